Context: an optimization exercise on an open-source flow, tuned for small area, a short achievable clock period and few clock cycles. The choices shown serve that exercise and are no tape-out recipe. At most, simulation tests tie the RTL to the original design; equivalence was not proved. The runs stand in the order in which they began. Some may have run side by side, so a run need not build on the results above it, and the first need not be the original design. The series may have gaps, and a smaller design here may also do less where the tests do not look. The RTL of runs 3 to 6 was laid out without a check of its function. Power and IR drop assume default switching activity.

$ cat design.v
package teq_pkg;
	localparam logic [1:0] MODE_SCHEDULE = 2'd0;
	localparam logic [1:0] MODE_TICK     = 2'd1;
	localparam logic [1:0] MODE_CLEAR    = 2'd2;
	localparam logic [2:0] KIND_FIRED     = 3'd0;
	localparam logic [2:0] KIND_NO_EVENT  = 3'd1;
	localparam logic [2:0] KIND_SCHEDULED = 3'd2;
	localparam logic [2:0] KIND_DROPPED   = 3'd3;
	localparam logic [2:0] KIND_CLEARED   = 3'd4;
	localparam int unsigned MAX_FIRED = 16;
	localparam int unsigned FIRED_W   = 5;
	typedef enum logic [1:0] {
		OP_HOLD,
		OP_INSERT,
		OP_POP
	} queue_op_t;
endpackage
module teq_cell #(
	parameter int TIME_WIDTH   = 48,
	parameter int HANDLE_WIDTH = 8
) (
	input  logic                    clk,
	input  teq_pkg::queue_op_t      op,
	input  logic                    occ,
	input  logic                    prev_keep,
	input  logic [TIME_WIDTH-1:0]   new_due,
	input  logic [HANDLE_WIDTH-1:0] new_handle,
	input  logic [TIME_WIDTH-1:0]   left_due,
	input  logic [HANDLE_WIDTH-1:0] left_handle,
	input  logic [TIME_WIDTH-1:0]   right_due,
	input  logic [HANDLE_WIDTH-1:0] right_handle,
	output logic                    keep,
	output logic [TIME_WIDTH-1:0]   due,
	output logic [HANDLE_WIDTH-1:0] handle
);
	logic [TIME_WIDTH-1:0]   due_q;
	logic [HANDLE_WIDTH-1:0] handle_q;
	assign keep   = occ && (due_q <= new_due);
	assign due    = due_q;
	assign handle = handle_q;
	always_ff @(posedge clk) begin
		case (op)
			teq_pkg::OP_INSERT: begin
				if (!keep) begin
					if (prev_keep) begin
						due_q    <= new_due;
						handle_q <= new_handle;
					end else begin
						due_q    <= left_due;
						handle_q <= left_handle;
					end
				end
			end
			teq_pkg::OP_POP: begin
				due_q    <= right_due;
				handle_q <= right_handle;
			end
			default: ;
		endcase
	end
endmodule
module teq_row #(
	parameter int QUEUE_DEPTH  = 16,
	parameter int TIME_WIDTH   = 48,
	parameter int HANDLE_WIDTH = 8,
	parameter int COUNT_W      = $clog2(QUEUE_DEPTH + 1)
) (
	input  logic                    clk,
	input  teq_pkg::queue_op_t      op,
	input  logic [COUNT_W-1:0]      count,
	input  logic [TIME_WIDTH-1:0]   new_due,
	input  logic [HANDLE_WIDTH-1:0] new_handle,
	output logic [TIME_WIDTH-1:0]   head_due,
	output logic [HANDLE_WIDTH-1:0] head_handle,
	output logic [TIME_WIDTH-1:0]   next_due
);
	logic [TIME_WIDTH-1:0]   due_w    [QUEUE_DEPTH];
	logic [HANDLE_WIDTH-1:0] handle_w [QUEUE_DEPTH];
	logic                    keep_w   [QUEUE_DEPTH];
	assign head_due    = due_w[0];
	assign head_handle = handle_w[0];
	assign next_due    = due_w[1];
	for (genvar i = 0; i < QUEUE_DEPTH; i++) begin : g_cell
		logic                    occ;
		logic                    prev_keep;
		logic [TIME_WIDTH-1:0]   left_due;
		logic [HANDLE_WIDTH-1:0] left_handle;
		logic [TIME_WIDTH-1:0]   right_due;
		logic [HANDLE_WIDTH-1:0] right_handle;
		assign occ = count > COUNT_W'(i);
		if (i == 0) begin : g_head
			assign prev_keep   = 1'b1;
			assign left_due    = new_due;
			assign left_handle = new_handle;
		end else begin : g_body
			assign prev_keep   = keep_w[i-1];
			assign left_due    = due_w[i-1];
			assign left_handle = handle_w[i-1];
		end
		if (i == QUEUE_DEPTH - 1) begin : g_tail
			assign right_due    = due_w[i];
			assign right_handle = handle_w[i];
		end else begin : g_inner
			assign right_due    = due_w[i+1];
			assign right_handle = handle_w[i+1];
		end
		teq_cell #(
			.TIME_WIDTH  (TIME_WIDTH),
			.HANDLE_WIDTH(HANDLE_WIDTH)
		) u_cell (
			.clk         (clk),
			.op          (op),
			.occ         (occ),
			.prev_keep   (prev_keep),
			.new_due     (new_due),
			.new_handle  (new_handle),
			.left_due    (left_due),
			.left_handle (left_handle),
			.right_due   (right_due),
			.right_handle(right_handle),
			.keep        (keep_w[i]),
			.due         (due_w[i]),
			.handle      (handle_w[i])
		);
	end
endmodule
module timer_event_queue_top #(
	parameter int QUEUE_DEPTH  = 16,
	parameter int HANDLE_WIDTH = 8,
	parameter int TIME_WIDTH   = 48
) (
	input  logic                    clk,
	input  logic                    arst_n,
	input  logic                    in_valid,
	output logic                    in_ready,
	input  logic [1:0]              mode,
	input  logic [TIME_WIDTH-1:0]   due_time,
	input  logic [HANDLE_WIDTH-1:0] event_handle,
	input  logic [TIME_WIDTH-1:0]   clock_reading,
	output logic                    out_valid,
	input  logic                    out_ready,
	output logic [2:0]              kind,
	output logic [HANDLE_WIDTH-1:0] fired_handle,
	output logic [TIME_WIDTH-1:0]   fire_time,
	output logic [TIME_WIDTH-1:0]   tick_gap,
	output logic [63:0]             total_elapsed,
	output logic                    last,
	input  logic                    cfg_valid,
	output logic                    cfg_ready,
	input  logic [TIME_WIDTH-1:0]   cfg_data
);
	localparam int COUNT_W = $clog2(QUEUE_DEPTH + 1);
	localparam int FW      = teq_pkg::FIRED_W;
	typedef enum logic [2:0] {
		ST_IDLE,
		ST_SCHED,
		ST_FLOOR,
		ST_CUR,
		ST_DELTA,
		ST_SUM,
		ST_POP,
		ST_CLEAR
	} state_t;
	state_t                  state_q;
	logic [TIME_WIDTH-1:0]   target_q;
	logic [TIME_WIDTH-1:0]   due_q;
	logic [HANDLE_WIDTH-1:0] handle_q;
	logic [TIME_WIDTH-1:0]   clock_q;
	logic [COUNT_W-1:0]      count_q;
	logic [TIME_WIDTH-1:0]   last_tick_q;
	logic [TIME_WIDTH-1:0]   last_delta_q;
	logic [63:0]             elapsed_q;
	logic [TIME_WIDTH-1:0]   floor_q;
	logic [TIME_WIDTH-1:0]   cur_q;
	logic [FW-1:0]           popped_q;
	logic                    out_valid_q;
	logic [2:0]              kind_q;
	logic [HANDLE_WIDTH-1:0] fired_handle_q;
	logic [TIME_WIDTH-1:0]   fire_time_q;
	logic [TIME_WIDTH-1:0]   tick_gap_q;
	logic [63:0]             total_elapsed_q;
	logic                    last_q;
	logic [TIME_WIDTH-1:0]   head_due;
	logic [HANDLE_WIDTH-1:0] head_handle;
	logic [TIME_WIDTH-1:0]   next_due;
	logic [TIME_WIDTH:0]     floor_sum;
	logic                    out_free;
	logic                    due_past;
	logic                    q_full;
	logic                    head_exp;
	logic                    next_exp;
	teq_pkg::queue_op_t      op;
	logic                    emit_en;
	logic [2:0]              emit_kind;
	logic [HANDLE_WIDTH-1:0] emit_handle;
	logic [TIME_WIDTH-1:0]   emit_time;
	logic                    emit_last;
	logic                    emit_clear;
	assign in_ready  = (state_q == ST_IDLE);
	assign cfg_ready = 1'b1;
	assign out_valid     = out_valid_q;
	assign kind          = kind_q;
	assign fired_handle  = fired_handle_q;
	assign fire_time     = fire_time_q;
	assign tick_gap      = tick_gap_q;
	assign total_elapsed = total_elapsed_q;
	assign last          = last_q;
	teq_row #(
		.QUEUE_DEPTH (QUEUE_DEPTH),
		.TIME_WIDTH  (TIME_WIDTH),
		.HANDLE_WIDTH(HANDLE_WIDTH),
		.COUNT_W     (COUNT_W)
	) u_row (
		.clk        (clk),
		.op         (op),
		.count      (count_q),
		.new_due    (due_q),
		.new_handle (handle_q),
		.head_due   (head_due),
		.head_handle(head_handle),
		.next_due   (next_due)
	);
	assign floor_sum = {1'b0, last_tick_q} + {1'b0, target_q};
	assign out_free = !out_valid_q || out_ready;
	assign due_past = due_q <= last_tick_q;
	assign q_full   = count_q == COUNT_W'(QUEUE_DEPTH);
	assign head_exp = (count_q != '0) && (popped_q < FW'(teq_pkg::MAX_FIRED))
		&& (head_due <= cur_q);
	assign next_exp = (count_q > COUNT_W'(1)) && (popped_q < FW'(teq_pkg::MAX_FIRED - 1))
		&& (next_due <= cur_q);
	always_comb begin
		emit_en     = 1'b0;
		emit_kind   = teq_pkg::KIND_FIRED;
		emit_handle = '0;
		emit_time   = '0;
		emit_last   = 1'b1;
		emit_clear  = 1'b0;
		op          = teq_pkg::OP_HOLD;
		case (state_q)
			ST_SCHED: begin
				if (out_free) begin
					emit_en     = 1'b1;
					emit_handle = handle_q;
					if (due_past) begin
						emit_kind = teq_pkg::KIND_FIRED;
						emit_time = last_tick_q;
					end else if (q_full) begin
						emit_kind = teq_pkg::KIND_DROPPED;
					end else begin
						emit_kind = teq_pkg::KIND_SCHEDULED;
						op        = teq_pkg::OP_INSERT;
					end
				end
			end
			ST_POP: begin
				if (out_free) begin
					emit_en   = 1'b1;
					emit_time = cur_q;
					if (head_exp) begin
						emit_kind   = teq_pkg::KIND_FIRED;
						emit_handle = head_handle;
						emit_last   = !next_exp;
						op          = teq_pkg::OP_POP;
					end else begin
						emit_kind = teq_pkg::KIND_NO_EVENT;
					end
				end
			end
			ST_CLEAR: begin
				if (out_free) begin
					emit_en    = 1'b1;
					emit_kind  = teq_pkg::KIND_CLEARED;
					emit_clear = 1'b1;
				end
			end
			default: ;
		endcase
	end
	always_ff @(posedge clk or negedge arst_n) begin
		if (!arst_n) begin
			state_q      <= ST_IDLE;
			target_q     <= '0;
			count_q      <= '0;
			last_tick_q  <= '0;
			last_delta_q <= '0;
			elapsed_q    <= '0;
			popped_q     <= '0;
			out_valid_q  <= 1'b0;
		end else begin
			if (cfg_valid && cfg_ready) begin
				target_q <= cfg_data;
			end
			if (emit_en) begin
				out_valid_q     <= 1'b1;
				kind_q          <= emit_kind;
				fired_handle_q  <= emit_handle;
				fire_time_q     <= emit_time;
				tick_gap_q      <= emit_clear ? '0 : last_delta_q;
				total_elapsed_q <= emit_clear ? '0 : elapsed_q;
				last_q          <= emit_last;
			end else if (out_ready) begin
				out_valid_q <= 1'b0;
			end
			case (op)
				teq_pkg::OP_INSERT: count_q <= count_q + COUNT_W'(1);
				teq_pkg::OP_POP:    count_q <= count_q - COUNT_W'(1);
				default: ;
			endcase
			unique case (state_q)
				ST_IDLE: begin
					if (in_valid) begin
						due_q    <= due_time;
						handle_q <= event_handle;
						clock_q  <= clock_reading;
						case (mode)
							teq_pkg::MODE_SCHEDULE: state_q <= ST_SCHED;
							teq_pkg::MODE_TICK:     state_q <= ST_FLOOR;
							teq_pkg::MODE_CLEAR:    state_q <= ST_CLEAR;
							default:                state_q <= ST_IDLE;
						endcase
					end
				end
				ST_SCHED: begin
					if (emit_en) begin
						state_q <= ST_IDLE;
					end
				end
				ST_FLOOR: begin
					floor_q <= floor_sum[TIME_WIDTH] ? '1 : floor_sum[TIME_WIDTH-1:0];
					state_q <= ST_CUR;
				end
				ST_CUR: begin
					cur_q   <= (clock_q < floor_q) ? floor_q : clock_q;
					state_q <= ST_DELTA;
				end
				ST_DELTA: begin
					last_delta_q <= cur_q - last_tick_q;
					last_tick_q  <= cur_q;
					state_q      <= ST_SUM;
				end
				ST_SUM: begin
					elapsed_q <= elapsed_q + 64'(last_delta_q);
					popped_q  <= '0;
					state_q   <= ST_POP;
				end
				ST_POP: begin
					if (emit_en) begin
						popped_q <= popped_q + FW'(1);
						if (emit_last) begin
							state_q <= ST_IDLE;
						end
					end
				end
				ST_CLEAR: begin
					if (emit_en) begin
						count_q      <= '0;
						last_delta_q <= '0;
						elapsed_q    <= '0;
						last_tick_q  <= clock_q;
						state_q      <= ST_IDLE;
					end
				end
				default: state_q <= ST_IDLE;
			endcase
		end
	end
endmodule
$ cat run.sh
#!/bin/bash
# synth_recipe.tcl (not shown) runs the flow's synth.tcl, then flattens the netlist and writes it again
# the make line also repeats each setting of config.mk as NAME=value (left out here)
make -C /OpenROAD-flow-scripts/flow DESIGN_CONFIG=/design/flow/config.mk WORK_HOME=/design/flow/orfs CLKGATE_MAP_FILE= SYNTH_SCRIPT=/design/flow/synth_recipe.tcl finish
$ cat config.mk
export PLATFORM = sky130hd
export DESIGN_NAME = timer_event_queue_top
export DESIGN_NICKNAME = timer_event_queue_top
export VERILOG_FILES = /design/flow/design.v
export SDC_FILE = /design/flow/constraint.sdc
export NUM_CORES = 4
export LEC_CHECK = 0
export CAP_MARGIN = 35
export CORE_MARGIN = 2
export CORE_UTILIZATION = 35
export SLEW_MARGIN = 30
$ cat constraint.sdc
create_clock -name core_clock -period 7.0 [get_ports {clk}]
set_input_delay 1.4000 -clock core_clock [delete_from_list [all_inputs] [get_ports {clk}]]
set_output_delay 1.4000 -clock core_clock [all_outputs]
set_load 0.01 [all_outputs]
==> results of run 1 <==
==> final timing paths <==
check	slack, ns	cells past startpoint	from	to
worst max-delay path	1.11	17	due_q[45]	u_row.g_cell[4].u_cell.handle_q[5]
worst min-delay path	0.46	1	arst_n	elapsed_q[0]
worst max register to register	1.11	17	due_q[45]	u_row.g_cell[4].u_cell.handle_q[5]
worst min register to register	0.49	1	elapsed_q[50]	elapsed_q[50]
max in group asynchronous	4.64	3	arst_n	last_tick_q[43]
min in group core_clock	0.49	1	elapsed_q[50]	elapsed_q[50]
==> logic make-up after synthesis <==
logic type                 after synthesis
muxes                                  722
and+or+nand+nor                       2531
adders and majority gates             1117
buffers and inverters                  912
AOI/OAI and AO/OA                     2906
other                                    1
DFF                                   1490
xor gates and xnor gates               127
==> worst max-delay path: cells and delay by family (launching register included) <==
family,cells,cell delay (ns)
AO/OA/AOI/OAI,2,0.53
buffers and inverters,5,1.15
AND/OR/NAND/NOR,8,2.38
adder cells (fa/ha/maj),2,0.76
flip-flops,1,0.69
==> area by class of cell <==
class,count,area share (%)
inverter,269,0.8791
sequential,1490,37.99
timing repair buffer,581,4.997
antenna,9,0.01961
multi-input combinational,7404,46.66
clock buffer,218,4.189
tap,3762,4.098
clock inverter,114,1.169
==> metrics by stage <==
stage | total power, W | worst slack (ns)
2_1_floorplan | 0.02884 | -0.3618
3_3_place_gp | 0.03560 | 0.4948
3_5_place_dp | 0.03620 | 1.322
4_1_cts | 0.04636 | 1.275
5_1_grt | 0.04914 | 0.9105
6_report | 0.04663 | 1.108
==> power groups by stage <==
stage          combinational [W]  sequential, W  clock, W
2_1_floorplan             0.0143         0.0145         0
3_3_place_gp              0.0204         0.0152         0
3_5_place_dp              0.0210         0.0152         0
4_1_cts                   0.0211         0.0150    0.0102
5_1_grt                   0.0233         0.0153    0.0105
6_report                  0.0214         0.0151    0.0101
==> Yosys cell counts (all sizes together), types with 6 or more instances <==
master   instances  area (µm²)
o221ai          12       105.1
nand3           71       355.3
nor3           334        1672
xor2            64       560.5
and3            87       544.3
a21oi          648        3243
nor2           495        1858
a221oi          10       87.58
o21bai          29       217.7
a21o           462        3468
o21a            47       352.8
buf            129       696.9
and2           118       738.2
o41ai            6       52.55
nand2          964        3618
a211oi          28       215.2
nand2b          57       356.6
edfxtp        1268       38080
or3             22       137.6
a22o            60       525.5
clkbuf         514        1929
a311oi         417        3659
a2111oi         16       171.4
a221o           63       630.6
a211o            7       61.31
and4            14       122.6
ha            1114       13940
dfrtp          222        5555
nor2b           74       462.9
a21boi          17       127.6
o31a             7       61.31
mux2i          611        6116
nand4          236        1476
xnor2           63       551.8
o21ai          951        4771
mux2           111        1325
a41oi            6       52.55
o211a            7       70.07
a31oi           29       187.7
or2             20       125.1
o2111ai         10       93.84
nor4            23       156.4
o211ai          29       217.7
inv            267        1002
o31ai           19       142.6
==> flip-flops by register name (all words and copies together) (netlist names), 8 cells and up <==
register and flops:
handle_q 8, fire_time_q 48, last_delta_q 48, last_tick_q 48, total_elapsed_q 64, u_row.g_cell.u_cell.due_q 768
u_row.g_cell.u_cell.handle_q 128, fired_handle_q 8, elapsed_q 64, cur_q 48, floor_q 48, due_q 48
target_q 48, tick_gap_q 48, clock_q 48
==> layer usage <==
layer  share of wire [%]  vias up  wire (µm)  GRT usage [%]
met5              0.0099        -         37              0
met1                  43    41370     159900          34.35
met3                 8.6      741      32200          4.025
met4                 4.9        6      18250          10.90
li1                    -    37730          -              -
met2                  44     4170     162900          37.41
==> impl_metrics.json, run 1 <==
{
  "run_status": "no timing/DRC/antenna violations",
  "critical_path_required_ns": 7.56,
  "cts.clk_slew.worst_paths_ns": 0.06,
  "cell_internal_pwr_w": 0.02704,
  "synth_compound_area_share_pct": 18.68,
  "layout_common_cells": "edfxtp_1, ha_1, nand2_1",
  "clock_path_buffers": 4,
  "number_of_global_route_vias_before_repair": 80450,
  "detail_route.drc_violations": 0,
  "grt_antenna_before_repair": 14,
  "synth-seq-cells": 1490,
  "power.sequential.fraction_pct": 32.4,
  "fp.dieArea_um2": 290900,
  "placeableCoreArea_um2": 285200,
  "port-buffer-count": 332,
  "crit_path_cell_trace": "ha_1 -> and4_1 -> nand3_1 -> nor4_1 -> buf_4 -> nand3_1 -> nor2_1 -> inv_1 -> o21ai_0 -> nand3_1 -> inv_1 -> nand2_1 -> ha_4 -> buf_12 -> buf_4 -> nor2_1 -> a311oi_1",
  "worstSetupStartpointType": "register",
  "timing.critical_path.slowest_stage_cell": "nor4_1",
  "num_rows": 196,
  "cellPowerDensity_nw_per_um2": 406.0,
  "cts_tree": "done",
  "root_buf_cell": "clkbuf_16",
  "netlist_area_um2": 100300,
  "synth_mux_area_share_pct": 7.417,
  "report.final.slew_viol_count": 0,
  "fin_skew_ns": 0.09115,
  "worstMarginPinSlew_ns": 1.031,
  "final_antenna_net_count": 0,
  "avgRoutedWirePerCell_um": 26.96,
  "placed_cell_area_um2": 108600,
  "max-vdd-ir-drop_v": 0.0002910,
  "dominantRegCellSynth": "edfxtp_1",
  "period_share_pct": 84.17,
  "max_slew_margin_pct": 30.64,
  "drt-initial-drc-count": 10300,
  "area_growth_pct": 14.49,
  "cp_common_cell": "nand3_1",
  "cts.htree.levels": 4,
  "netSwitchingPower_w": 0.01959,
  "final_common_cell": "edfxtp_1",
  "hpwl_um": 275600,
  "setup_total_negative_slack_ns": 0,
  "cellLeakagePower_nw": 45.56,
  "worst_path_max_stage_delay_ns": 0.80,
  "grt_setup_unrepaired": "false",
  "cts-buffers-inserted": 181,
  "multiInputGateArea_um2": 53600,
  "count_of_flip_flops_with_a_built_in_enable_after_synthesis": 1268,
  "final_cell_area_excluding_filler_cells_um2": 114900,
  "wire_length_of_the_first_global_routing_pass_um": 544900,
  "route.detailed.vias_per_inst": 6.067,
  "nets": 11200,
  "hold_ws_ns": 0.4607,
  "synthesis.instances": 9806,
  "p_sw_share_pct": 42.02,
  "cap_violations": 0,
  "synth_seq_area_share_pct": 43.49,
  "dpl.cell_count": 13500,
  "setup_viol_count_final": 0,
  "worst_min_delay_path_category": "in2async",
  "route.vias.total": 84020,
  "fillerInstances": 27330,
  "layout.cells.non_filler": 13850,
  "final_layout_size_suffix_gt1_share_pct": 7.304,
  "drt-total-wl_um": 373300,
  "yosys.area_share.xor_xnor_pct": 1.109,
  "place_congestion": 0.9824,
  "hold_viol_final": 0,
  "post_cts.resized_instances": 0,
  "post_cts.repair.setup_buffers": 0,
  "clock_insertion_delay_at_the_later_pin_of_the_skew_report_ns": 0.91,
  "cp_data_arrival_time_ns": 6.46,
  "main_combinational_cell_family_by_area_after_synthesis": "compound AO/OA/AOI/OAI gates",
  "global_route.overflow_total": 0,
  "hold_buffers": 0,
  "num_io_pins": 334,
  "clkPwrFrac_pct": 21.6,
  "grt_usage_pct": 24.63,
  "layout.area.seq_um2": 43630,
  "grt_start_max_net_pins": 182,
  "horizontal_die_dimension_um": 539.4,
  "timing_worst_setup_path_type": "reg2reg",
  "detailedRoute.firstPassIterationCount": 6,
  "synth_fa_ha_area_share_pct": 13.95,
  "worst-path-max-fanout": 98,
  "effective_utilization_at_floorplan_pct": 35.18,
  "cp-end-kind": "register",
  "post_synthesis_share_of_cell_area_spent_on_and_or_nand_and_nor_gates_pct": 11.72,
  "power_frac_comb_pct": 46.0,
  "timing.fmax_mhz": 169.7,
  "synthArstFlopShare_pct": 14.90,
  "avgSynthCellArea_um2": 10.23,
  "ys_types": 87,
  "ys.warnings.count": 6,
  "cts_num_sinks": 1490,
  "utilization_after_layout_pct": 40.27,
  "period_needed_ns": 5.892,
  "chipHeight_um": 539.4
}
Testbench counts, summed over its fixed seeds: cycles 36,141.
==> inputs of run 2 (changes only) <==
==> design.v (replaced) <==
package teq_pkg;
	localparam logic [1:0] MODE_SCHEDULE = 2'd0;
	localparam logic [1:0] MODE_TICK     = 2'd1;
	localparam logic [1:0] MODE_CLEAR    = 2'd2;
	localparam logic [2:0] KIND_FIRED     = 3'd0;
	localparam logic [2:0] KIND_NO_EVENT  = 3'd1;
	localparam logic [2:0] KIND_SCHEDULED = 3'd2;
	localparam logic [2:0] KIND_DROPPED   = 3'd3;
	localparam logic [2:0] KIND_CLEARED   = 3'd4;
	localparam int unsigned MAX_FIRED = 16;
	localparam int unsigned FIRED_W   = 5;
	typedef enum logic [1:0] {
		OP_HOLD,
		OP_INSERT,
		OP_POP
	} queue_op_t;
endpackage
module teq_row #(
	parameter int QUEUE_DEPTH  = 16,
	parameter int TIME_WIDTH   = 48,
	parameter int HANDLE_WIDTH = 8
) (
	input  logic                    clk,
	input  logic                    arst_n,
	input  logic                    ins,
	input  logic                    pop,
	input  logic                    clr,
	input  logic [TIME_WIDTH-1:0]   new_due,
	input  logic [HANDLE_WIDTH-1:0] new_handle,
	output logic                    full,
	output logic                    head_occ,
	output logic                    next_occ,
	output logic [TIME_WIDTH-1:0]   head_due,
	output logic [HANDLE_WIDTH-1:0] head_handle,
	output logic [TIME_WIDTH-1:0]   next_due
);
	logic [TIME_WIDTH-1:0]   due_q    [QUEUE_DEPTH];
	logic [HANDLE_WIDTH-1:0] handle_q [QUEUE_DEPTH];
	logic [QUEUE_DEPTH-1:0]  occ_q;
	logic [QUEUE_DEPTH-1:0]  keep;
	assign full        = occ_q[QUEUE_DEPTH-1];
	assign head_occ    = occ_q[0];
	assign next_occ    = occ_q[1];
	assign head_due    = due_q[0];
	assign head_handle = handle_q[0];
	assign next_due    = due_q[1];
	for (genvar i = 0; i < QUEUE_DEPTH; i++) begin : g_keep
		assign keep[i] = occ_q[i] && (due_q[i] <= new_due);
	end
	always_ff @(posedge clk or negedge arst_n) begin
		if (!arst_n) begin
			occ_q <= '0;
		end else if (clr) begin
			occ_q <= '0;
		end else if (ins) begin
			occ_q <= {occ_q[QUEUE_DEPTH-2:0], 1'b1};
		end else if (pop) begin
			occ_q <= {1'b0, occ_q[QUEUE_DEPTH-1:1]};
		end
	end
	for (genvar i = 0; i < QUEUE_DEPTH; i++) begin : g_slot
		logic                    prev_keep;
		logic [TIME_WIDTH-1:0]   left_due;
		logic [HANDLE_WIDTH-1:0] left_handle;
		logic [TIME_WIDTH-1:0]   right_due;
		logic [HANDLE_WIDTH-1:0] right_handle;
		if (i == 0) begin : g_head
			assign prev_keep   = 1'b1;
			assign left_due    = new_due;
			assign left_handle = new_handle;
		end else begin : g_body
			assign prev_keep   = keep[i-1];
			assign left_due    = due_q[i-1];
			assign left_handle = handle_q[i-1];
		end
		if (i == QUEUE_DEPTH - 1) begin : g_tail
			assign right_due    = due_q[i];
			assign right_handle = handle_q[i];
		end else begin : g_inner
			assign right_due    = due_q[i+1];
			assign right_handle = handle_q[i+1];
		end
		always_ff @(posedge clk) begin
			if (ins && !keep[i]) begin
				if (prev_keep) begin
					due_q[i]    <= new_due;
					handle_q[i] <= new_handle;
				end else begin
					due_q[i]    <= left_due;
					handle_q[i] <= left_handle;
				end
			end else if (pop) begin
				due_q[i]    <= right_due;
				handle_q[i] <= right_handle;
			end
		end
	end
endmodule
module timer_event_queue_top #(
	parameter int QUEUE_DEPTH  = 16,
	parameter int HANDLE_WIDTH = 8,
	parameter int TIME_WIDTH   = 48
) (
	input  logic                    clk,
	input  logic                    arst_n,
	input  logic                    in_valid,
	output logic                    in_ready,
	input  logic [1:0]              mode,
	input  logic [TIME_WIDTH-1:0]   due_time,
	input  logic [HANDLE_WIDTH-1:0] event_handle,
	input  logic [TIME_WIDTH-1:0]   clock_reading,
	output logic                    out_valid,
	input  logic                    out_ready,
	output logic [2:0]              kind,
	output logic [HANDLE_WIDTH-1:0] fired_handle,
	output logic [TIME_WIDTH-1:0]   fire_time,
	output logic [TIME_WIDTH-1:0]   tick_gap,
	output logic [63:0]             total_elapsed,
	output logic                    last,
	input  logic                    cfg_valid,
	output logic                    cfg_ready,
	input  logic [TIME_WIDTH-1:0]   cfg_data
);
	localparam int TW = TIME_WIDTH;
	localparam int HW = HANDLE_WIDTH;
	logic          s_v_q;
	logic [1:0]    s_mode_q;
	logic [TW-1:0] s_val_q;
	logic [HW-1:0] s_hdl_q;
	logic          x_v_q;
	logic [1:0]    x_mode_q;
	logic [TW-1:0] x_val_q;
	logic [HW-1:0] x_hdl_q;
	logic          x_first_q;
	logic [TW-1:0] t_q;
	logic [TW-1:0] t0_q;
	logic [TW-1:0] g_q;
	logic [TW-1:0] e_q;
	logic [TW-1:0] p_q;
	logic [TW-1:0] f_q;
	logic          sf_q;
	logic          o_v_q;
	logic [2:0]    o_kind_q;
	logic [HW-1:0] o_hdl_q;
	logic          o_last_q;
	logic          o_show_q;
	logic          ins;
	logic          pop;
	logic          clr;
	logic          full;
	logic          head_occ;
	logic          next_occ;
	logic [TW-1:0] head_due;
	logic [HW-1:0] head_hdl;
	logic [TW-1:0] next_due;
	teq_row #(
		.QUEUE_DEPTH (QUEUE_DEPTH),
		.TIME_WIDTH  (TW),
		.HANDLE_WIDTH(HW)
	) u_row (
		.clk        (clk),
		.arst_n     (arst_n),
		.ins        (ins),
		.pop        (pop),
		.clr        (clr),
		.new_due    (x_val_q),
		.new_handle (x_hdl_q),
		.full       (full),
		.head_occ   (head_occ),
		.next_occ   (next_occ),
		.head_due   (head_due),
		.head_handle(head_hdl),
		.next_due   (next_due)
	);
	assign in_ready      = !s_v_q;
	assign cfg_ready     = 1'b1;
	assign out_valid     = o_v_q;
	assign kind          = o_kind_q;
	assign fired_handle  = o_hdl_q;
	assign last          = o_last_q;
	assign fire_time     = o_show_q ? t_q : '0;
	assign tick_gap      = g_q;
	assign total_elapsed = {{(64 - TW){1'b0}}, e_q};
	logic          acc;
	logic [TW-1:0] in_val;
	assign acc    = in_valid && !s_v_q && (mode != 2'd3);
	assign in_val = (mode == teq_pkg::MODE_SCHEDULE) ? due_time : clock_reading;
	logic is_s, is_t, is_c;
	logic adv;
	logic due_past;
	logic lt;
	logic hf, nf;
	logic [TW-1:0] n_time;
	logic [TW:0]   cp_sum, fp_sum, tp_sum;
	logic [TW-1:0] cp_sat, fp_sat, tp_sat;
	logic [TW-1:0] gf;
	logic [TW-1:0] c_minus_t;
	logic [TW-1:0] c_minus_t0;
	logic [TW-1:0] e_plus_gf;
	logic          x_done;
	assign is_s = (x_mode_q == teq_pkg::MODE_SCHEDULE);
	assign is_t = (x_mode_q == teq_pkg::MODE_TICK);
	assign is_c = (x_mode_q == teq_pkg::MODE_CLEAR);
	assign adv  = x_v_q && (!o_v_q || out_ready);
	assign due_past = x_val_q <= t_q;
	assign lt       = x_val_q < f_q;
	assign n_time   = lt ? f_q : x_val_q;
	assign hf = head_occ && ((head_due <= x_val_q) || (head_due <= f_q));
	assign nf = next_occ && ((next_due <= x_val_q) || (next_due <= f_q));
	assign cp_sum = {1'b0, x_val_q} + {1'b0, p_q};
	assign fp_sum = {1'b0, f_q} + {1'b0, p_q};
	assign tp_sum = {1'b0, t_q} + {1'b0, p_q};
	assign cp_sat = cp_sum[TW] ? '1 : cp_sum[TW-1:0];
	assign fp_sat = fp_sum[TW] ? '1 : fp_sum[TW-1:0];
	assign tp_sat = tp_sum[TW] ? '1 : tp_sum[TW-1:0];
	assign gf         = sf_q ? ~t_q : p_q;
	assign c_minus_t  = x_val_q - t_q;
	assign c_minus_t0 = x_val_q - t0_q;
	assign e_plus_gf  = e_q + gf;
	assign ins = adv && is_s && !due_past && !full;
	assign pop = adv && is_t && hf;
	assign clr = adv && is_c;
	assign x_done = adv && !(is_t && hf && nf);
	always_ff @(posedge clk or negedge arst_n) begin
		if (!arst_n) begin
			s_v_q <= 1'b0;
			x_v_q <= 1'b0;
			o_v_q <= 1'b0;
			t_q   <= '0;
			t0_q  <= '0;
			g_q   <= '0;
			e_q   <= '0;
			p_q   <= '0;
			f_q   <= '0;
			sf_q  <= 1'b0;
		end else begin
			if (cfg_valid) begin
				p_q <= cfg_data;
			end
			if (!x_v_q || x_done) begin
				if (s_v_q) begin
					x_v_q <= 1'b1;
					s_v_q <= 1'b0;
				end else begin
					x_v_q <= acc;
				end
			end else if (acc) begin
				s_v_q <= 1'b1;
			end
			if (adv) begin
				o_v_q <= 1'b1;
			end else if (out_ready) begin
				o_v_q <= 1'b0;
			end
			if (!x_v_q) begin
				f_q  <= tp_sat;
				sf_q <= tp_sum[TW];
			end else if (adv) begin
				if (is_t) begin
					if (x_first_q) begin
						t_q <= n_time;
						g_q <= lt ? gf : c_minus_t;
						e_q <= lt ? e_plus_gf : c_minus_t0;
					end
					if (x_done) begin
						f_q  <= lt ? fp_sat : cp_sat;
						sf_q <= lt ? fp_sum[TW] : cp_sum[TW];
					end
				end else if (is_c) begin
					t_q  <= x_val_q;
					t0_q <= x_val_q;
					g_q  <= '0;
					e_q  <= '0;
					f_q  <= cp_sat;
					sf_q <= cp_sum[TW];
				end
			end
		end
	end
	always_ff @(posedge clk) begin
		if (!x_v_q || x_done) begin
			x_first_q <= 1'b1;
			if (s_v_q) begin
				x_mode_q <= s_mode_q;
				x_val_q  <= s_val_q;
				x_hdl_q  <= s_hdl_q;
			end else begin
				x_mode_q <= mode;
				x_val_q  <= in_val;
				x_hdl_q  <= event_handle;
			end
		end else if (adv) begin
			x_first_q <= 1'b0;
		end
		if (!s_v_q) begin
			s_mode_q <= mode;
			s_val_q  <= in_val;
			s_hdl_q  <= event_handle;
		end
		if (adv) begin
			o_last_q <= 1'b1;
			o_show_q <= 1'b0;
			o_hdl_q  <= '0;
			o_kind_q <= teq_pkg::KIND_CLEARED;
			if (is_s) begin
				o_hdl_q <= x_hdl_q;
				if (due_past) begin
					o_kind_q <= teq_pkg::KIND_FIRED;
					o_show_q <= 1'b1;
				end else if (full) begin
					o_kind_q <= teq_pkg::KIND_DROPPED;
				end else begin
					o_kind_q <= teq_pkg::KIND_SCHEDULED;
				end
			end else if (is_t) begin
				o_show_q <= 1'b1;
				if (hf) begin
					o_kind_q <= teq_pkg::KIND_FIRED;
					o_hdl_q  <= head_hdl;
					o_last_q <= !nf;
				end else begin
					o_kind_q <= teq_pkg::KIND_NO_EVENT;
				end
			end
		end
	end
endmodule
==> run 2 against run 1 <==
  * Setup slack improved by 0.25 ns
  * Flip-flop and latch count fell by 156
  * Combinational power rose by 14%
  * Clock skew fell by 0.0026 ns
  * Global-route usage fell by 0.58 points
  * Critical path type unchanged
  * Critical endpoint is now u_row.due_q[2][9]
==> impl_metrics.json, run 2 <==
{
  "synth_top_area_share_pct": 29.11,
  "hp-start": "x_first_q",
  "worst_min_delay_path_category": "reg2reg",
  "drt-initial-drc-count": 8174,
  "cellPowerDensity_nw_per_um2": 398.0,
  "timing.critical_path.slowest_stage_cell": "nand2_8",
  "main_combinational_cell_family_by_area_after_synthesis": "compound AO/OA/AOI/OAI gates",
  "timing.fmax_mhz": 177.2,
  "cpLargestDelayFamily": "simple AND/OR/NAND/NOR gates",
  "post_cts.resized_instances": 0,
  "final_layout_size_suffix_gt1_share_pct": 12.85,
  "fin_skew_ns": 0.08860,
  "period_needed_ns": 5.645,
  "synthTopCellsByArea": "edfxtp_1, ha_1, dfrtp_1, mux2_2, a21oi_1",
  "dominantRegCellSynth": "edfxtp_1",
  "cts.htree.levels": 4,
  "nets": 11540,
  "ys.warnings.count": 4,
  "cts_tree": "done",
  "grt_usage_pct": 24.05,
  "route.detailed.vias_per_inst": 5.829,
  "hold_viol_final": 0,
  "horizontal_die_dimension_um": 537.9,
  "yosys.area_share.xor_xnor_pct": 2.116,
  "yosys-top-cells-count": "ha_1, a21oi_1, edfxtp_1",
  "synthesis.instances": 10020,
  "detail_route.drc_violations": 0,
  "clock_path_buffers": 4,
  "worstMarginPinSlew_ns": 0.9597,
  "reg2reg_setup_slack_ns": 1.36,
  "area_growth_pct": 13.41,
  "report.final.slew_viol_count": 0,
  "num_io_pins": 334,
  "global_route.overflow_total": 0,
  "count_of_flip_flops_with_a_built_in_enable_after_synthesis": 967,
  "max-vdd-ir-drop_v": 0.0002350,
  "grt_antenna_before_repair": 9,
  "crit_start": "x_val_q[0]",
  "fillerInstances": 27690,
  "grt_start_max_net_pins": 131,
  "place_congestion": 1.022,
  "timing_worst_setup_path_type": "reg2reg",
  "timing.critical_path.buf_inv": 5,
  "synth_fa_ha_area_share_pct": 14.53,
  "reg_top3": "u_row.due_q: 768 flops, u_row.handle_q: 128 flops",
  "critical_path_required_ns": 7.55,
  "max_slew_margin_pct": 35.43,
  "synth-seq-cells": 1334,
  "hold_buffers": 0,
  "synth_seq_area_share_pct": 38.02,
  "worst-path-max-fanout": 80,
  "final_common_cell": "ha_1",
  "avgRoutedWirePerCell_um": 25.51,
  "placeableCoreArea_um2": 284200,
  "worstSetupStartpointType": "register",
  "synth_mux_area_share_pct": 13.75,
  "effective_utilization_at_floorplan_pct": 35.09,
  "cts_num_sinks": 1334,
  "period_share_pct": 80.64,
  "wire_length_of_the_first_global_routing_pass_um": 527800,
  "post_synthesis_share_of_cell_area_spent_on_and_or_nand_and_nor_gates_pct": 10.42,
  "route.vias.total": 82290,
  "cap_violations": 0,
  "hpwl_um": 279600,
  "layout.area.seq_um2": 37930,
  "setup_viol_count_final": 0,
  "avgSynthCellArea_um2": 9.960,
  "dpl.cell_count": 13810,
  "crit-reg2reg-launch": "x_val_q[0]",
  "synth_top_area_cell": "edfxtp_1",
  "cellLeakagePower_nw": 47.10,
  "port-buffer-count": 316,
  "power.total_w": 0.04503,
  "grt_setup_unrepaired": "false",
  "detailedRoute.firstPassIterationCount": 8,
  "final_cell_area_excluding_filler_cells_um2": 113100,
  "root_buf_cell": "clkbuf_16",
  "number_of_global_route_vias_before_repair": 80740,
  "multiInputGateArea_um2": 58580,
  "run_status": "no timing/DRC/antenna violations",
  "cp_data_arrival_time_ns": 6.19,
  "chipHeight_um": 537.9,
  "ys_types": 91,
  "synth_compound_area_share_pct": 17.45,
  "synthArstFlopShare_pct": 23.09,
  "cp-end-kind": "register",
  "clock_insertion_delay_at_the_later_pin_of_the_skew_report_ns": 0.89,
  "placed_cell_area_um2": 107900,
  "worst_path_max_stage_delay_ns": 0.42,
  "hold_ws_ns": 0.4596,
  "final_antenna_net_count": 0,
  "yosys.cell_count.top_type": "ha_1",
  "netlist_area_um2": 99750,
  "cts.clk_slew.worst_paths_ns": 0.06,
  "crit_path_cell_trace": "inv_1 -> ha_1 -> inv_1 -> fa_1 -> a21oi_1 -> o21ai_0 -> o211ai_1 -> o211ai_2 -> nor3b_1 -> nor3b_1 -> o21ai_2 -> a22oi_4 -> inv_4 -> nand2_8 -> inv_2 -> nand2_2 -> nand2_2 -> buf_12",
  "num_rows": 196,
  "layout_common_cells": "ha_1, a21oi_1, edfxtp_1",
  "drt-total-wl_um": 360100,
  "post_cts.repair.setup_buffers": 0,
  "max_ffs_per_register": 768,
  "cts-buffers-inserted": 166,
  "max_flop_register": "u_row.due_q",
  "fp.dieArea_um2": 289300,
  "layout.cells.non_filler": 14120
}
## run 2: cell count changes after synthesis, sizes merged, moves of 59 or more
cell,delta
nor2,+229
dfxtp,+59
nor3,-253
a311oi,-409
xnor2,+80
edfxtp,-301
mux2i,-133
dfrtp,+86
inv,+75
a21o,-98
mux2,+628
clkbuf,-137
a21oi,+418
nand2,-270
## run 2: area by class of cell
class	count	area share [%]
clock inverters	73	0.5032
inverters	342	1.137
repair buffers	562	4.844
multi-input cells	7817	51.78
clock buffers	221	4.027
flip-flops and latches	1334	33.53
diodes	6	0.01327
well taps	3762	4.161
## run 2: logic make-up (layout without fill, tap and decap cells)
logic type / count (synthesis) / after routing
other: 2 / 23
adder cells (fa/ha/maj): 1155 / 1155
XOR/XNOR: 241 / 241
multiplexers: 1217 / 1217
AO/OA/AOI/OAI: 2944 / 2944
buffers and inverters: 879 / 1198
AND/OR/NAND/NOR: 2243 / 2243
flip-flops: 1334 / 1334
## run 2: power by group
part	total (W)	internal [W]	switching, W
registers	0.0123	0.0104	0.00183
logic	0.0243	0.00949	0.0148
clock network	0.00845	0.00482	0.00363
total	0.0450	0.0247	0.0203
## run 2: through the flow
stage / TNS [ns] / util (%) / setup WS, ns
after floorplan: -187.88 / - / -0.6740
after global placement: 0 / 37.90 / 1.412
after detailed placement: 0 / 37.96 / 1.481
after CTS: 0 / 39.77 / 1.485
after global routing: 0 / 39.80 / 1.175
final: 0 / 39.80 / 1.355
## run 2: path summary, 6_finish.rpt
check | end | cells after the start
min | x_first_q | 1
max in group asynchronous | sf_q | 2
max reg2reg | u_row.due_q[2][9] | 18
max | u_row.due_q[2][9] | 18
min in group asynchronous | p_q[10] | 1
min reg2reg | x_first_q | 1
## run 2: routing by layer
| metal | part of all wire, % | up-vias | global-route usage, % |
|---|---|---|---|
| li1 | - | 37840 | - |
| met4 | 4.9 | 2 | 11.10 |
| met3 | 7.6 | 670 | 3.262 |
| met2 | 43 | 3591 | 37.25 |
| met1 | 44 | 40190 | 33.17 |
| met5 | 0.0025 | - | 0 |
Testbench counts for the RTL of run 2, summed over its fixed seeds: cycles 11,011.
==> inputs of run 3 (changes only) <==
--- a/design.v
+++ b/design.v
@@ -15,6 +15,75 @@
 		OP_POP
 	} queue_op_t;
 endpackage
+module teq_le #(
+	parameter int W = 48
+) (
+	input  logic [W-1:0] a,
+	input  logic [W-1:0] b,
+	output logic         y
+);
+	localparam int L = $clog2(W);
+	localparam int N = 1 << L;
+	logic [N-1:0] g [L+1];
+	logic [N-1:0] q [L+1];
+	assign g[0] = {{(N - W){1'b0}}, b & ~a};
+	assign q[0] = {{(N - W){1'b1}}, b | ~a};
+	for (genvar l = 0; l < L; l++) begin : g_lvl
+		for (genvar i = 0; i < (N >> (l + 1)); i++) begin : g_node
+			assign g[l+1][i] = g[l][2*i+1] | (q[l][2*i+1] & g[l][2*i]);
+			assign q[l+1][i] = g[l][2*i+1] | (q[l][2*i+1] & q[l][2*i]);
+		end
+		if ((N >> (l + 1)) < N) begin : g_pad
+			assign g[l+1][N-1:(N >> (l + 1))] = '0;
+			assign q[l+1][N-1:(N >> (l + 1))] = '0;
+		end
+	end
+	assign y = q[L][0];
+endmodule
+module teq_add #(
+	parameter int W = 48
+) (
+	input  logic [W-1:0] a,
+	input  logic [W-1:0] b,
+	input  logic         ci,
+	output logic [W-1:0] y,
+	output logic         co
+);
+	localparam int L = $clog2(W + 1);
+	logic [W:0] gp [2*L+1];
+	logic [W:0] pp [2*L+1];
+	logic [W-1:0] p;
+	logic [W:0]   c;
+	assign p     = a ^ b;
+	assign gp[0] = {a & b, ci};
+	assign pp[0] = {p, 1'b0};
+	for (genvar l = 0; l < L; l++) begin : g_up
+		for (genvar i = 0; i <= W; i++) begin : g_bit
+			if (((i + 1) % (2 << l)) == 0 && i >= (1 << l)) begin : g_node
+				assign gp[l+1][i] = gp[l][i] | (pp[l][i] & gp[l][i-(1<<l)]);
+				assign pp[l+1][i] = pp[l][i] & pp[l][i-(1<<l)];
+			end else begin : g_wire
+				assign gp[l+1][i] = gp[l][i];
+				assign pp[l+1][i] = pp[l][i];
+			end
+		end
+	end
+	for (genvar l = 0; l < L; l++) begin : g_down
+		localparam int D = 1 << (L - 1 - l);
+		for (genvar i = 0; i <= W; i++) begin : g_bit
+			if (((i + 1) % (2 * D)) == D && i >= 2 * D) begin : g_node
+				assign gp[L+l+1][i] = gp[L+l][i] | (pp[L+l][i] & gp[L+l][i-D]);
+				assign pp[L+l+1][i] = pp[L+l][i] & pp[L+l][i-D];
+			end else begin : g_wire
+				assign gp[L+l+1][i] = gp[L+l][i];
+				assign pp[L+l+1][i] = pp[L+l][i];
+			end
+		end
+	end
+	assign c  = gp[2*L];
+	assign y  = p ^ c[W-1:0];
+	assign co = c[W];
+endmodule
 module teq_row #(
 	parameter int QUEUE_DEPTH  = 16,
 	parameter int TIME_WIDTH   = 48,
@@ -25,11 +94,12 @@
 	input  logic                    ins,
 	input  logic                    pop,
 	input  logic                    clr,
+	input  logic [QUEUE_DEPTH-1:0]  keep,
 	input  logic [TIME_WIDTH-1:0]   new_due,
 	input  logic [HANDLE_WIDTH-1:0] new_handle,
-	output logic                    full,
-	output logic                    head_occ,
-	output logic                    next_occ,
+	input  logic [TIME_WIDTH-1:0]   nv,
+	output logic [QUEUE_DEPTH-1:0]  occ,
+	output logic [QUEUE_DEPTH-1:0]  le_n,
 	output logic [TIME_WIDTH-1:0]   head_due,
 	output logic [HANDLE_WIDTH-1:0] head_handle,
 	output logic [TIME_WIDTH-1:0]   next_due
@@ -37,15 +107,12 @@
 	logic [TIME_WIDTH-1:0]   due_q    [QUEUE_DEPTH];
 	logic [HANDLE_WIDTH-1:0] handle_q [QUEUE_DEPTH];
 	logic [QUEUE_DEPTH-1:0]  occ_q;
-	logic [QUEUE_DEPTH-1:0]  keep;
-	assign full        = occ_q[QUEUE_DEPTH-1];
-	assign head_occ    = occ_q[0];
-	assign next_occ    = occ_q[1];
+	assign occ         = occ_q;
 	assign head_due    = due_q[0];
 	assign head_handle = handle_q[0];
 	assign next_due    = due_q[1];
-	for (genvar i = 0; i < QUEUE_DEPTH; i++) begin : g_keep
-		assign keep[i] = occ_q[i] && (due_q[i] <= new_due);
+	for (genvar i = 0; i < QUEUE_DEPTH; i++) begin : g_le
+		teq_le #(.W(TIME_WIDTH)) u_le (.a(due_q[i]), .b(nv), .y(le_n[i]));
 	end
 	always_ff @(posedge clk or negedge arst_n) begin
 		if (!arst_n) begin
@@ -123,6 +190,7 @@
 );
 	localparam int TW = TIME_WIDTH;
 	localparam int HW = HANDLE_WIDTH;
+	localparam int QD = QUEUE_DEPTH;
 	logic          s_v_q;
 	logic [1:0]    s_mode_q;
 	logic [TW-1:0] s_val_q;
@@ -132,13 +200,15 @@
 	logic [TW-1:0] x_val_q;
 	logic [HW-1:0] x_hdl_q;
 	logic          x_first_q;
+	logic [QD-1:0] x_keep_q;
+	logic          x_past_q;
 	logic [TW-1:0] t_q;
 	logic [TW-1:0] t0_q;
 	logic [TW-1:0] g_q;
 	logic [TW-1:0] e_q;
 	logic [TW-1:0] p_q;
-	logic [TW-1:0] f_q;
-	logic          sf_q;
+	logic [TW:0]   f_q;
+	logic          pend_q;
 	logic          o_v_q;
 	logic [2:0]    o_kind_q;
 	logic [HW-1:0] o_hdl_q;
@@ -147,14 +217,25 @@
 	logic          ins;
 	logic          pop;
 	logic          clr;
-	logic          full;
-	logic          head_occ;
-	logic          next_occ;
+	logic [QD-1:0] occ;
+	logic [QD-1:0] le_n;
 	logic [TW-1:0] head_due;
 	logic [HW-1:0] head_hdl;
 	logic [TW-1:0] next_due;
+	logic          acc;
+	logic [1:0]    in_mode;
+	logic [TW-1:0] in_val;
+	logic [1:0]    n_mode;
+	logic [TW-1:0] n_val;
+	logic [HW-1:0] n_hdl;
+	assign acc     = in_valid && !s_v_q && (mode != 2'd3);
+	assign in_mode = mode;
+	assign in_val  = (mode == teq_pkg::MODE_SCHEDULE) ? due_time : clock_reading;
+	assign n_mode  = s_v_q ? s_mode_q : in_mode;
+	assign n_val   = s_v_q ? s_val_q  : in_val;
+	assign n_hdl   = s_v_q ? s_hdl_q  : event_handle;
 	teq_row #(
-		.QUEUE_DEPTH (QUEUE_DEPTH),
+		.QUEUE_DEPTH (QD),
 		.TIME_WIDTH  (TW),
 		.HANDLE_WIDTH(HW)
 	) u_row (
@@ -163,11 +244,12 @@
 		.ins        (ins),
 		.pop        (pop),
 		.clr        (clr),
+		.keep       (x_keep_q),
 		.new_due    (x_val_q),
 		.new_handle (x_hdl_q),
-		.full       (full),
-		.head_occ   (head_occ),
-		.next_occ   (next_occ),
+		.nv         (n_val),
+		.occ        (occ),
+		.le_n       (le_n),
 		.head_due   (head_due),
 		.head_handle(head_hdl),
 		.next_due   (next_due)
@@ -181,63 +263,107 @@
 	assign fire_time     = o_show_q ? t_q : '0;
 	assign tick_gap      = g_q;
 	assign total_elapsed = {{(64 - TW){1'b0}}, e_q};
-	logic          acc;
-	logic [TW-1:0] in_val;
-	assign acc    = in_valid && !s_v_q && (mode != 2'd3);
-	assign in_val = (mode == teq_pkg::MODE_SCHEDULE) ? due_time : clock_reading;
-	logic is_s, is_t, is_c;
-	logic adv;
-	logic due_past;
-	logic lt;
-	logic hf, nf;
+	logic          is_s, is_t, is_c;
+	logic          adv;
+	logic          f_le_c;
+	logic          lt;
+	logic          head_le_f;
+	logic          next_le_f;
+	logic          hf, nf;
+	logic          x_done;
+	logic          x_free;
+	logic [TW-1:0] f_sat;
 	logic [TW-1:0] n_time;
-	logic [TW:0]   cp_sum, fp_sum, tp_sum;
-	logic [TW-1:0] cp_sat, fp_sat, tp_sat;
-	logic [TW-1:0] gf;
+	logic [TW:0]   cp_sum;
+	logic [TW:0]   fp_sum;
 	logic [TW-1:0] c_minus_t;
 	logic [TW-1:0] c_minus_t0;
-	logic [TW-1:0] e_plus_gf;
-	logic          x_done;
+	logic [TW-1:0] e_plus_p;
+	logic [TW-1:0] gf;
+	logic [TW-1:0] ef;
 	assign is_s = (x_mode_q == teq_pkg::MODE_SCHEDULE);
 	assign is_t = (x_mode_q == teq_pkg::MODE_TICK);
 	assign is_c = (x_mode_q == teq_pkg::MODE_CLEAR);
 	assign adv  = x_v_q && (!o_v_q || out_ready);
-	assign due_past = x_val_q <= t_q;
-	assign lt       = x_val_q < f_q;
-	assign n_time   = lt ? f_q : x_val_q;
-	assign hf = head_occ && ((head_due <= x_val_q) || (head_due <= f_q));
-	assign nf = next_occ && ((next_due <= x_val_q) || (next_due <= f_q));
-	assign cp_sum = {1'b0, x_val_q} + {1'b0, p_q};
-	assign fp_sum = {1'b0, f_q} + {1'b0, p_q};
-	assign tp_sum = {1'b0, t_q} + {1'b0, p_q};
-	assign cp_sat = cp_sum[TW] ? '1 : cp_sum[TW-1:0];
-	assign fp_sat = fp_sum[TW] ? '1 : fp_sum[TW-1:0];
-	assign tp_sat = tp_sum[TW] ? '1 : tp_sum[TW-1:0];
-	assign gf         = sf_q ? ~t_q : p_q;
+	teq_le #(.W(TW + 1)) u_f_le_c (.a(f_q), .b({1'b0, x_val_q}), .y(f_le_c));
+	teq_le #(.W(TW)) u_head_f (.a(head_due), .b(f_q[TW-1:0]), .y(head_le_f));
+	teq_le #(.W(TW)) u_next_f (.a(next_due), .b(f_q[TW-1:0]), .y(next_le_f));
+	assign lt     = !f_le_c;
+	assign f_sat  = f_q[TW] ? '1 : f_q[TW-1:0];
+	assign n_time = lt ? f_sat : x_val_q;
+	assign hf     = x_keep_q[0] || (occ[0] && (f_q[TW] || head_le_f));
+	assign nf     = x_keep_q[1] || (occ[1] && (f_q[TW] || next_le_f));
+	assign cp_sum     = {1'b0, x_val_q} + {1'b0, p_q};
+	assign fp_sum     = f_q + {1'b0, p_q};
 	assign c_minus_t  = x_val_q - t_q;
 	assign c_minus_t0 = x_val_q - t0_q;
-	assign e_plus_gf  = e_q + gf;
-	assign ins = adv && is_s && !due_past && !full;
+	assign e_plus_p   = e_q + p_q;
+	assign gf = f_q[TW] ? ~t_q  : p_q;
+	assign ef = f_q[TW] ? ~t0_q : e_plus_p;
+	assign ins = adv && is_s && !x_past_q && !occ[QD-1];
 	assign pop = adv && is_t && hf;
 	assign clr = adv && is_c;
 	assign x_done = adv && !(is_t && hf && nf);
+	assign x_free = !x_v_q || x_done;
+	logic          x_le_n;
+	logic          n_le_x;
+	logic          n_le_f;
+	logic          n_le_t;
+	logic [QD-1:0] occ_nx;
+	logic [QD-1:0] le_nx;
+	logic [QD-1:0] keep_shift;
+	logic          past_nx;
+	teq_le #(.W(TW)) u_x_le_n (.a(x_val_q), .b(n_val), .y(x_le_n));
+	teq_le #(.W(TW)) u_n_le_x (.a(n_val), .b(x_val_q), .y(n_le_x));
+	teq_le #(.W(TW)) u_n_le_f (.a(n_val), .b(f_q[TW-1:0]), .y(n_le_f));
+	teq_le #(.W(TW)) u_n_le_t (.a(n_val), .b(t_q), .y(n_le_t));
+	always_comb begin
+		occ_nx = occ;
+		le_nx  = le_n;
+		if (clr) begin
+			occ_nx = '0;
+		end else if (ins) begin
+			occ_nx = {occ[QD-2:0], 1'b1};
+			for (int i = 0; i < QD; i++) begin
+				if (!x_keep_q[i]) begin
+					if (i == 0 || x_keep_q[(i == 0) ? 0 : i - 1]) begin
+						le_nx[i] = x_le_n;
+					end else begin
+						le_nx[i] = le_n[(i == 0) ? 0 : i - 1];
+					end
+				end
+			end
+		end else if (pop) begin
+			occ_nx = {1'b0, occ[QD-1:1]};
+			le_nx  = {1'b0, le_n[QD-1:1]};
+		end
+		if (adv && is_t && x_first_q) begin
+			past_nx = n_le_x || n_le_f || f_q[TW];
+		end else if (adv && is_c) begin
+			past_nx = n_le_x;
+		end else begin
+			past_nx = n_le_t;
+		end
+	end
+	assign keep_shift = pop ? {1'b0, x_keep_q[QD-1:1]} : x_keep_q;
 	always_ff @(posedge clk or negedge arst_n) begin
 		if (!arst_n) begin
-			s_v_q <= 1'b0;
-			x_v_q <= 1'b0;
-			o_v_q <= 1'b0;
-			t_q   <= '0;
-			t0_q  <= '0;
-			g_q   <= '0;
-			e_q   <= '0;
-			p_q   <= '0;
-			f_q   <= '0;
-			sf_q  <= 1'b0;
+			s_v_q  <= 1'b0;
+			x_v_q  <= 1'b0;
+			o_v_q  <= 1'b0;
+			t_q    <= '0;
+			t0_q   <= '0;
+			g_q    <= '0;
+			e_q    <= '0;
+			p_q    <= '0;
+			f_q    <= '0;
+			pend_q <= 1'b0;
 		end else begin
 			if (cfg_valid) begin
 				p_q <= cfg_data;
 			end
-			if (!x_v_q || x_done) begin
+			pend_q <= cfg_valid;
+			if (x_free) begin
 				if (s_v_q) begin
 					x_v_q <= 1'b1;
 					s_v_q <= 1'b0;
@@ -252,48 +378,46 @@
 			end else if (out_ready) begin
 				o_v_q <= 1'b0;
 			end
-			if (!x_v_q) begin
-				f_q  <= tp_sat;
-				sf_q <= tp_sum[TW];
+			if (cfg_valid) begin
+				f_q <= {1'b0, t_q};
+			end else if (pend_q) begin
+				f_q <= fp_sum;
 			end else if (adv) begin
 				if (is_t) begin
 					if (x_first_q) begin
 						t_q <= n_time;
 						g_q <= lt ? gf : c_minus_t;
-						e_q <= lt ? e_plus_gf : c_minus_t0;
+						e_q <= lt ? ef : c_minus_t0;
 					end
 					if (x_done) begin
-						f_q  <= lt ? fp_sat : cp_sat;
-						sf_q <= lt ? fp_sum[TW] : cp_sum[TW];
+						f_q <= lt ? (f_q[TW] ? f_q : fp_sum) : cp_sum;
 					end
 				end else if (is_c) begin
 					t_q  <= x_val_q;
 					t0_q <= x_val_q;
 					g_q  <= '0;
 					e_q  <= '0;
-					f_q  <= cp_sat;
-					sf_q <= cp_sum[TW];
+					f_q  <= cp_sum;
 				end
 			end
 		end
 	end
 	always_ff @(posedge clk) begin
-		if (!x_v_q || x_done) begin
+		if (x_free) begin
 			x_first_q <= 1'b1;
-			if (s_v_q) begin
-				x_mode_q <= s_mode_q;
-				x_val_q  <= s_val_q;
-				x_hdl_q  <= s_hdl_q;
-			end else begin
-				x_mode_q <= mode;
-				x_val_q  <= in_val;
-				x_hdl_q  <= event_handle;
+			x_mode_q  <= n_mode;
+			x_val_q   <= n_val;
+			x_hdl_q   <= n_hdl;
+			x_keep_q  <= occ_nx & le_nx;
+			x_past_q  <= past_nx;
+		end else begin
+			if (adv) begin
+				x_first_q <= 1'b0;
 			end
-		end else if (adv) begin
-			x_first_q <= 1'b0;
+			x_keep_q <= keep_shift;
 		end
 		if (!s_v_q) begin
-			s_mode_q <= mode;
+			s_mode_q <= in_mode;
 			s_val_q  <= in_val;
 			s_hdl_q  <= event_handle;
 		end
@@ -304,10 +428,10 @@
 			o_kind_q <= teq_pkg::KIND_CLEARED;
 			if (is_s) begin
 				o_hdl_q <= x_hdl_q;
-				if (due_past) begin
+				if (x_past_q) begin
 					o_kind_q <= teq_pkg::KIND_FIRED;
 					o_show_q <= 1'b1;
-				end else if (full) begin
+				end else if (occ[QD-1]) begin
 					o_kind_q <= teq_pkg::KIND_DROPPED;
 				end else begin
 					o_kind_q <= teq_pkg::KIND_SCHEDULED;
==> run 3 against run 2 <==
  * Total power grew 4.3%
  * Routed wire length grew 1.2%
  * Final cell count grew 5.8%
  * Clock power grew 5.7%
  * Maximum frequency shrank 3.1%
  * Utilization is essentially flat
  * Synthesized cell count grew 11%
  * Global-route usage grew 0.45 points
  * Die area shrank 1.7%
  * Cell area shrank 1.8%
  * Highest routed layer unchanged
==> impl_metrics.json, run 3 <==
{
  "yosys-top-cells-count": "o21ai_0, nand2_1, edfxtp_1",
  "cpLargestDelayFamily": "simple AND/OR/NAND/NOR gates",
  "hold_buffers": 0,
  "cp_data_arrival_time_ns": 6.35,
  "placeableCoreArea_um2": 279100,
  "fillerInstances": 27970,
  "min_delay_worst_endpoint": "g_q[37]",
  "horizontal_die_dimension_um": 533.4,
  "num_rows": 194,
  "utilization_after_layout_pct": 39.79,
  "reg_top3": "u_row.due_q: 768 flops, u_row.handle_q: 128 flops, f_q: 49 flops",
  "cts.clk_slew.worst_paths_ns": 0.06,
  "cts_num_sinks": 1352,
  "synthArstFlopShare_pct": 22.86,
  "post_cts.resized_instances": 0,
  "synth_seq_area_share_pct": 39.22,
  "post_cts.repair.setup_buffers": 0,
  "wire_length_of_the_first_global_routing_pass_um": 538100,
  "dominantRegCellSynth": "edfxtp_1",
  "synth-seq-cells": 1352,
  "period_share_pct": 83.25,
  "detail_route.drc_violations": 0,
  "critical_path_required_ns": 7.53,
  "ys_types": 111,
  "worst-path-max-fanout": 25,
  "synth_top_area_cell": "edfxtp_1",
  "netlist_area_um2": 98080,
  "final_antenna_net_count": 0,
  "hpwl_um": 274300,
  "crit-reg2reg-launch": "u_row.due_q[0][0]",
  "nets": 11460,
  "hold_viol_final": 0,
  "synthTopCellsByArea": "edfxtp_1, mux2i_1, o21ai_0, dfrtp_1, nand2_1",
  "drt-total-wl_um": 364500,
  "cp-end-kind": "register",
  "worstSetupStartpointType": "register",
  "area_growth_pct": 13.24,
  "cellPowerDensity_nw_per_um2": 422.7,
  "route.detailed.vias_per_inst": 5.918,
  "effective_utilization_at_floorplan_pct": 35.14,
  "synthesis.instances": 11150,
  "worstReg2RegEnd": "u_row.due_q[10][8]",
  "layout.area.seq_um2": 38470,
  "root_buf_cell": "clkbuf_16",
  "timing.fmax_mhz": 171.6,
  "cap_violations": 0,
  "grt_usage_pct": 24.50,
  "cts-buffers-inserted": 170,
  "drt-initial-drc-count": 10400,
  "hold_depth": 2,
  "port-buffer-count": 316,
  "global_route.overflow_total": 0,
  "cts_tree": "done",
  "fin_skew_ns": 0.04736,
  "hold_ws_ns": 0.4670,
  "ys.warnings.count": 10,
  "max-vdd-ir-drop_v": 0.0003964,
  "crit_start": "u_row.due_q[0][0]",
  "reg2reg_setup_slack_ns": 1.17,
  "power.total_w": 0.04695,
  "max_flop_register": "u_row.due_q",
  "max_slew_margin_pct": 28.16,
  "fp.dieArea_um2": 284500,
  "yosys.cell_count.top_type": "o21ai_0",
  "final_common_cell": "o21ai_0",
  "avgRoutedWirePerCell_um": 24.42,
  "period_needed_ns": 5.828,
  "clock_insertion_delay_at_the_later_pin_of_the_skew_report_ns": 0.88,
  "route.vias.total": 88360,
  "cellLeakagePower_nw": 42.76,
  "layout_common_cells": "o21ai_0, nand2_1, edfxtp_1",
  "grt_antenna_before_repair": 9,
  "timing_worst_setup_path_type": "reg2reg",
  "layout.cells.non_filler": 14930,
  "multiInputGateArea_um2": 55210,
  "run_status": "no timing/DRC/antenna violations",
  "setup_viol_count_final": 0,
  "avgSynthCellArea_um2": 8.793,
  "grt_setup_unrepaired": "false",
  "crit_path_cell_trace": "nor2b_1 -> maj3_1 -> maj3_1 -> maj3_1 -> nor3_1 -> o21ai_0 -> a2111oi_1 -> buf_4 -> o22a_1 -> nand3_2 -> nand2_2 -> buf_4",
  "report.final.slew_viol_count": 0,
  "chipHeight_um": 533.4,
  "cp_common_cell": "maj3_1",
  "clock_path_buffers": 3,
  "timing.critical_path.slowest_stage_cell": "nand2_2",
  "cts.htree.levels": 4,
  "setup_total_negative_slack_ns": 0,
  "dpl.cell_count": 14610,
  "hp-start": "g_q[37]",
  "max_ffs_per_register": 768,
  "final_layout_size_suffix_gt1_share_pct": 8.134,
  "num_io_pins": 334,
  "worst_min_delay_path_category": "reg2reg",
  "timing.critical_path.buf_inv": 2,
  "number_of_global_route_vias_before_repair": 81380,
  "count_of_flip_flops_with_a_built_in_enable_after_synthesis": 984,
  "detailedRoute.firstPassIterationCount": 9,
  "reg2reg_depth": 12,
  "place_congestion": 0.9881,
  "grt_start_max_net_pins": 174,
  "worstMarginPinSlew_ns": 1.066,
  "synth_top_area_share_pct": 30.13,
  "worst_path_max_stage_delay_ns": 0.93
}
-- run 3: cell count changes in the layout (fill, tap and decap cells not counted), moves of 127 or more --
cell	change
ha_1	-908
nand4_1	-192
a21oi_1	-127
mux2_4	-163
mux2i_1	+340
nand2_1	+826
a21o_1	-166
o21ai_0	+715
maj3_1	+263
o22ai_1	+177
nor2_1	-206
mux2_2	-398
-- run 3: cells by family after synthesis --
| family | count (synthesis) | synth area share (%) |
|---|---|---|
| compound gates | 4091 | 25.19 |
| simple gates | 2741 | 12.32 |
| flops | 1352 | 39.22 |
| buf+inv | 1251 | 5.091 |
| mux | 1000 | 10.44 |
| fa+ha+maj | 517 | 5.953 |
| xor+xnor | 200 | 1.786 |
| other cells | 2 | 0.007657 |
-- run 3: how the worst max path moves through the flow --
stage / to / depth (start not counted) / slack, ns
after global placement: x_past_q / 16 / 0.62
after global routing: f_q[48] / 22 / 1.03
final: u_row.due_q[10][8] / 12 / 1.17
after floorplan: u_row.due_q[15][0] / 7 / 1.57
after detailed placement: x_past_q / 16 / 0.60
after CTS: f_q[48] / 22 / 1.34
-- run 3: cell type report --
class,instances,area share [%]
Clock buffer,232,4.212
Timing Repair Buffer,632,5.324
Tap cell,3724,4.195
Multi-Input combinational cell,8566,49.71
Antenna cell,5,0.01127
Clock inverter,83,0.7796
Inverter,335,1.134
Sequential cell,1352,34.64
-- run 3: report_power, final --
group	switching [W]	leakage, nW	internal, W	total, W
combinational	0.0147	26.7	0.00955	0.0243
clock	0.00388	2.69	0.00505	0.00893
sequential	0.00270	13.4	0.0110	0.0137
-- run 3: tightest hold or removal path, cell delays in order (launching register included) --
cell and delay (ns):
dfrtp_1 0.34, nand2_1 0.05, nand2_1 0.05
-- run 3: stage by stage --
step	setup slack [ns]	cell area, µm²
floorplan	1.570	98130
global route	1.028	111100
CTS	1.340	111000
global placement	0.6248	105200
finish	1.172	111100
detailed placement	0.5971	105400
-- run 3: routing by layer --
| metal | track usage (%) | part of all wire, % | up-vias | wire length [µm] |
|---|---|---|---|---|
| met1 | 32.81 | 42 | 42570 | 154700 |
| met4 | 12.35 | 5.5 | 4 | 20030 |
| li1 | - | - | 41210 | - |
| met5 | 0 | 0.0071 | - | 26 |
| met3 | 4.026 | 7.7 | 674 | 28010 |
| met2 | 38.14 | 44 | 3897 | 161700 |
==> inputs of run 4 (changes only) <==
--- a/config.mk
+++ b/config.mk
@@ -8,4 +8,6 @@
 export CAP_MARGIN = 35
 export CORE_MARGIN = 2
 export CORE_UTILIZATION = 35
+export SETUP_SLACK_MARGIN = 3.5
 export SLEW_MARGIN = 30
+export TNS_END_PERCENT = 0
==> run 4 against run 3 <==
  * Still clean
  * Critical path depth is 6 higher
  * Synthesized area unchanged
  * First-iteration DRC count grew 4.8%
  * Critical endpoint is now x_keep_q[14]
==> impl_metrics.json, run 4 <==
{
  "horizontal_die_dimension_um": 533.4,
  "grt_usage_pct": 25.24,
  "hpwl_um": 276300,
  "ys_types": 111,
  "place_congestion": 0.9822,
  "area_growth_pct": 16.81,
  "netSwitchingPower_w": 0.02188,
  "effective_utilization_at_floorplan_pct": 35.14,
  "power_frac_comb_pct": 52.7,
  "synth_seq_area_share_pct": 39.22,
  "synthArstFlopShare_pct": 22.86,
  "crit_path_cell_trace": "buf_16 -> buf_16 -> or3b_4 -> a31o_4 -> buf_4 -> a21oi_2 -> o22ai_4 -> a311oi_2 -> a211oi_2 -> o221ai_1 -> a21o_1 -> a211oi_2 -> buf_4 -> o31a_1 -> o41ai_4 -> mux2_4 -> o21ai_2 -> o31ai_2",
  "num_rows": 194,
  "timing.critical_path.buf_inv": 4,
  "dominantRegCellSynth": "edfxtp_1",
  "placed_cell_area_um2": 105600,
  "detailedRoute.firstPassIterationCount": 7,
  "clkPwrFrac_pct": 18.8,
  "yosys-top-cells-count": "o21ai_0, nand2_1, edfxtp_1",
  "max-vdd-ir-drop_v": 0.0005432,
  "fp.dieArea_um2": 284500,
  "cts_tree": "done",
  "layout.cells.non_filler": 15090,
  "cp-end-kind": "register",
  "route.detailed.vias_per_inst": 5.970,
  "final_antenna_net_count": 0,
  "cpLargestDelayFamily": "compound AO/OA/AOI/OAI gates",
  "grt_antenna_before_repair": 9,
  "setup_viol_count_final": 0,
  "detail_route.drc_violations": 0,
  "power.sequential.fraction_pct": 28.4,
  "cts_num_sinks": 1352,
  "count_of_flip_flops_with_a_built_in_enable_after_synthesis": 984,
  "cts.clk_slew.worst_paths_ns": 0.06,
  "critical_path_required_ns": 7.70,
  "root_buf_cell": "clkbuf_16",
  "chipHeight_um": 533.4,
  "cell_internal_pwr_w": 0.02661,
  "synth-seq-cells": 1352,
  "cp_data_arrival_time_ns": 5.43,
  "yosys.cell_count.top_type": "o21ai_0",
  "nets": 11620,
  "setup_total_negative_slack_ns": 0,
  "worstMarginPinSlew_ns": 1.053,
  "worst_min_delay_path_category": "reg2reg",
  "clock_insertion_delay_at_the_later_pin_of_the_skew_report_ns": 0.86,
  "synth_top_area_cell": "edfxtp_1",
  "run_status": "no timing/DRC/antenna violations",
  "final_common_cell": "o21ai_0",
  "avgRoutedWirePerCell_um": 25.12,
  "setup_slack_ns": 2.266,
  "timing.critical_path.slowest_stage_cell": "o41ai_4",
  "placeableCoreArea_um2": 279100,
  "timing.fmax_mhz": 211.2,
  "period_share_pct": 67.64,
  "dpl.cell_count": 14620,
  "hold_buffers": 0,
  "cellPowerDensity_nw_per_um2": 423.3,
  "number_of_global_route_vias_before_repair": 82810,
  "report.final.slew_viol_count": 0,
  "grt_setup_unrepaired": "true",
  "fin_skew_ns": 0.04654,
  "synthTopCellsByArea": "edfxtp_1, mux2i_1, o21ai_0, dfrtp_1, nand2_1",
  "global_route.overflow_total": 0,
  "timing_worst_setup_path_type": "in2reg",
  "utilization_after_layout_pct": 41.04,
  "worstSetupStartpointType": "input port",
  "port-buffer-count": 316,
  "cts.htree.levels": 4,
  "clock_path_buffers": 3,
  "worst_path_max_stage_delay_ns": 0.46,
  "reg2reg_setup_slack_ns": 2.34,
  "max_slew_margin_pct": 29.69,
  "period_needed_ns": 4.734,
  "netlist_area_um2": 98080,
  "num_io_pins": 334,
  "ys.warnings.count": 10,
  "cellLeakagePower_nw": 44.26,
  "final_cell_area_excluding_filler_cells_um2": 114600,
  "reg_top3": "u_row.due_q: 768 flops, u_row.handle_q: 128 flops, f_q: 49 flops",
  "max_flop_register": "u_row.due_q",
  "route.vias.total": 90070,
  "drt-total-wl_um": 378900,
  "avgSynthCellArea_um2": 8.793,
  "synthesis.instances": 11150,
  "synth_top_area_share_pct": 30.13,
  "cts-buffers-inserted": 169,
  "grt_start_max_net_pins": 152,
  "detailedPlace.worstSlack_ns": 0.5000,
  "cap_violations": 0,
  "layout_common_cells": "o21ai_0, nand2_1, edfxtp_1",
  "max_ffs_per_register": 768,
  "hold_viol_final": 0,
  "p_sw_share_pct": 45.12,
  "worst-path-max-fanout": 19,
  "final_layout_size_suffix_gt1_share_pct": 11.34,
  "wire_length_of_the_first_global_routing_pass_um": 552100,
  "drt-initial-drc-count": 10900
}
[run 4: power by group through the flow]
stage	clock network [W]	logic [W]	registers (W)
after floorplan	0	0.0169	0.0125
after global placement	0	0.0237	0.0139
after detailed placement	0	0.0239	0.0138
after CTS	0.00923	0.0246	0.0136
after global routing	0.00950	0.0276	0.0140
final	0.00913	0.0256	0.0138
[run 4: cells by family (layout without fill, tap and decap cells)]
kind of cell	after synthesis	after routing	synth area share [%]
AOI/OAI and AO/OA	4091	4097	25.19
xor gates and xnor gates	200	200	1.786
adders and majority gates	517	517	5.953
buffers and inverters	1251	1429	5.091
DFF	1352	1352	39.22
muxes	1000	1000	10.44
other	2	26	0.007657
and+or+nand+nor	2741	2741	12.32
[run 4: layout make-up]
class                           count  area [µm²]
Fill cell                       27660      164600
Multi-Input combinational cell   8572       56740
Sequential cell                  1352       38480
Timing Repair Buffer              781        7712
Clock buffer                      223        4661
Tap cell                         3724        4659
Inverter                          335        1325
Clock inverter                     89       953.4
Antenna cell                        9       22.52
Timing Repair inverter              1       8.758
[run 4: what timing repair did]
action / in CTS / in global routing
setup endpoints to repair: 1580 / 1749
pin swaps: 49 / 81
gates cloned: 9 / 14
resized for setup: 274 / 210
setup buffers: 66 / 54
[run 4: worst paths after layout]
kind,depth (start not counted),start,to
worst max-delay path,18,mode[1],x_keep_q[14]
worst min-delay path,2,x_first_q,x_first_q
worst max register to register,15,s_v_q,x_keep_q[9]
worst min register to register,2,x_first_q,x_first_q
max in group asynchronous,2,arst_n,s_v_q
min in group asynchronous,1,arst_n,g_q[4]
[run 4: worst reg2reg max path, stage by stage (launching register included)]
cell      delay (ns)
dfrtp_4         0.47
buf_12          0.18
buf_4           0.16
nor2b_1         0.82
a31o_4          0.32
buf_4           0.29
a21oi_1         0.10
o21ai_1         0.32
a21boi_1        0.35
o31ai_1         0.10
or3_4           0.41
a22oi_1         0.17
maj3_2          0.26
nand2b_1        0.10
nand4_1         0.11
a32o_1          0.28
[run 4: per-stage QoR]
step                      power [W]  hold WS, ns
after floorplan             0.02939       0.4227
after global placement      0.03753       0.4502
after detailed placement    0.03772       0.4548
after CTS                   0.04745       0.4636
after global routing        0.05111       0.4831
final                       0.04849       0.4729
[run 4: per-layer routing]
metal	up-vias	routed length, µm	track usage, %
li1	41530	-	-
met1	43520	159100	33.94
met2	4253	167700	39.13
met3	763	29760	3.727
met4	0	22350	13.36
met5	-	0	0
==> inputs of run 5 (changes only) <==
--- a/design.v
+++ b/design.v
@@ -191,6 +191,10 @@
 	localparam int TW = TIME_WIDTH;
 	localparam int HW = HANDLE_WIDTH;
 	localparam int QD = QUEUE_DEPTH;
+	logic          h_v_q;
+	logic [1:0]    h_mode_q;
+	logic [TW-1:0] h_val_q;
+	logic [HW-1:0] h_hdl_q;
 	logic          s_v_q;
 	logic [1:0]    s_mode_q;
 	logic [TW-1:0] s_val_q;
@@ -231,9 +235,9 @@
 	assign acc     = in_valid && !s_v_q && (mode != 2'd3);
 	assign in_mode = mode;
 	assign in_val  = (mode == teq_pkg::MODE_SCHEDULE) ? due_time : clock_reading;
-	assign n_mode  = s_v_q ? s_mode_q : in_mode;
-	assign n_val   = s_v_q ? s_val_q  : in_val;
-	assign n_hdl   = s_v_q ? s_hdl_q  : event_handle;
+	assign n_mode  = h_mode_q;
+	assign n_val   = h_val_q;
+	assign n_hdl   = h_hdl_q;
 	teq_row #(
 		.QUEUE_DEPTH (QD),
 		.TIME_WIDTH  (TW),
@@ -348,6 +352,7 @@
 	assign keep_shift = pop ? {1'b0, x_keep_q[QD-1:1]} : x_keep_q;
 	always_ff @(posedge clk or negedge arst_n) begin
 		if (!arst_n) begin
+			h_v_q  <= 1'b0;
 			s_v_q  <= 1'b0;
 			x_v_q  <= 1'b0;
 			o_v_q  <= 1'b0;
@@ -364,11 +369,13 @@
 			end
 			pend_q <= cfg_valid;
 			if (x_free) begin
+				x_v_q <= h_v_q;
+			end
+			if (x_free || !h_v_q) begin
 				if (s_v_q) begin
-					x_v_q <= 1'b1;
 					s_v_q <= 1'b0;
 				end else begin
-					x_v_q <= acc;
+					h_v_q <= acc;
 				end
 			end else if (acc) begin
 				s_v_q <= 1'b1;
@@ -416,6 +423,17 @@
 			end
 			x_keep_q <= keep_shift;
 		end
+		if (x_free || !h_v_q) begin
+			if (s_v_q) begin
+				h_mode_q <= s_mode_q;
+				h_val_q  <= s_val_q;
+				h_hdl_q  <= s_hdl_q;
+			end else begin
+				h_mode_q <= in_mode;
+				h_val_q  <= in_val;
+				h_hdl_q  <= event_handle;
+			end
+		end
 		if (!s_v_q) begin
 			s_mode_q <= in_mode;
 			s_val_q  <= in_val;
--- a/config.mk
+++ b/config.mk
@@ -8,6 +8,6 @@
 export CAP_MARGIN = 35
 export CORE_MARGIN = 2
 export CORE_UTILIZATION = 35
-export SETUP_SLACK_MARGIN = 3.5
+export SETUP_SLACK_MARGIN = 4
 export SLEW_MARGIN = 30
 export TNS_END_PERCENT = 0
==> run 5 against run 4 <==
  * First-iteration DRC count increased by 4.6%
  * Die area is 3.2% higher
  * Worst hold slack got worse by 0.055 ns
  * Flip-flop and latch count up 59
  * Clock power about the same
  * Setup slack gained 0.53 ns
  * Synthesized cell count increased by 3.0%
  * Routed wire length rose by 2.2%
  * Via count grew 1.8%
  * Critical endpoint is now x_val_q[0]
  * Largest cell class unchanged
  * Largest power group unchanged
==> impl_metrics.json, run 5 <==
{
  "netlist_area_um2": 101200,
  "synth_top_area_cell": "edfxtp_1",
  "crit-reg2reg-launch": "f_q[8]",
  "grt_start_max_net_pins": 130,
  "layout_common_cells": "o21ai_0, nand2_1, edfxtp_1",
  "grt_usage_pct": 25.35,
  "cellPowerDensity_nw_per_um2": 443.0,
  "cts_tree": "done",
  "drt-initial-drc-count": 11400,
  "worstMarginPinSlew_ns": 0.9519,
  "fin_skew_ns": 0.04770,
  "grt_antenna_before_repair": 11,
  "grt_setup_unrepaired": "true",
  "num_io_pins": 334,
  "number_of_global_route_vias_before_repair": 84870,
  "dominantRegCellSynth": "edfxtp_1",
  "num_rows": 197,
  "run_status": "no timing/DRC/antenna violations",
  "dpl.cell_count": 15010,
  "reg_top3": "u_row.due_q: 768 flops, u_row.handle_q: 128 flops, f_q: 49 flops",
  "hp-start": "h_hdl_q[5]",
  "route.vias.total": 91710,
  "cap_violations": 0,
  "synth-seq-cells": 1411,
  "final_common_cell": "o21ai_0",
  "timing_worst_setup_path_type": "reg2reg",
  "placeableCoreArea_um2": 287900,
  "synth_top_area_share_pct": 30.92,
  "setup_total_negative_slack_ns": 0,
  "main_combinational_cell_family_by_area_after_synthesis": "compound AO/OA/AOI/OAI gates",
  "max_slew_margin_pct": 36.16,
  "crit_start": "f_q[8]",
  "worst_min_delay_path_category": "reg2reg",
  "synth_seq_area_share_pct": 39.75,
  "groute.layer.met2.usage_pct": 38.89,
  "placed_cell_area_um2": 108300,
  "avgSynthCellArea_um2": 8.810,
  "synthArstFlopShare_pct": 21.97,
  "synthTopCellsByArea": "edfxtp_1, mux2i_1, o21ai_0, dfrtp_1, nand2_1",
  "clock_insertion_delay_at_the_later_pin_of_the_skew_report_ns": 0.88,
  "horizontal_die_dimension_um": 541.7,
  "ys.warnings.count": 10,
  "max_ffs_per_register": 768,
  "avgRoutedWirePerCell_um": 25.09,
  "worstReg2RegEnd": "x_val_q[0]",
  "setup_viol_count_final": 0,
  "top_usage_layer": "met2",
  "detailedRoute.firstPassIterationCount": 9,
  "yosys.area_share.xor_xnor_pct": 1.809,
  "clock_path_buffers": 4,
  "hpwl_um": 286100,
  "synth_compound_area_share_pct": 23.91,
  "place_congestion": 0.9954,
  "area_growth_pct": 14.79,
  "detail_route.drc_violations": 0,
  "cellLeakagePower_nw": 45.07,
  "ys_types": 111,
  "worst-path-max-fanout": 25,
  "max-vdd-ir-drop_v": 0.0002572,
  "synth_mux_area_share_pct": 10.08,
  "global_route.usage.met3_pct": 4.184,
  "hold_buffers": 0,
  "cts.htree.levels": 4,
  "effective_utilization_at_floorplan_pct": 35.15,
  "global_route.overflow_total": 0,
  "port-buffer-count": 316,
  "yosys.cell_count.top_type": "o21ai_0",
  "chipHeight_um": 541.7,
  "groute.layer.met1.usage_pct": 34.67,
  "timing.fmax_mhz": 237.7,
  "root_buf_cell": "clkbuf_16",
  "fp.dieArea_um2": 293400,
  "route.detailed.vias_per_inst": 5.941,
  "critical_path_required_ns": 7.49,
  "cp-end-kind": "register",
  "final_antenna_net_count": 0,
  "utilization_after_layout_pct": 40.35,
  "synthesis.instances": 11490,
  "reg2reg_setup_slack_ns": 2.79,
  "period_needed_ns": 4.206,
  "post_synthesis_share_of_cell_area_spent_on_and_or_nand_and_nor_gates_pct": 12.72,
  "layout.cells.non_filler": 15440,
  "wire_length_of_the_first_global_routing_pass_um": 568300,
  "report.final.slew_viol_count": 0,
  "hold_viol_final": 0,
  "final_layout_size_suffix_gt1_share_pct": 9.333,
  "reg2reg_depth": 13,
  "nets": 11920,
  "synth_fa_ha_area_share_pct": 6.326,
  "max_flop_register": "u_row.due_q",
  "min_delay_worst_endpoint": "x_hdl_q[5]",
  "period_share_pct": 60.09,
  "cp_data_arrival_time_ns": 4.70,
  "yosys-top-cells-count": "o21ai_0, nand2_1, edfxtp_1",
  "cts-buffers-inserted": 171,
  "count_of_flip_flops_with_a_built_in_enable_after_synthesis": 1042,
  "drt-total-wl_um": 387300,
  "power.total_w": 0.05146,
  "hold_depth": 0,
  "cts.clk_slew.worst_paths_ns": 0.06,
  "cts_num_sinks": 1411,
  "worstSetupStartpointType": "register",
  "final_cell_area_excluding_filler_cells_um2": 116200
}
==> run 5: cell types whose count changed in the layout (fill, tap and decap cells not counted), moves of 44 or more <==
cell	before	now
mux2_2	177	133
o21ai_0	1582	1635
inv_1	313	481
maj3_1	259	307
nand2b_1	114	180
a21oi_1	916	835
edfxtp_1	984	1042
mux2i_1	818	866
nor2b_1	82	145
nand2_1	1500	1547
==> run 5: worst max-delay path by stage <==
stage,slack (ns),endpoint
CTS,3.01,e_q[46]
finish,2.79,x_val_q[0]
detailed placement,1.92,u_row.due_q[9][2]
global route,2.81,e_q[46]
global placement,1.83,f_q[44]
floorplan,3.05,x_keep_q[3]
==> run 5: routing by layer <==
metal	wire, µm	vias up	share of wire, %
li1	-	42300	-
met1	163900	44140	42
met2	168000	4525	43
met3	34940	742	9.0
met4	20420	4	5.3
met5	23	-	0.0059
==> run 5: cell type report <==
| class | instances | area (µm²) |
|---|---|---|
| multi-input cells | 8699 | 56880 |
| fillers | 28690 | 171700 |
| clock inverters | 85 | 839.6 |
| well taps | 3781 | 4731 |
| inverters | 520 | 2049 |
| repair inverters | 2 | 15.01 |
| diodes | 8 | 20.02 |
| clock buffers | 222 | 4695 |
| repair buffers | 708 | 6688 |
| flip-flops and latches | 1411 | 40250 |
==> run 5: stage by stage <==
| step | hold WS (ns) | setup slack (ns) |
|---|---|---|
| floorplan | 0.4003 | 3.052 |
| global placement | 0.4036 | 1.830 |
| detailed placement | 0.4075 | 1.923 |
| CTS | 0.4211 | 3.008 |
| global route | 0.4297 | 2.807 |
| finish | 0.4176 | 2.794 |
==> run 5: cells by family after synthesis <==
family	Yosys count
compound gates	3991
simple gates	2904
flops	1411
buf+inv	1395
mux	1002
fa+ha+maj	572
xor+xnor	209
other cells	2
==> run 5: what timing repair did <==
action	CTS	global route
cloned	8	1
setup endpoints to repair	2364	2374
setup buffers	87	12
gates resized for setup	225	34
pin swaps	37	16
==> run 5: worst max-delay path: stages, from the launching register on <==
cell and delay, ns:
dfrtp_1 0.50, nor2b_1 0.20, maj3_2 0.31, maj3_2 0.31, o211ai_1 0.18, nand4_1 0.53, a31oi_4 0.37, a31oi_4 0.16
nor2b_4 0.18, buf_12 0.15, o21a_4 0.25, clkinvlp_4 0.16, buf_4 0.16, buf_6 0.32
==> run 5: power breakdown <==
part / internal (W) / switching, W
sequential: 0.0117 / 0.00284
clock: 0.00531 / 0.00385
combinational: 0.0106 / 0.0172
==> inputs of run 6 (changes only) <==
--- a/config.mk
+++ b/config.mk
@@ -7,7 +7,7 @@
 export LEC_CHECK = 0
 export CAP_MARGIN = 35
 export CORE_MARGIN = 2
-export CORE_UTILIZATION = 35
-export SETUP_SLACK_MARGIN = 4
+export CORE_UTILIZATION = 45
+export SETUP_SLACK_MARGIN = 4.5
 export SLEW_MARGIN = 30
 export TNS_END_PERCENT = 0
==> run 6 against run 5 <==
  * Largest cell class unchanged
  * First-iteration DRC count is 7.1% higher
  * Clock power is 2.2% lower
  * Cell area hardly changed
  * Clock skew is 0.016 ns lower
==> impl_metrics.json, run 6 <==
{
  "run_status": "no timing/DRC/antenna violations",
  "count_of_flip_flops_with_a_built_in_enable_after_synthesis": 1042,
  "port-buffer-count": 316,
  "cts.clk_slew.worst_paths_ns": 0.06,
  "worstMarginPinSlew_ns": 0.9863,
  "critical_path_required_ns": 7.70,
  "timing.critical_path.buf_inv": 1,
  "area_growth_pct": 14.78,
  "detail_route.drc_violations": 0,
  "route.detailed.vias_per_inst": 6.437,
  "synthArstFlopShare_pct": 21.97,
  "hold_viol_final": 0,
  "cts-buffers-inserted": 170,
  "drt-initial-drc-count": 12210,
  "final_common_cell": "o21ai_0",
  "max_flop_register": "u_row.due_q",
  "drt-total-wl_um": 407000,
  "ys_types": 111,
  "yosys-top-cells-count": "o21ai_0, nand2_1, edfxtp_1",
  "timing.fmax_mhz": 247.0,
  "yosys.cell_count.top_type": "o21ai_0",
  "fp.dieArea_um2": 228700,
  "layout_common_cells": "o21ai_0, nand2_1, edfxtp_1",
  "cap_violations": 0,
  "max-vdd-ir-drop_v": 0.0002404,
  "global_route.overflow_total": 0,
  "route.vias.total": 94670,
  "synth_fa_ha_area_share_pct": 6.326,
  "worst_min_delay_path_category": "reg2reg",
  "period_needed_ns": 4.048,
  "avgRoutedWirePerCell_um": 27.67,
  "max_ffs_per_register": 768,
  "number_of_global_route_vias_before_repair": 88520,
  "synth_mux_area_share_pct": 10.08,
  "grt_antenna_before_repair": 18,
  "max_slew_margin_pct": 34.25,
  "synthTopCellsByArea": "edfxtp_1, mux2i_1, o21ai_0, dfrtp_1, nand2_1",
  "grt_start_max_net_pins": 137,
  "grt_setup_unrepaired": "true",
  "final_layout_size_suffix_gt1_share_pct": 10.34,
  "synth_compound_area_share_pct": 23.91,
  "num_io_pins": 334,
  "synth_top_area_cell": "edfxtp_1",
  "main_combinational_cell_family_by_area_after_synthesis": "compound AO/OA/AOI/OAI gates",
  "reg_top3": "u_row.due_q: 768 flops, u_row.handle_q: 128 flops, f_q: 49 flops",
  "num_rows": 174,
  "placeableCoreArea_um2": 224200,
  "cp_data_arrival_time_ns": 4.75,
  "clock_path_buffers": 3,
  "fin_skew_ns": 0.03192,
  "report.final.slew_viol_count": 0,
  "cellPowerDensity_nw_per_um2": 450.0,
  "grt_usage_pct": 34.25,
  "hpwl_um": 300000,
  "effective_utilization_at_floorplan_pct": 45.13,
  "synth_top_area_share_pct": 30.92,
  "clock_insertion_delay_at_the_later_pin_of_the_skew_report_ns": 0.85,
  "worstSetupStartpointType": "register",
  "timing_worst_setup_path_type": "reg2reg",
  "dominantRegCellSynth": "edfxtp_1",
  "cpLargestDelayFamily": "compound AO/OA/AOI/OAI gates",
  "synthesis.instances": 11490,
  "wire_length_of_the_first_global_routing_pass_um": 592900,
  "setup_total_negative_slack_ns": 0,
  "cts_tree": "done",
  "power.total_w": 0.05226,
  "synth_seq_area_share_pct": 39.75,
  "period_share_pct": 57.84,
  "chipHeight_um": 478.2,
  "worst_path_max_stage_delay_ns": 0.58,
  "place_congestion": 1.020,
  "cts_num_sinks": 1411,
  "detailedRoute.firstPassIterationCount": 9,
  "setup_viol_count_final": 0,
  "timing.critical_path.slowest_stage_cell": "o211a_1",
  "horizontal_die_dimension_um": 478.2,
  "worst-path-max-fanout": 18,
  "fillerInstances": 20630,
  "detailedPlace.worstSlack_ns": 1.768,
  "setup_slack_ns": 2.952,
  "final_antenna_net_count": 0,
  "synth-seq-cells": 1411,
  "post_synthesis_share_of_cell_area_spent_on_and_or_nand_and_nor_gates_pct": 12.72,
  "crit_path_cell_trace": "buf_4 -> nand2_4 -> o21ai_0 -> a311oi_1 -> o22ai_1 -> o211a_1 -> o211ai_1 -> and3_1 -> or3_1 -> a21oi_1",
  "ys.warnings.count": 10,
  "root_buf_cell": "clkbuf_16",
  "netlist_area_um2": 101200,
  "cellLeakagePower_nw": 45.45,
  "yosys.area_share.xor_xnor_pct": 1.809,
  "cp-end-kind": "register",
  "avgSynthCellArea_um2": 8.810,
  "hold_buffers": 0,
  "cts.htree.levels": 4,
  "nets": 11980
}
## run 6: final cells by class
type / instances / area, µm² / share of cell area (%)
Inverter: 520 / 2044 / 1.760
Timing Repair inverter: 2 / 15.01 / 0.01293
Timing Repair Buffer: 766 / 7288 / 6.275
Antenna cell: 1 / 2.502 / 0.002154
Clock inverter: 88 / 814.5 / 0.7013
Multi-Input combinational cell: 8699 / 57330 / 49.36
Tap cell: 2992 / 3744 / 3.223
Sequential cell: 1411 / 40270 / 34.67
Clock buffer: 227 / 4639 / 3.994
## run 6: kinds of logic after synthesis
logic type | count (synthesis)
muxes | 1002
other | 2
AOI/OAI and AO/OA | 3991
buffers and inverters | 1395
adders and majority gates | 572
xor gates and xnor gates | 209
DFF | 1411
and+or+nand+nor | 2904
## run 6: worst paths after layout
check	start	end	slack, ns	cells past startpoint
worst max-delay path	h_val_q[36]	x_keep_q[15]	2.95	10
worst min-delay path	h_mode_q[0]	x_mode_q[0]	0.42	0
worst max register to register	h_val_q[36]	x_keep_q[15]	2.95	10
worst min register to register	h_mode_q[0]	x_mode_q[0]	0.42	0
max in group asynchronous	arst_n	f_q[48]	4.92	2
min in group asynchronous	arst_n	g_q[4]	0.60	1
## run 6: routing by layer
| metal | GRT usage (%) | wire [µm] | vias to the layer above |
|---|---|---|---|
| met5 | 0 | 37 | - |
| met4 | 16.70 | 21690 | 6 |
| met3 | 6.342 | 42220 | 865 |
| met2 | 50.00 | 170500 | 5426 |
| met1 | 48.58 | 172500 | 45960 |
| li1 | - | - | 42410 |
## run 6: what timing repair did
action	CTS	global route
setup buffers	143	19
setup endpoints to repair	2385	2390
pin swaps	44	11
resized for setup	339	53
gates cloned	9	0
## run 6: per-stage QoR
stage	utilization [%]	hold WS, ns	cells	area, µm²
3_5_place_dp	47.89	0.4071	14220	107400
4_1_cts	51.61	0.4207	14680	115700
5_1_grt	51.80	0.4344	14710	116200
2_1_floorplan	-	0.4003	11500	101400
3_3_place_gp	47.75	0.4080	14200	107100
6_report	51.80	0.4187	14710	116200
## run 6: where the power goes
part	switching (W)	internal [W]	total, W
Clock	0.00388	0.00507	0.00895
Sequential	0.00309	0.0117	0.0148
Combinational	0.0176	0.0109	0.0285
Total	0.0246	0.0277	0.0523
==> inputs of run 7 (changes only) <==
--- a/design.v
+++ b/design.v
@@ -20,7 +20,8 @@
 ) (
 	input  logic [W-1:0] a,
 	input  logic [W-1:0] b,
-	output logic         y
+	output logic         y,
+	output logic         lt
 );
 	localparam int L = $clog2(W);
 	localparam int N = 1 << L;
@@ -38,7 +39,8 @@
 			assign q[l+1][N-1:(N >> (l + 1))] = '0;
 		end
 	end
-	assign y = q[L][0];
+	assign y  = q[L][0];
+	assign lt = g[L][0];
 endmodule
 module teq_add #(
 	parameter int W = 48
@@ -112,7 +114,7 @@
 	assign head_handle = handle_q[0];
 	assign next_due    = due_q[1];
 	for (genvar i = 0; i < QUEUE_DEPTH; i++) begin : g_le
-		teq_le #(.W(TIME_WIDTH)) u_le (.a(due_q[i]), .b(nv), .y(le_n[i]));
+		teq_le #(.W(TIME_WIDTH)) u_le (.a(due_q[i]), .b(nv), .y(le_n[i]), .lt());
 	end
 	always_ff @(posedge clk or negedge arst_n) begin
 		if (!arst_n) begin
@@ -289,9 +291,9 @@
 	assign is_t = (x_mode_q == teq_pkg::MODE_TICK);
 	assign is_c = (x_mode_q == teq_pkg::MODE_CLEAR);
 	assign adv  = x_v_q && (!o_v_q || out_ready);
-	teq_le #(.W(TW + 1)) u_f_le_c (.a(f_q), .b({1'b0, x_val_q}), .y(f_le_c));
-	teq_le #(.W(TW)) u_head_f (.a(head_due), .b(f_q[TW-1:0]), .y(head_le_f));
-	teq_le #(.W(TW)) u_next_f (.a(next_due), .b(f_q[TW-1:0]), .y(next_le_f));
+	teq_le #(.W(TW + 1)) u_f_le_c (.a(f_q), .b({1'b0, x_val_q}), .y(f_le_c), .lt());
+	teq_le #(.W(TW)) u_head_f (.a(head_due), .b(f_q[TW-1:0]), .y(head_le_f), .lt());
+	teq_le #(.W(TW)) u_next_f (.a(next_due), .b(f_q[TW-1:0]), .y(next_le_f), .lt());
 	assign lt     = !f_le_c;
 	assign f_sat  = f_q[TW] ? '1 : f_q[TW-1:0];
 	assign n_time = lt ? f_sat : x_val_q;
@@ -317,10 +319,11 @@
 	logic [QD-1:0] le_nx;
 	logic [QD-1:0] keep_shift;
 	logic          past_nx;
-	teq_le #(.W(TW)) u_x_le_n (.a(x_val_q), .b(n_val), .y(x_le_n));
-	teq_le #(.W(TW)) u_n_le_x (.a(n_val), .b(x_val_q), .y(n_le_x));
-	teq_le #(.W(TW)) u_n_le_f (.a(n_val), .b(f_q[TW-1:0]), .y(n_le_f));
-	teq_le #(.W(TW)) u_n_le_t (.a(n_val), .b(t_q), .y(n_le_t));
+	logic          x_lt_n;
+	teq_le #(.W(TW)) u_x_le_n (.a(x_val_q), .b(n_val), .y(x_le_n), .lt(x_lt_n));
+	assign n_le_x = !x_lt_n;
+	teq_le #(.W(TW)) u_n_le_f (.a(n_val), .b(f_q[TW-1:0]), .y(n_le_f), .lt());
+	teq_le #(.W(TW)) u_n_le_t (.a(n_val), .b(t_q), .y(n_le_t), .lt());
 	always_comb begin
 		occ_nx = occ;
 		le_nx  = le_n;
==> run 7 against run 6 <==
  * Final cell count down 0.86%
  * Flip-flop and latch count did not move
  * Sequential share of layout area is 0.21 points lower
  * Synthesized cell count shrank 1.3%
  * Still clean
  * Clock skew grew 0.0074 ns
  * Worst hold slack worse by 0.00098 ns
  * Routed wire length rose by 0.58%
  * Cell area rose by 0.64%
  * Critical path type unchanged
  * Combinational power down 12%
  * Critical path depth is 3 higher
==> impl_metrics.json, run 7 <==
{
  "fp.dieArea_um2": 227400,
  "place_congestion": 0.9671,
  "timing_worst_setup_path_type": "reg2reg",
  "wire_length_of_the_first_global_routing_pass_um": 592800,
  "hold_ws_ns": 0.4177,
  "synthesis.instances": 11340,
  "drt-initial-drc-count": 12130,
  "synth_top_area_share_pct": 31.09,
  "route.vias.total": 93710,
  "max_slew_margin_pct": 35.36,
  "final_layout_size_suffix_gt1_share_pct": 11.26,
  "setup_total_negative_slack_ns": 0,
  "root_buf_cell": "clkbuf_16",
  "cellLeakagePower_nw": 45.72,
  "count_of_flip_flops_with_a_built_in_enable_after_synthesis": 1042,
  "min_delay_worst_endpoint": "x_hdl_q[3]",
  "number_of_global_route_vias_before_repair": 87130,
  "reg_top3": "u_row.due_q: 768 flops, u_row.handle_q: 128 flops, f_q: 49 flops",
  "cellPowerDensity_nw_per_um2": 410.3,
  "final_common_cell": "o21ai_0",
  "worst_min_delay_path_category": "reg2reg",
  "grt_setup_unrepaired": "true",
  "hold_buffers": 0,
  "cts_num_sinks": 1411,
  "final_antenna_net_count": 0,
  "crit-reg2reg-launch": "h_val_q[46]",
  "max-vdd-ir-drop_v": 0.0003168,
  "drt-total-wl_um": 409300,
  "run_status": "no timing/DRC/antenna violations",
  "netlist_area_um2": 100600,
  "hold_viol_final": 0,
  "worstReg2RegEnd": "x_keep_q[9]",
  "effective_utilization_at_floorplan_pct": 45.27,
  "clock_insertion_delay_at_the_later_pin_of_the_skew_report_ns": 0.88,
  "layout.cells.non_filler": 14580,
  "cts_tree": "done",
  "chipHeight_um": 476.9,
  "cap_violations": 0,
  "yosys.cell_count.top_type": "o21ai_0",
  "fillerInstances": 20230,
  "timing.fmax_mhz": 256.1,
  "max_ffs_per_register": 768,
  "dpl.cell_count": 14020,
  "synthArstFlopShare_pct": 21.97,
  "num_rows": 173,
  "synthTopCellsByArea": "edfxtp_1, mux2i_1, o21ai_0, dfrtp_1, nand2_1",
  "layout_common_cells": "o21ai_0, nand2_1, edfxtp_1",
  "reg2reg_setup_slack_ns": 3.09,
  "global_route.overflow_total": 0,
  "grt_antenna_before_repair": 12,
  "hp-start": "h_hdl_q[3]",
  "detail_route.drc_violations": 0,
  "reg2reg_depth": 13,
  "route.detailed.vias_per_inst": 6.428,
  "synth-seq-cells": 1411,
  "period_share_pct": 55.79,
  "cts.htree.levels": 4,
  "worst-path-max-fanout": 16,
  "yosys-top-cells-count": "o21ai_0, nand2_1, edfxtp_1",
  "cts.clk_slew.worst_paths_ns": 0.06,
  "setup_viol_count_final": 0,
  "horizontal_die_dimension_um": 476.9,
  "cts-buffers-inserted": 173,
  "detailedRoute.firstPassIterationCount": 10,
  "ys.warnings.count": 10,
  "grt_usage_pct": 34.45,
  "hold_depth": 0,
  "cp_data_arrival_time_ns": 4.52,
  "placeableCoreArea_um2": 222300,
  "period_needed_ns": 3.905,
  "worstSetupStartpointType": "register",
  "worstMarginPinSlew_ns": 0.9697,
  "max_flop_register": "u_row.due_q",
  "port-buffer-count": 316,
  "fin_skew_ns": 0.03928,
  "nets": 11860,
  "dominantRegCellSynth": "edfxtp_1",
  "cp-end-kind": "register",
  "avgSynthCellArea_um2": 8.877,
  "grt_start_max_net_pins": 115,
  "avgRoutedWirePerCell_um": 28.08,
  "clock_path_buffers": 3,
  "critical_path_required_ns": 7.62,
  "synth_top_area_cell": "edfxtp_1",
  "report.final.slew_viol_count": 0,
  "area_growth_pct": 16.16,
  "hpwl_um": 294400,
  "num_io_pins": 334,
  "synth_seq_area_share_pct": 39.97,
  "ys_types": 111
}
run 7: per-layer routing:
metal  vias up  GRT usage (%)  wire, µm
met5         -              0        56
met2      5388          51.67    175300
met1     45440          48.53    172000
li1      42070              -         -
met3       806          6.088     41790
met4        12          15.10     20190
run 7: cells by family (layout without fill, tap and decap cells):
family                     count (synthesis)  after routing  share of synthesized area, %
DFF                                     1411           1411                         39.97
other                                      2             23                      0.007462
buffers and inverters                   1396           1632                         5.439
adders and majority gates                567            567                         6.307
and+or+nand+nor                         2760           2766                         12.02
xor gates and xnor gates                 208            208                         1.810
AOI/OAI and AO/OA                       3981           3985                         24.19
muxes                                   1012           1012                         10.25
run 7: power by group:
| group | switching (W) | internal [W] |
|---|---|---|
| registers | 0.00257 | 0.0110 |
| clock network | 0.00395 | 0.00538 |
| logic | 0.0152 | 0.00981 |
run 7: cell type report:
class,count,area [µm²],share of cell area [%]
Clock inverter,85,860.8,0.7364
Tap cell,2975,3722,3.184
Clock buffer,238,4898,4.190
Antenna cell,6,15.01,0.01284
Sequential cell,1411,40290,34.46
Inverter,521,2054,1.758
Timing Repair inverter,5,42.54,0.03639
Timing Repair Buffer,783,7904,6.761
Multi-Input combinational cell,8555,57110,48.86
run 7: what timing repair did:
item,4_1_cts,5_1_grt
hold endpoints to repair,0,0
setup buffers,161,33
resized for setup,331,138
pin swaps,68,53
cloned,24,3
setup endpoints to repair,2385,2388
run 7: worst max-delay path by stage:
| stage | startpoint | endpoint | slack (ns) | depth (start not counted) |
|---|---|---|---|---|
| 3_3_place_gp | mode[0] | h_val_q[2] | 1.54 | 5 |
| 5_1_grt | f_q[0] | x_keep_q[11] | 3.04 | 14 |
| 4_1_cts | x_val_q[1] | g_q[35] | 3.15 | 15 |
| 6_report | h_val_q[46] | x_keep_q[9] | 3.09 | 13 |
| 3_5_place_dp | x_val_q[10] | t_q[39] | 1.94 | 12 |
| 2_1_floorplan | out_ready | u_row.due_q[15][0] | 3.64 | 7 |
run 7: critical path, cell delays in order (launching register included):
cell	delay [ns]
edfxtp_1	0.54
clkinvlp_4	0.31
buf_4	0.31
nand2_1	0.13
maj3_1	0.36
o21ai_0	0.20
o22ai_1	0.18
a21oi_2	0.48
o2111ai_2	0.40
nand2_1	0.24
mux2_2	0.18
o21ai_0	0.08
o211ai_1	0.19
o21ai_1	0.08
run 7: stage by stage:
step           power [W]  setup slack (ns)  area [µm²]  util [%]
2_1_floorplan    0.02789             3.643      101100         -
3_3_place_gp     0.03560             1.542      106400     47.88
3_5_place_dp     0.03591             1.943      106800     48.06
4_1_cts          0.04698             3.155      115900     52.13
5_1_grt          0.05016             3.042      116900     52.58
6_report         0.04796             3.095      116900     52.58
Testbench counts for the RTL of run 7, summed over its fixed seeds: cycles 10,994.
==> inputs of run 8 (changes only) <==
==> config.mk (replaced) <==
export PLATFORM = sky130hd
export DESIGN_NAME = timer_event_queue_top
export DESIGN_NICKNAME = timer_event_queue_top
export VERILOG_FILES = /design/flow/design.v
export SDC_FILE = /design/flow/constraint.sdc
export NUM_CORES = 4
export LEC_CHECK = 0
export CAP_MARGIN = 20
export CORE_MARGIN = 2
export CORE_UTILIZATION = 55
export SETUP_SLACK_MARGIN = 5
export SLEW_MARGIN = 20
export TNS_END_PERCENT = 0
==> run 8 against run 7 <==
  * Maximum frequency shrank 3.6%
  * Final cell count is 4.7% lower
  * Clock skew increased by 0.0048 ns
  * Via count increased by 1.7%
  * Register-to-register slack got worse by 0.14 ns
  * Utilization increased by 10 points
  * Clock power down 0.9%
  * Worst hold slack got worse by 0.0012 ns
  * Sequential share of layout area is 0.65 points higher
  * Critical path depth down 1
  * Routed wire length shrank 1.9%
  * Cell area decreased by 1.9%
  * Critical endpoint unchanged
  * Largest power group unchanged
==> impl_metrics.json, run 8 <==
{
  "num_io_pins": 334,
  "placeableCoreArea_um2": 182500,
  "power.sequential.fraction_pct": 29.1,
  "synthTopCellsByArea": "edfxtp_1, mux2i_1, o21ai_0, dfrtp_1, nand2_1",
  "hpwl_um": 279000,
  "yosys-top-cells-count": "o21ai_0, nand2_1, edfxtp_1",
  "wire_length_of_the_first_global_routing_pass_um": 577900,
  "utilization_after_layout_pct": 62.87,
  "synth_top_area_cell": "edfxtp_1",
  "dpl.cell_count": 13400,
  "synth-seq-cells": 1411,
  "fp.dieArea_um2": 186400,
  "drt-total-wl_um": 401700,
  "hold_viol_final": 0,
  "fillerInstances": 15570,
  "hold_buffers": 0,
  "power_frac_comb_pct": 51.3,
  "number_of_global_route_vias_before_repair": 88170,
  "detailedRoute.firstPassIterationCount": 10,
  "synthArstFlopShare_pct": 21.97,
  "route.detailed.vias_per_inst": 6.855,
  "cp_data_arrival_time_ns": 4.65,
  "area_growth_pct": 14.00,
  "cts_num_sinks": 1411,
  "grt_antenna_before_repair": 5,
  "reg_top3": "u_row.due_q: 768 flops, u_row.handle_q: 128 flops, f_q: 49 flops",
  "max-vdd-ir-drop_v": 0.0002884,
  "global_route.overflow_total": 0,
  "critical_path_required_ns": 7.60,
  "run_status": "no timing/DRC/antenna violations",
  "final_layout_size_suffix_gt1_share_pct": 10.37,
  "p_sw_share_pct": 45.47,
  "synth_top_area_share_pct": 31.09,
  "horizontal_die_dimension_um": 431.8,
  "cellLeakagePower_nw": 44.85,
  "place_congestion": 1.011,
  "period_share_pct": 57.85,
  "final_common_cell": "o21ai_0",
  "setup_slack_ns": 2.951,
  "layout_common_cells": "o21ai_0, nand2_1, edfxtp_1",
  "route.vias.total": 95260,
  "cts_tree": "done",
  "drt-initial-drc-count": 13760,
  "report.final.slew_viol_count": 0,
  "netSwitchingPower_w": 0.02144,
  "synthesis.instances": 11340,
  "worst_path_max_stage_delay_ns": 0.82,
  "timing.critical_path.slowest_stage_cell": "nor4_1",
  "dominantRegCellSynth": "edfxtp_1",
  "port-buffer-count": 316,
  "netlist_area_um2": 100600,
  "max_ffs_per_register": 768,
  "cts-buffers-inserted": 166,
  "worstMarginPinSlew_ns": 1.221,
  "worstSetupStartpointType": "register",
  "synth_seq_area_share_pct": 39.97,
  "timing.fmax_mhz": 247.0,
  "effective_utilization_at_floorplan_pct": 55.15,
  "final_antenna_net_count": 0,
  "worst-path-max-fanout": 21,
  "cp_common_cell": "maj3_1",
  "layout.cells.non_filler": 13900,
  "max_slew_margin_pct": 18.54,
  "num_rows": 157,
  "cellPowerDensity_nw_per_um2": 411.0,
  "nets": 11770,
  "clock_insertion_delay_at_the_later_pin_of_the_skew_report_ns": 0.87,
  "detailedPlace.worstSlack_ns": 1.878,
  "period_needed_ns": 4.049,
  "clkPwrFrac_pct": 19.6,
  "cts.htree.levels": 4,
  "detail_route.drc_violations": 0,
  "avgRoutedWirePerCell_um": 28.90,
  "timing_worst_setup_path_type": "reg2reg",
  "cts.clk_slew.worst_paths_ns": 0.06,
  "grt_usage_pct": 41.09,
  "fin_skew_ns": 0.04412,
  "setup_viol_count_final": 0,
  "count_of_flip_flops_with_a_built_in_enable_after_synthesis": 1042,
  "cap_violations": 0,
  "cp-end-kind": "register",
  "ys_types": 111,
  "ys.warnings.count": 10,
  "yosys.cell_count.top_type": "o21ai_0",
  "setup_total_negative_slack_ns": 0,
  "grt_start_max_net_pins": 115,
  "avgSynthCellArea_um2": 8.877,
  "worst_min_delay_path_category": "reg2reg",
  "grt_setup_unrepaired": "true",
  "crit_path_cell_trace": "buf_4 -> nand2_2 -> o22ai_1 -> maj3_1 -> maj3_1 -> nor4_1 -> o31ai_1 -> nand2_1 -> mux2_2 -> o21ai_0 -> o211ai_1 -> o21ai_1",
  "root_buf_cell": "clkbuf_16",
  "cell_internal_pwr_w": 0.02571,
  "chipHeight_um": 431.8,
  "clock_path_buffers": 3,
  "max_flop_register": "u_row.due_q"
}
-- run 8: cell families (layout without fill, tap and decap cells) --
group	count (synthesis)	count (layout)	synth area share (%)
other cells	2	19	0.007462
xor+xnor	208	208	1.810
fa+ha+maj	567	567	6.307
mux	1012	1012	10.25
simple gates	2760	2784	12.02
flops	1411	1411	39.97
buf+inv	1396	1527	5.439
compound gates	3981	3984	24.19
-- run 8: timing repair --
item / 4_1_cts / 5_1_grt
gates cloned: 28 / 13
pin swaps: 63 / 45
endpoints found under the hold margin: 0 / 0
setup buffers: 109 / 41
endpoints found under the setup margin: 2503 / 2546
resized for setup: 287 / 113
-- run 8: worst paths after layout --
path	cells past startpoint	slack [ns]	endpoint	start
hold reg to reg	0	0.42	x_hdl_q[4]	h_hdl_q[4]
hold / removal	0	0.42	x_hdl_q[4]	h_hdl_q[4]
setup reg to reg	12	2.95	x_keep_q[9]	h_val_q[28]
setup / recovery	12	2.95	x_keep_q[9]	h_val_q[28]
max in group asynchronous	2	4.92	f_q[18]	arst_n
min in group asynchronous	1	0.48	p_q[14]	arst_n
-- run 8: stage by stage --
step / power [W] / instance area [µm²] / hold slack (ns)
after floorplan: 0.02789 / 101100 / 0.4003
after global placement: 0.03519 / 105600 / 0.4033
after detailed placement: 0.03553 / 105600 / 0.4045
after CTS: 0.04588 / 113800 / 0.4178
after global routing: 0.04909 / 114700 / 0.4228
final: 0.04715 / 114700 / 0.4165
-- run 8: worst max-delay path, delay by kind of cell, from the launching register on --
kind,cells,cell delay [ns]
compound gates,5,0.74
fa+ha+maj,2,0.77
buf+inv,1,0.25
flops,1,0.37
mux,1,0.17
simple gates,3,1.46
-- run 8: power groups by stage --
stage,sequential [W],combinational [W],clock [W]
floorplan,0.0123,0.0156,0
global placement,0.0137,0.0215,0
detailed placement,0.0137,0.0218,0
CTS,0.0135,0.0231,0.00927
global route,0.0138,0.0257,0.00958
finish,0.0137,0.0242,0.00925
-- run 8: routing by layer --
metal | vias up | share of wire, % | GRT usage (%) | wire length, µm
met1 | 45780 | 39 | 55.88 | 156500
met3 | 1097 | 12 | 9.064 | 49000
met2 | 6512 | 42 | 60.81 | 170400
met4 | 2 | 6.4 | 22.62 | 25720
met5 | - | 0.0032 | 0 | 13
li1 | 41870 | - | - | -
-- run 8: area by class of cell --
cell class | count | area, µm² | area share [%]
timing repair inverter | 8 | 56.30 | 0.04908
clock inverter | 72 | 993.5 | 0.8659
clock buffer | 237 | 4735 | 4.127
inverter | 521 | 2107 | 1.837
multi-input combinational | 8572 | 57000 | 49.69
antenna | 2 | 5.005 | 0.004362
tap | 2385 | 2984 | 2.601
sequential | 1411 | 40290 | 35.11
timing repair buffer | 689 | 6558 | 5.716
==> inputs of run 9 (changes only) <==
--- a/config.mk
+++ b/config.mk
@@ -7,7 +7,7 @@
 export LEC_CHECK = 0
 export CAP_MARGIN = 20
 export CORE_MARGIN = 2
-export CORE_UTILIZATION = 55
-export SETUP_SLACK_MARGIN = 5
+export CORE_UTILIZATION = 45
+export SETUP_SLACK_MARGIN = 4.5
 export SLEW_MARGIN = 20
 export TNS_END_PERCENT = 0
==> run 9 against run 8 <==
  * Routed wire length rose by 2.9%
  * Via count fell by 1.1%
  * Total power rose by 1.1%
  * Clock skew fell by 0.012 ns
  * Sequential share of layout area fell by 0.59 points
  * Sequential power barely moved
  * First-iteration DRC count fell by 12%
  * Synthesized area did not move
  * Utilization fell by 10 points
  * Worst hold slack barely moved
  * Synthesized cell count did not move
  * Setup slack improved by 0.12 ns
  * Critical path type unchanged
==> impl_metrics.json, run 9 <==
{
  "reg2reg_depth": 14,
  "yosys.cell_count.top_type": "o21ai_0",
  "synth_top_area_share_pct": 31.09,
  "chipHeight_um": 476.9,
  "period_share_pct": 56.17,
  "num_rows": 173,
  "number_of_global_route_vias_before_repair": 87980,
  "avgRoutedWirePerCell_um": 28.36,
  "max_ffs_per_register": 768,
  "p_sw_share_pct": 45.58,
  "cts.clk_slew.worst_paths_ns": 0.06,
  "worst-path-max-fanout": 28,
  "met2_wire_length_um": 176600,
  "cts_tree": "done",
  "fin_skew_ns": 0.03238,
  "port-buffer-count": 316,
  "power_frac_comb_pct": 52.1,
  "drt-total-wl_um": 413400,
  "grt_usage_pct": 34.58,
  "grt_antenna_before_repair": 16,
  "area_growth_pct": 15.93,
  "cts_num_sinks": 1411,
  "synth_seq_area_share_pct": 39.97,
  "min_delay_worst_endpoint": "x_hdl_q[3]",
  "root_buf_cell": "clkbuf_16",
  "synthTopCellsByArea": "edfxtp_1, mux2i_1, o21ai_0, dfrtp_1, nand2_1",
  "clkPwrFrac_pct": 19.2,
  "route.vias.total": 94230,
  "timing.fmax_mhz": 254.3,
  "wl_met1_um": 171700,
  "max_flop_register": "u_row.due_q",
  "place_congestion": 0.9671,
  "cp_data_arrival_time_ns": 4.56,
  "cts.htree.levels": 4,
  "dpl.cell_count": 14000,
  "netSwitchingPower_w": 0.02173,
  "layout_common_cells": "o21ai_0, nand2_1, edfxtp_1",
  "run_status": "no timing/DRC/antenna violations",
  "num_io_pins": 334,
  "hold_depth": 0,
  "cell_internal_pwr_w": 0.02594,
  "layout.cells.non_filler": 14580,
  "period_needed_ns": 3.932,
  "final_antenna_net_count": 0,
  "hold_buffers": 0,
  "nets": 11850,
  "hold_viol_final": 0,
  "cellPowerDensity_nw_per_um2": 408.7,
  "crit-reg2reg-launch": "u_row.due_q[0][9]",
  "cellLeakagePower_nw": 45.61,
  "timing.critical_path.slowest_stage_cell": "o31ai_2",
  "synth-seq-cells": 1411,
  "power.total_w": 0.04768,
  "detailedRoute.firstPassIterationCount": 10,
  "ys.warnings.count": 10,
  "synthArstFlopShare_pct": 21.97,
  "worstSetupStartpointType": "register",
  "route.detailed.vias_per_inst": 6.464,
  "report.final.slew_viol_count": 0,
  "critical_path_required_ns": 7.63,
  "synthesis.instances": 11340,
  "effective_utilization_at_floorplan_pct": 45.27,
  "final_layout_size_suffix_gt1_share_pct": 11.29,
  "ys_types": 111,
  "hpwl_um": 294100,
  "hp-start": "h_hdl_q[3]",
  "detailedPlace.worstSlack_ns": 1.903,
  "setup_total_negative_slack_ns": 0,
  "clock_path_buffers": 3,
  "worst_min_delay_path_category": "reg2reg",
  "route.top_layer_used": "met5",
  "netlist_area_um2": 100600,
  "setup_slack_ns": 3.068,
  "max_slew_margin_pct": 24.32,
  "cp-end-kind": "register",
  "global_route.overflow_total": 0,
  "fp.dieArea_um2": 227400,
  "setup_viol_count_final": 0,
  "reg2reg_setup_slack_ns": 3.07,
  "detail_route.drc_violations": 0,
  "dominantRegCellSynth": "edfxtp_1",
  "cts-buffers-inserted": 172,
  "reg_top3": "u_row.due_q: 768 flops, u_row.handle_q: 128 flops, f_q: 49 flops",
  "detailroute.wirelength.met3_um": 43070,
  "yosys-top-cells-count": "o21ai_0, nand2_1, edfxtp_1",
  "final_common_cell": "o21ai_0",
  "grt_start_max_net_pins": 115,
  "timing_worst_setup_path_type": "reg2reg",
  "drt-initial-drc-count": 12090,
  "synth_top_area_cell": "edfxtp_1",
  "worst_path_max_stage_delay_ns": 0.46,
  "avgSynthCellArea_um2": 8.877,
  "grt_setup_unrepaired": "true",
  "horizontal_die_dimension_um": 476.9,
  "count_of_flip_flops_with_a_built_in_enable_after_synthesis": 1042,
  "worstMarginPinSlew_ns": 1.126,
  "cap_violations": 0,
  "power.sequential.fraction_pct": 28.7,
  "worstReg2RegEnd": "x_keep_q[13]",
  "crit_path_cell_trace": "nor2b_1 -> maj3_1 -> a21boi_0 -> o31ai_2 -> o211ai_1 -> a21oi_2 -> o211ai_1 -> buf_4 -> buf_4 -> buf_12 -> nor3_2 -> nor3_1 -> a311o_1 -> a31o_1",
  "clock_insertion_delay_at_the_later_pin_of_the_skew_report_ns": 0.87,
  "wire_length_of_the_first_global_routing_pass_um": 595400,
  "max-vdd-ir-drop_v": 0.0003439,
  "placeableCoreArea_um2": 222300
}
## run 9: changes by cell type in the layout (fill, tap and decap cells not counted), sizes merged, moves of 11 or more
cell,before,now
clkinvlp,36,21
clkdlybuf4s50,314,288
clkinv,61,79
diode,2,13
inv,488,500
buf,372,447
dlygate4sd2,0,26
## run 9: cells by family after synthesis
kind of cell               share of synthesized area [%]
adders and majority gates                          6.307
other                                           0.007462
and+or+nand+nor                                    12.02
DFF                                                39.97
AOI/OAI and AO/OA                                  24.19
buffers and inverters                              5.439
xor gates and xnor gates                           1.810
muxes                                              10.25
## run 9: cell type report
cell class / instances / area [µm²]
Fill cell: 20350 / 105600
Clock buffer: 238 / 4847
Antenna cell: 13 / 32.53
Sequential cell: 1411 / 40280
Multi-Input combinational cell: 8559 / 57280
Clock inverter: 86 / 790.8
Timing Repair inverter: 4 / 31.28
Tap cell: 2975 / 3722
Inverter: 521 / 2078
Timing Repair Buffer: 771 / 7600
## run 9: how the worst max path moves through the flow
| stage | start | end | slack, ns | cells after the start |
|---|---|---|---|---|
| finish | u_row.due_q[0][9] | x_keep_q[13] | 3.07 | 14 |
| detailed placement | out_ready | u_row.due_q[1][0] | 1.90 | 7 |
| global placement | mode[0] | h_val_q[2] | 1.54 | 5 |
| global route | x_val_q[0] | e_q[44] | 3.07 | 16 |
| floorplan | out_ready | u_row.due_q[15][0] | 3.64 | 7 |
| CTS | h_val_q[16] | x_keep_q[6] | 3.18 | 13 |
## run 9: power by group through the flow
stage / registers, W / logic [W] / clock network (W)
global route: 0.0138 / 0.0265 / 0.00954
CTS: 0.0135 / 0.0237 / 0.00924
floorplan: 0.0123 / 0.0156 / 0
finish: 0.0137 / 0.0249 / 0.00916
detailed placement: 0.0138 / 0.0221 / 0
global placement: 0.0138 / 0.0218 / 0
## run 9: worst max-delay path, delay by kind of cell, from the launching register on
kind | cells | cell delay, ns
fa+ha+maj | 1 | 0.36
buf+inv | 3 | 0.55
simple gates | 3 | 0.43
flops | 1 | 0.45
compound gates | 7 | 1.88
## run 9: through the flow
stage / cell area (µm²) / util, % / hold WS (ns)
after floorplan: 101100 / - / 0.4003
after global placement: 106400 / 47.88 / 0.4010
after detailed placement: 106500 / 47.89 / 0.4045
after CTS: 115400 / 51.93 / 0.4175
after global routing: 116700 / 52.47 / 0.4190
final: 116700 / 52.48 / 0.4165
## run 9: what timing repair did
action	in CTS	in global routing
setup buffers	151	57
endpoints found under the hold margin	0	0
pin swaps	82	87
resized for setup	392	156
endpoints found under the setup margin	2387	2389
gates cloned	25	6
## run 9: layer usage
metal,global-route usage [%],up-vias
met2,51.82,5506
met5,0,-
met1,47.95,45850
met3,6.453,824
li1,-,42050
met4,16.62,2

what the ideal ports hide:
The results above use ideal ports. As a check the final layouts listed here were re-extracted and re-timed, cells and wires unchanged.
Step 1: set_driving_cell puts a clkbuf_16 on clk and a buf_2 on each other input, an assumption about the parent block.
Step 2 adds t to the input delays and takes it off the output delays; t is the mean of the earliest and latest rising clock arrival at the registers after step 1. Input paths then give back, and output paths get back, about the clock's delay inside the block.
a / b / c = no drivers / after step 1 / after step 2; a / b = the first two.
| run | shift t [ns] | setup slack, ns | worst setup path after step 2 |
|---|---|---|---|
| run 1 | 0.963 | 1.108 / 1.108 / 1.108 | register to register |
| run 2 | 0.942 | 1.355 / 1.355 / 1.355 | register to register |
| run 3 | 0.952 | 1.172 / 1.172 / 0.494 | input to register |
| run 4 | 0.935 | 2.266 / 1.942 / 1.006 | input to register |
| run 5 | 0.955 | 2.794 / 2.794 / 2.092 | input to register |
| run 6 | 0.944 | 2.952 / 2.952 / 2.231 | input to register |
| run 7 | 0.953 | 3.095 / 3.095 / 2.239 | input to register |
| run 8 | 0.938 | 2.951 / 2.951 / 2.151 | input to register |
| run 9 | 0.947 | 3.068 / 3.068 / 2.274 | input to register |
After both steps setup and hold are still met in every run listed. The setup slack of run 4, which loses most, moves by -0.324 ns with the drivers and by -1.260 ns with both steps.
